Source: an optimization exercise on an open RTL-to-GDS flow (aim: small area). Production flows keep margins and buffers that such runs may drop. The RTL was checked by simulation tests, not by an equivalence proof against the original design. Runs are listed by start time; runs that overlapped did not see each other's results, and the first one shown may already differ from the original design. Some runs may be left out. An edit can pass the tests and still lose a function that they never use. Power is estimated from default activity; no workload was simulated.

==> flow/design.v <==
package icb_pkg;
  localparam int XLEN   = 32;
  localparam int ADDR_W = 32;
  typedef logic [ADDR_W-1:0] addr_t;
  typedef logic [XLEN-1:0]   data_t;
  localparam addr_t CLINT_BASE = 32'h0200_0000;
  localparam addr_t PLIC_BASE  = 32'h0C00_0000;
  localparam addr_t GPIO_BASE  = 32'h1001_2000;
  localparam addr_t REGION_MASK = 32'hFFFF_0000;
  localparam logic [1:0] TGT_CLINT = 2'd0;
  localparam logic [1:0] TGT_PLIC  = 2'd1;
  localparam logic [1:0] TGT_GPIO  = 2'd2;
  localparam logic [1:0] TGT_NONE  = 2'd3;
endpackage
package perip_pkg;
  localparam int OFS_W = 16;
  typedef logic [OFS_W-1:0] ofs_t;
  localparam ofs_t CLINT_MSIP        = 16'h0000;
  localparam ofs_t CLINT_MTIMECMP_LO = 16'h4000;
  localparam ofs_t CLINT_MTIMECMP_HI = 16'h4004;
  localparam ofs_t CLINT_MTIME_LO    = 16'hBFF8;
  localparam ofs_t CLINT_MTIME_HI    = 16'hBFFC;
  localparam ofs_t PLIC_CLAIM   = 16'h0004;
  localparam ofs_t PLIC_PENDING = 16'h1000;
  localparam ofs_t PLIC_ENABLE  = 16'h2000;
  localparam int NUM_SRC  = 3;
  localparam int SRC_WDG  = 1;
  localparam int SRC_RTC  = 2;
  localparam int SRC_GPIO = 3;
  localparam int SRC_ID_W = $clog2(NUM_SRC + 1);
  localparam ofs_t GPIO_INPUT_VAL  = 16'h0000;
  localparam ofs_t GPIO_OUTPUT_EN  = 16'h0008;
  localparam ofs_t GPIO_OUTPUT_VAL = 16'h000C;
  localparam ofs_t GPIO_HIGH_IE    = 16'h0028;
  localparam int INSP_ADDR_W = 22;
  localparam int INSP_W      = 32;
endpackage
import icb_pkg::*;
module icb_splitter
(
  input  logic  hfclk,
  input  logic  reset,
  input  logic  icb_cmd_valid,
  output logic  icb_cmd_ready,
  input  logic [ADDR_W-1:0] icb_cmd_addr,
  input  logic  icb_cmd_read,
  input  logic [XLEN-1:0] icb_cmd_wdata,
  output logic  icb_rsp_valid,
  input  logic  icb_rsp_ready,
  output logic  icb_rsp_err,
  output logic [XLEN-1:0] icb_rsp_rdata,
  output logic [ADDR_W-1:0] bus_addr,
  output logic  bus_read,
  output logic [XLEN-1:0] bus_wdata,
  output logic  clint_cmd_valid,
  input  logic  clint_cmd_ready,
  input  logic  clint_rsp_valid,
  output logic  clint_rsp_ready,
  input  logic  clint_rsp_err,
  input  logic [XLEN-1:0] clint_rsp_data,
  output logic  plic_cmd_valid,
  input  logic  plic_cmd_ready,
  input  logic  plic_rsp_valid,
  output logic  plic_rsp_ready,
  input  logic  plic_rsp_err,
  input  logic [XLEN-1:0] plic_rsp_data,
  output logic  gpio_cmd_valid,
  input  logic  gpio_cmd_ready,
  input  logic  gpio_rsp_valid,
  output logic  gpio_rsp_ready,
  input  logic  gpio_rsp_err,
  input  logic [XLEN-1:0] gpio_rsp_data,
  output logic [ADDR_W-1:0] last_addr
);
  logic [1:0] cmd_tgt;
  logic [1:0] pend_tgt;
  logic    rsp_pend;
  logic    rsp_fire;
  logic    cmd_fire;
  logic    can_accept;
  logic    tgt_ready;
  always_comb begin
    if ((icb_cmd_addr & REGION_MASK) == (CLINT_BASE & REGION_MASK))
      cmd_tgt = TGT_CLINT;
    else if ((icb_cmd_addr & REGION_MASK) == (PLIC_BASE & REGION_MASK))
      cmd_tgt = TGT_PLIC;
    else if ((icb_cmd_addr & REGION_MASK) == (GPIO_BASE & REGION_MASK))
      cmd_tgt = TGT_GPIO;
    else
      cmd_tgt = TGT_NONE;
  end
  assign rsp_fire   = icb_rsp_valid & icb_rsp_ready;
  assign can_accept = ~rsp_pend | rsp_fire;
  always_comb begin
    case (cmd_tgt)
      TGT_CLINT: tgt_ready = clint_cmd_ready;
      TGT_PLIC:  tgt_ready = plic_cmd_ready;
      TGT_GPIO:  tgt_ready = gpio_cmd_ready;
      default:   tgt_ready = 1'b1;
    endcase
  end
  assign icb_cmd_ready = can_accept & tgt_ready;
  assign cmd_fire      = icb_cmd_valid & icb_cmd_ready;
  assign clint_cmd_valid = icb_cmd_valid & can_accept & (cmd_tgt == TGT_CLINT);
  assign plic_cmd_valid  = icb_cmd_valid & can_accept & (cmd_tgt == TGT_PLIC);
  assign gpio_cmd_valid  = icb_cmd_valid & can_accept & (cmd_tgt == TGT_GPIO);
  assign bus_addr  = icb_cmd_addr;
  assign bus_read  = icb_cmd_read;
  assign bus_wdata = icb_cmd_wdata;
  always_comb begin
    icb_rsp_valid = 1'b0;
    icb_rsp_err   = 1'b0;
    icb_rsp_rdata = '0;
    case (pend_tgt)
      TGT_CLINT: begin
        icb_rsp_valid = rsp_pend & clint_rsp_valid;
        icb_rsp_err   = clint_rsp_err;
        icb_rsp_rdata = clint_rsp_data;
      end
      TGT_PLIC: begin
        icb_rsp_valid = rsp_pend & plic_rsp_valid;
        icb_rsp_err   = plic_rsp_err;
        icb_rsp_rdata = plic_rsp_data;
      end
      TGT_GPIO: begin
        icb_rsp_valid = rsp_pend & gpio_rsp_valid;
        icb_rsp_err   = gpio_rsp_err;
        icb_rsp_rdata = gpio_rsp_data;
      end
      default: begin
        icb_rsp_valid = rsp_pend;
        icb_rsp_err   = 1'b1;
      end
    endcase
  end
  assign clint_rsp_ready = icb_rsp_ready & rsp_pend & (pend_tgt == TGT_CLINT);
  assign plic_rsp_ready  = icb_rsp_ready & rsp_pend & (pend_tgt == TGT_PLIC);
  assign gpio_rsp_ready  = icb_rsp_ready & rsp_pend & (pend_tgt == TGT_GPIO);
  always_ff @(posedge hfclk) begin
    if (reset) begin
      rsp_pend  <= 1'b0;
      pend_tgt  <= TGT_NONE;
      last_addr <= '0;
    end else if (cmd_fire) begin
      rsp_pend  <= 1'b1;
      pend_tgt  <= cmd_tgt;
      last_addr <= icb_cmd_addr;
    end else if (rsp_fire) begin
      rsp_pend  <= 1'b0;
    end
  end
endmodule
import icb_pkg::*;
import perip_pkg::*;
module clint
#(
  parameter int SYNC_STAGES = 2
) (
  input  logic hfclk,
  input  logic reset,
  input  logic tm_stop,
  input  logic rtc_toggle,
  input  logic [ADDR_W-1:0] bus_addr,
  input  logic  bus_read,
  input  logic [XLEN-1:0] bus_wdata,
  input  logic  bus_cmd_valid,
  output logic  bus_cmd_ready,
  output logic  bus_rsp_valid,
  input  logic  bus_rsp_ready,
  output logic  bus_rsp_err,
  output logic [XLEN-1:0] bus_rsp_data,
  output logic sft_irq,
  output logic tmr_irq
);
  logic [SYNC_STAGES-1:0] toggle_sync;
  logic                   toggle_q;
  logic                   tick;
  logic [63:0]            mtime;
  logic [63:0]            mtimecmp;
  logic                   msip;
  logic [OFS_W-1:0]                   ofs;
  logic                   cmd_fire;
  logic [XLEN-1:0]                  rd_data;
  logic                   rd_err;
  always_ff @(posedge hfclk) begin
    if (reset) begin
      toggle_sync <= '0;
      toggle_q    <= 1'b0;
    end else begin
      toggle_sync <= (toggle_sync << 1) | SYNC_STAGES'(rtc_toggle);
      toggle_q    <= toggle_sync[SYNC_STAGES-1];
    end
  end
  assign tick = toggle_sync[SYNC_STAGES-1] & ~toggle_q;
  assign ofs      = bus_addr[OFS_W-1:0] - CLINT_BASE[OFS_W-1:0];
  assign cmd_fire = bus_cmd_valid & bus_cmd_ready;
  always_ff @(posedge hfclk) begin
    if (reset) begin
      msip     <= 1'b0;
      mtime    <= '0;
      mtimecmp <= '1;
    end else begin
      if (tick && !tm_stop)
        mtime <= mtime + 64'd1;
      if (cmd_fire && !bus_read) begin
        case (ofs)
          CLINT_MSIP:        msip           <= bus_wdata[0];
          CLINT_MTIMECMP_LO: mtimecmp[31:0]  <= bus_wdata;
          CLINT_MTIMECMP_HI: mtimecmp[63:32] <= bus_wdata;
          CLINT_MTIME_LO:    mtime[31:0]     <= bus_wdata;
          CLINT_MTIME_HI:    mtime[63:32]    <= bus_wdata;
          default: ;
        endcase
      end
    end
  end
  always_comb begin
    rd_data = '0;
    rd_err  = 1'b0;
    case (ofs)
      CLINT_MSIP:        rd_data = XLEN'(msip);
      CLINT_MTIMECMP_LO: rd_data = mtimecmp[31:0];
      CLINT_MTIMECMP_HI: rd_data = mtimecmp[63:32];
      CLINT_MTIME_LO:    rd_data = mtime[31:0];
      CLINT_MTIME_HI:    rd_data = mtime[63:32];
      default:           rd_err  = 1'b1;
    endcase
  end
  assign sft_irq = msip;
  assign tmr_irq = mtime >= mtimecmp;
  assign bus_cmd_ready = ~bus_rsp_valid | bus_rsp_ready;
  always_ff @(posedge hfclk) begin
    if (reset)
      bus_rsp_valid <= 1'b0;
    else if (cmd_fire)
      bus_rsp_valid <= 1'b1;
    else if (bus_rsp_ready)
      bus_rsp_valid <= 1'b0;
  end
  always_ff @(posedge hfclk) begin
    if (cmd_fire) begin
      bus_rsp_data <= bus_read ? rd_data : '0;
      bus_rsp_err  <= rd_err;
    end
  end
endmodule
import icb_pkg::*;
import perip_pkg::*;
module plic
(
  input  logic hfclk,
  input  logic reset,
  input  logic wdg_irq,
  input  logic rtc_irq,
  input  logic gpio_irq,
  input  logic [ADDR_W-1:0] bus_addr,
  input  logic  bus_read,
  input  logic [XLEN-1:0] bus_wdata,
  input  logic  bus_cmd_valid,
  output logic  bus_cmd_ready,
  output logic  bus_rsp_valid,
  input  logic  bus_rsp_ready,
  output logic  bus_rsp_err,
  output logic [XLEN-1:0] bus_rsp_data,
  output logic ext_irq
);
  logic [NUM_SRC:1]    src;
  logic [NUM_SRC:1]    pending;
  logic [NUM_SRC:1]    enable;
  logic [NUM_SRC:1]    hit;
  logic [NUM_SRC:1]    claim_clr;
  logic [SRC_ID_W-1:0] claim_id;
  logic [OFS_W-1:0]                ofs;
  logic                cmd_fire;
  logic                claim_fire;
  logic [XLEN-1:0]               rd_data;
  logic                rd_err;
  assign src[SRC_WDG]  = wdg_irq;
  assign src[SRC_RTC]  = rtc_irq;
  assign src[SRC_GPIO] = gpio_irq;
  assign hit     = pending & enable;
  assign ext_irq = |hit;
  always_comb begin
    claim_id = '0;
    for (int i = NUM_SRC; i >= 1; i--) begin
      if (hit[i])
        claim_id = SRC_ID_W'(i);
    end
  end
  assign ofs        = bus_addr[OFS_W-1:0] - PLIC_BASE[OFS_W-1:0];
  assign cmd_fire   = bus_cmd_valid & bus_cmd_ready;
  assign claim_fire = cmd_fire & bus_read & (ofs == PLIC_CLAIM);
  always_comb begin
    claim_clr = '0;
    if (claim_fire && claim_id != '0)
      claim_clr[claim_id] = 1'b1;
  end
  always_ff @(posedge hfclk) begin
    if (reset) begin
      pending <= '0;
      enable  <= '0;
    end else begin
      pending <= (pending & ~claim_clr) | src;
      if (cmd_fire && !bus_read && ofs == PLIC_ENABLE)
        enable <= bus_wdata[NUM_SRC:1];
    end
  end
  always_comb begin
    rd_data = '0;
    rd_err  = 1'b0;
    case (ofs)
      PLIC_CLAIM:   rd_data = XLEN'(claim_id);
      PLIC_PENDING: rd_data = XLEN'({pending, 1'b0});
      PLIC_ENABLE:  rd_data = XLEN'({enable, 1'b0});
      default:      rd_err  = 1'b1;
    endcase
  end
  assign bus_cmd_ready = ~bus_rsp_valid | bus_rsp_ready;
  always_ff @(posedge hfclk) begin
    if (reset)
      bus_rsp_valid <= 1'b0;
    else if (cmd_fire)
      bus_rsp_valid <= 1'b1;
    else if (bus_rsp_ready)
      bus_rsp_valid <= 1'b0;
  end
  always_ff @(posedge hfclk) begin
    if (cmd_fire) begin
      bus_rsp_data <= bus_read ? rd_data : '0;
      bus_rsp_err  <= rd_err;
    end
  end
endmodule
import icb_pkg::*;
import perip_pkg::*;
module gpio
#(
  parameter int GPIO_W      = 32,
  parameter int SYNC_STAGES = 2
) (
  input  logic              hfclk,
  input  logic              reset,
  input  logic              inspect_mode,
  input  logic [GPIO_W-1:0] inspect_vec,
  input  logic [GPIO_W-1:0] pad_in,
  input  logic [ADDR_W-1:0] bus_addr,
  input  logic  bus_read,
  input  logic [XLEN-1:0] bus_wdata,
  input  logic  bus_cmd_valid,
  output logic  bus_cmd_ready,
  output logic  bus_rsp_valid,
  input  logic  bus_rsp_ready,
  output logic  bus_rsp_err,
  output logic [XLEN-1:0] bus_rsp_data,
  output logic [GPIO_W-1:0] pad_out,
  output logic [GPIO_W-1:0] pad_oe,
  output logic              gpio_irq
);
  logic [GPIO_W-1:0] sync_q [SYNC_STAGES];
  logic [GPIO_W-1:0] in_val;
  logic [GPIO_W-1:0] out_en;
  logic [GPIO_W-1:0] out_val;
  logic [GPIO_W-1:0] high_ie;
  logic [OFS_W-1:0]              ofs;
  logic              cmd_fire;
  logic [XLEN-1:0]             rd_data;
  logic              rd_err;
  always_ff @(posedge hfclk) begin
    sync_q[0] <= pad_in;
    for (int i = 1; i < SYNC_STAGES; i++) begin
      sync_q[i] <= sync_q[i-1];
    end
  end
  assign in_val   = sync_q[SYNC_STAGES-1];
  assign gpio_irq = |(in_val & high_ie);
  assign ofs      = bus_addr[OFS_W-1:0] - GPIO_BASE[OFS_W-1:0];
  assign cmd_fire = bus_cmd_valid & bus_cmd_ready;
  always_ff @(posedge hfclk) begin
    if (reset) begin
      out_en  <= '0;
      out_val <= '0;
      high_ie <= '0;
    end else if (cmd_fire && !bus_read) begin
      case (ofs)
        GPIO_OUTPUT_EN:  out_en  <= bus_wdata[GPIO_W-1:0];
        GPIO_OUTPUT_VAL: out_val <= bus_wdata[GPIO_W-1:0];
        GPIO_HIGH_IE:    high_ie <= bus_wdata[GPIO_W-1:0];
        default: ;
      endcase
    end
  end
  always_comb begin
    rd_data = '0;
    rd_err  = 1'b0;
    case (ofs)
      GPIO_INPUT_VAL:  rd_data = XLEN'(in_val);
      GPIO_OUTPUT_EN:  rd_data = XLEN'(out_en);
      GPIO_OUTPUT_VAL: rd_data = XLEN'(out_val);
      GPIO_HIGH_IE:    rd_data = XLEN'(high_ie);
      default:         rd_err  = 1'b1;
    endcase
  end
  assign pad_oe  = inspect_mode ? '1 : out_en;
  assign pad_out = inspect_mode ? inspect_vec : out_val;
  assign bus_cmd_ready = ~bus_rsp_valid | bus_rsp_ready;
  always_ff @(posedge hfclk) begin
    if (reset)
      bus_rsp_valid <= 1'b0;
    else if (cmd_fire)
      bus_rsp_valid <= 1'b1;
    else if (bus_rsp_ready)
      bus_rsp_valid <= 1'b0;
  end
  always_ff @(posedge hfclk) begin
    if (cmd_fire) begin
      bus_rsp_data <= bus_read ? rd_data : '0;
      bus_rsp_err  <= rd_err;
    end
  end
endmodule
import icb_pkg::*;
import perip_pkg::*;
module subsys_main
#(
  parameter int GPIO_W      = 32,
  parameter int SYNC_STAGES = 2
) (
  input  logic              hfclk,
  input  logic              reset,
  input  logic              inspect_mode,
  input  logic              inspect_por_rst,
  input  logic              inspect_32k_clk,
  input  logic              inspect_jtag_clk,
  input  logic              aon_wdg_irq_a,
  input  logic              aon_rtc_irq_a,
  input  logic              aon_rtc_toggle_a,
  input  logic              tm_stop,
  input  logic              icb_cmd_valid,
  output logic              icb_cmd_ready,
  input  logic [ADDR_W-1:0]             icb_cmd_addr,
  input  logic              icb_cmd_read,
  input  logic [XLEN-1:0]             icb_cmd_wdata,
  output logic              icb_rsp_valid,
  input  logic              icb_rsp_ready,
  output logic              icb_rsp_err,
  output logic [XLEN-1:0]             icb_rsp_rdata,
  input  logic [GPIO_W-1:0] gpio_a_i_ival,
  output logic [GPIO_W-1:0] gpio_a_o_oval,
  output logic [GPIO_W-1:0] gpio_a_o_oe,
  output logic              ext_irq,
  output logic              sft_irq,
  output logic              tmr_irq
);
  logic [ADDR_W-1:0] bus_addr;
  logic  bus_read;
  logic [XLEN-1:0] bus_wdata;
  logic  clint_cmd_valid, clint_cmd_ready, clint_rsp_valid, clint_rsp_ready, clint_rsp_err;
  logic  plic_cmd_valid,  plic_cmd_ready,  plic_rsp_valid,  plic_rsp_ready,  plic_rsp_err;
  logic  gpio_cmd_valid,  gpio_cmd_ready,  gpio_rsp_valid,  gpio_rsp_ready,  gpio_rsp_err;
  logic [XLEN-1:0] clint_rsp_data,  plic_rsp_data,   gpio_rsp_data;
  logic [ADDR_W-1:0]             last_addr;
  logic              gpio_irq;
  logic [INSP_W-1:0] insp_vec;
  assign insp_vec = {
    tmr_irq,
    sft_irq,
    inspect_32k_clk,
    inspect_por_rst,
    ext_irq,
    inspect_jtag_clk,
    icb_rsp_ready,
    icb_rsp_valid,
    icb_cmd_ready,
    icb_cmd_valid,
    last_addr[INSP_ADDR_W-1:0]
  };
  icb_splitter u_icb_splitter (
    .hfclk         (hfclk),
    .reset         (reset),
    .icb_cmd_valid (icb_cmd_valid),
    .icb_cmd_ready (icb_cmd_ready),
    .icb_cmd_addr  (icb_cmd_addr),
    .icb_cmd_read  (icb_cmd_read),
    .icb_cmd_wdata (icb_cmd_wdata),
    .icb_rsp_valid (icb_rsp_valid),
    .icb_rsp_ready (icb_rsp_ready),
    .icb_rsp_err   (icb_rsp_err),
    .icb_rsp_rdata (icb_rsp_rdata),
    .bus_addr        (bus_addr),
    .bus_read        (bus_read),
    .bus_wdata       (bus_wdata),
    .clint_cmd_valid (clint_cmd_valid),
    .clint_cmd_ready (clint_cmd_ready),
    .clint_rsp_valid (clint_rsp_valid),
    .clint_rsp_ready (clint_rsp_ready),
    .clint_rsp_err   (clint_rsp_err),
    .clint_rsp_data  (clint_rsp_data),
    .plic_cmd_valid (plic_cmd_valid),
    .plic_cmd_ready (plic_cmd_ready),
    .plic_rsp_valid (plic_rsp_valid),
    .plic_rsp_ready (plic_rsp_ready),
    .plic_rsp_err   (plic_rsp_err),
    .plic_rsp_data  (plic_rsp_data),
    .gpio_cmd_valid (gpio_cmd_valid),
    .gpio_cmd_ready (gpio_cmd_ready),
    .gpio_rsp_valid (gpio_rsp_valid),
    .gpio_rsp_ready (gpio_rsp_ready),
    .gpio_rsp_err   (gpio_rsp_err),
    .gpio_rsp_data  (gpio_rsp_data),
    .last_addr     (last_addr)
  );
  clint #(
    .SYNC_STAGES (SYNC_STAGES)
  ) u_clint (
    .hfclk      (hfclk),
    .reset      (reset),
    .tm_stop    (tm_stop),
    .rtc_toggle (aon_rtc_toggle_a),
    .bus_addr      (bus_addr),
    .bus_read      (bus_read),
    .bus_wdata     (bus_wdata),
    .bus_cmd_valid (clint_cmd_valid),
    .bus_cmd_ready (clint_cmd_ready),
    .bus_rsp_valid (clint_rsp_valid),
    .bus_rsp_ready (clint_rsp_ready),
    .bus_rsp_err   (clint_rsp_err),
    .bus_rsp_data  (clint_rsp_data),
    .sft_irq    (sft_irq),
    .tmr_irq    (tmr_irq)
  );
  plic u_plic (
    .hfclk    (hfclk),
    .reset    (reset),
    .wdg_irq  (aon_wdg_irq_a),
    .rtc_irq  (aon_rtc_irq_a),
    .gpio_irq (gpio_irq),
    .bus_addr      (bus_addr),
    .bus_read      (bus_read),
    .bus_wdata     (bus_wdata),
    .bus_cmd_valid (plic_cmd_valid),
    .bus_cmd_ready (plic_cmd_ready),
    .bus_rsp_valid (plic_rsp_valid),
    .bus_rsp_ready (plic_rsp_ready),
    .bus_rsp_err   (plic_rsp_err),
    .bus_rsp_data  (plic_rsp_data),
    .ext_irq  (ext_irq)
  );
  gpio #(
    .GPIO_W      (GPIO_W),
    .SYNC_STAGES (SYNC_STAGES)
  ) u_gpio_a (
    .hfclk        (hfclk),
    .reset        (reset),
    .inspect_mode (inspect_mode),
    .inspect_vec  (GPIO_W'(insp_vec)),
    .pad_in       (gpio_a_i_ival),
    .bus_addr      (bus_addr),
    .bus_read      (bus_read),
    .bus_wdata     (bus_wdata),
    .bus_cmd_valid (gpio_cmd_valid),
    .bus_cmd_ready (gpio_cmd_ready),
    .bus_rsp_valid (gpio_rsp_valid),
    .bus_rsp_ready (gpio_rsp_ready),
    .bus_rsp_err   (gpio_rsp_err),
    .bus_rsp_data  (gpio_rsp_data),
    .pad_out      (gpio_a_o_oval),
    .pad_oe       (gpio_a_o_oe),
    .gpio_irq     (gpio_irq)
  );
endmodule
==> flow/run.sh <==
#!/bin/bash
# synth_recipe.tcl (not shown) runs the flow's synth.tcl, then flattens the netlist and writes it again
# the make line also repeats each setting of config.mk as NAME=value (left out here)
make -C /OpenROAD-flow-scripts/flow DESIGN_CONFIG=/design/flow/config.mk WORK_HOME=/design/flow/orfs CLKGATE_MAP_FILE= SYNTH_SCRIPT=/design/flow/synth_recipe.tcl finish
==> flow/config.mk <==
export PLATFORM = sky130hd
export DESIGN_NAME = subsys_main
export DESIGN_NICKNAME = subsys_main
export VERILOG_FILES = /design/flow/design.v
export SDC_FILE = /design/flow/constraint.sdc
export NUM_CORES = 4
export LEC_CHECK = 0
export CAP_MARGIN = 20
export CORE_MARGIN = 2
export CORE_UTILIZATION = 40
export SLEW_MARGIN = 20
==> flow/constraint.sdc <==
create_clock -name core_clock -period 5.0 [get_ports {hfclk}]
set_input_delay 1.0000 -clock core_clock [delete_from_list [all_inputs] [get_ports {hfclk}]]
set_output_delay 1.0000 -clock core_clock [all_outputs]
set_load 0.01 [all_outputs]
==> run summary, run 1 <==
quantity of hold-fixing buffers added after cts 0; Vias per Instance 5.81; initial core utilization 40.3%; vias in the first global route 15800; largest net degree at the start of global routing 133; synth-to-layout area growth 22.5%; Worst Path Required 4.00 ns; gr ovfl total 0; die area 48400 um^2; count of endpoints failing setup in the final report 0; site row count 79; slew at the pin closest to its max-slew limit 1.01 ns; Final Hold Viols 0; die boundary width 220 um; number of CTS-inserted buffers 45; total global-route track usage 26.3%; final-stage net count 2394; Warnings, synthesis 5; most used flip-flop cell after synthesis dfxtp_1; CTS tree built; fraction of the cycle the final worst path needs 95.7%; post-CTS sizing 0; Setup Fix Bufs, Post-CTS 0; routability congestion estimate 0.924; clock latency on the worst-skew pair 0.58 ns; number of input and output port buffers inserted 210; First DRT Iteration DRCs 2060; via count of the routed design 16600; Detailed Place HPWL 45.4 mm; post-synthesis register bit count 397; Cell Count Post-Placement 2775; highest attainable clock frequency 209 MHz; DR WL/cell 22.6 um; Power Dens Cells 306 nW/um^2; clock root buffer clkbuf_16; cell area after synthesis 18700 um^2; RSZ-0062 raised after global routing false; Chip Height 220 um; final worst clock skew 0.0178 ns; number of antenna violations at the first check in global routing 0; final number of max-transition violations 0; Seq/Total Area, Yosys 46.4%; residual antenna-violating net count after detailed routing 0; count of H-tree levels built during CTS 2; max-capacitance violation count 0; outcome complete, no violations; endpoint class of the critical path primary output; Max clock buf depth 3; DRC viols 0; fraction of final layout cells with drive strength greater than 1 10.5%; data arrival time at the worst-slack endpoint 3.79 ns; final routed wirelength across all metal layers 64.4 mm; number of standard cells in the final layout excluding fillers 2858; average cell area after synthesis 9.06 um^2; Mapped Cells 2060; Clock transition at path regs 0.06 ns; Worst IR Drop VDD 239 uV; clock tree sinks 397; final setup TNS 0 ns; kind of critical path in2out; static power due to leakage 8.59 nW; Synth Net Count 2239; number of different library cells in the post-synthesis netlist 59; type of the most critical hold path reg2reg; minimum clock period after layout 4.79 ns; drt first pass iters 8; wire length of the first global-routing pass 96.6 mm; nature of the critical path startpoint primary input; Core Footprint 46400 um^2; I/O Pins 211; Slew headroom 32.6%; EDFF count, synth 71; CP Max Fanout 5; async set-or-reset flop fraction in the synthesized netlist 0%; final hold slack 0.325 ns; number of diodes 0
sequential cells by signal, indices dropped and copies added, names as in the netlist, 2 cells and up:
register / cells
u_gpio_a.out_val: 32
u_clint.mtime: 64
u_icb_splitter.last_addr: 22
u_clint.bus_rsp_data: 32
u_clint.toggle_sync: 2
u_plic.pending: 3
u_gpio_a.out_en: 32
u_gpio_a.sync_q: 64
u_clint.mtimecmp: 64
u_gpio_a.bus_rsp_data: 32
u_icb_splitter.pend_tgt: 2
u_plic.bus_rsp_data: 4
u_plic.enable: 3
u_gpio_a.high_ie: 32
Yosys cell counts (7+ instances only):
cell,instances,area (um^2)
a22o_1,7,61.3
and4_1,11,96.3
ha_1,70,876
inv_1,88,330
a21oi_1,164,821
clkbuf_1,113,424
nor3_1,30,150
o21ai_0,13,65.1
edfxtp_1,71,2130
buf_2,28,140
a211oi_1,64,480
a222oi_1,68,681
nor2_1,255,957
a211o_1,65,569
nor2b_1,11,68.8
xnor2_1,33,289
nand2_1,264,991
dfxtp_1,326,6530
or2_2,37,231
mux2_2,63,709
and3_1,11,68.8
a22oi_1,38,285
mux2i_1,27,270
nor4_1,10,62.6
xor2_1,29,254
nand4_1,37,231
nand3_1,46,230
logic make-up (layout without fill, tap and decap cells):
logic type | Yosys count | count (layout) | synth area share [%]
xor gates and xnor gates | 62 | 62 | 2.91
buffers and inverters | 232 | 423 | 4.85
AOI/OAI and AO/OA | 455 | 455 | 17.5
adders and majority gates | 70 | 70 | 4.69
DFF | 397 | 397 | 46.4
muxes | 90 | 90 | 5.25
and+or+nand+nor | 754 | 754 | 18.5
power by group:
part	leakage, nW	internal, mW	switching (mW)	total, mW
Combinational	4.39	0.169	0.187	0.355
Sequential	3.47	3.28	0.0277	3.31
Clock	0.736	1.96	1.38	3.34
cell type report:
cell class | count | area (um^2)
fillers | 4348 | 23500
multi-input cells | 1431 | 9190
flip-flops and latches | 397 | 8660
repair buffers | 252 | 2450
clock buffers | 66 | 1340
well taps | 607 | 759
inverters | 88 | 330
clock inverters | 17 | 163
worst max-delay path, cell delays in order:
cell and delay (ns):
clkdlybuf4s50_1 0.59, nand3_1 0.14, a2111oi_0 0.78, nand2_1 0.24
a31oi_1 0.31, mux2_2 0.20, clkdlybuf4s50_1 0.53
worst paths after layout:
path | endpoint | startpoint | slack (ns) | depth (start not counted)
worst max-delay path | gpio_a_o_oval[23] | icb_rsp_ready | 0.21 | 7
worst min-delay path | u_gpio_a.sync_q[1][17] | u_gpio_a.sync_q[0][17] | 0.33 | 0
worst max register to register | u_clint.mtimecmp[55] | u_icb_splitter.pend_tgt[0] | 1.79 | 10
worst min register to register | u_gpio_a.sync_q[1][17] | u_gpio_a.sync_q[0][17] | 0.33 | 0
stage by stage:
stage	util, %	instance area [um^2]	setup WS (ns)	power (mW)
after detailed placement	46.1	21400	0.267	3.74
after floorplan	-	18700	1.62	3.50
final	49.4	22900	0.213	7.00
after CTS	49.4	22900	0.263	7.04
after global placement	46.1	21400	0.310	3.73
after global routing	49.4	22900	0.0178	7.20
cells in the final DEF (no fill, tap or decap), types with 7 or more instances in the layout:
| cell | synthesis | final |
|---|---|---|
| a21oi_1 | 164 | 164 |
| nor2b_1 | 11 | 8 |
| nor4_1 | 10 | 10 |
| a22o_1 | 7 | 7 |
| mux2_2 | 63 | 63 |
| clkdlybuf4s50_1 | 0 | 207 |
| mux2i_1 | 27 | 27 |
| a22oi_1 | 38 | 38 |
| xnor2_1 | 33 | 33 |
| and3_1 | 11 | 11 |
| or2_2 | 37 | 37 |
| edfxtp_1 | 71 | 71 |
| inv_1 | 88 | 88 |
| nand3_1 | 46 | 46 |
| xor2_1 | 29 | 29 |
| buf_4 | 0 | 39 |
| clkbuf_8 | 0 | 12 |
| a211oi_1 | 64 | 64 |
| nor2_1 | 255 | 254 |
| clkbuf_1 | 113 | 9 |
| and4_1 | 11 | 11 |
| clkinv_2 | 0 | 7 |
| dfxtp_1 | 326 | 326 |
| ha_1 | 70 | 70 |
| a222oi_1 | 68 | 68 |
| clkbuf_16 | 0 | 46 |
| o21ai_0 | 13 | 13 |
| nand4_1 | 37 | 37 |
| nor3_1 | 30 | 30 |
| a211o_1 | 65 | 65 |
| nand2_1 | 264 | 264 |
routing by layer:
metal	track usage [%]	up-vias	part of all wire, %
met2	40.2	766	44
met4	11.3	0	4.0
met3	5.15	130	8.5
li1	-	7724	-
met1	35.9	7987	43
met5	0	-	0
==> run 2, diff against run 1 <==
==> flow/design.v (replaced) <==
package icb_pkg;
  localparam int XLEN   = 32;
  localparam int ADDR_W = 32;
  typedef logic [ADDR_W-1:0] addr_t;
  typedef logic [XLEN-1:0]   data_t;
  localparam addr_t CLINT_BASE = 32'h0200_0000;
  localparam addr_t PLIC_BASE  = 32'h0C00_0000;
  localparam addr_t GPIO_BASE  = 32'h1001_2000;
  localparam addr_t REGION_MASK = 32'hFFFF_0000;
  localparam logic [1:0] TGT_CLINT = 2'd0;
  localparam logic [1:0] TGT_PLIC  = 2'd1;
  localparam logic [1:0] TGT_GPIO  = 2'd2;
  localparam logic [1:0] TGT_NONE  = 2'd3;
endpackage
package perip_pkg;
  localparam int OFS_W = 16;
  typedef logic [OFS_W-1:0] ofs_t;
  localparam ofs_t CLINT_MSIP        = 16'h0000;
  localparam ofs_t CLINT_MTIMECMP_LO = 16'h4000;
  localparam ofs_t CLINT_MTIMECMP_HI = 16'h4004;
  localparam ofs_t CLINT_MTIME_LO    = 16'hBFF8;
  localparam ofs_t CLINT_MTIME_HI    = 16'hBFFC;
  localparam ofs_t PLIC_CLAIM   = 16'h0004;
  localparam ofs_t PLIC_PENDING = 16'h1000;
  localparam ofs_t PLIC_ENABLE  = 16'h2000;
  localparam int NUM_SRC  = 3;
  localparam int SRC_WDG  = 1;
  localparam int SRC_RTC  = 2;
  localparam int SRC_GPIO = 3;
  localparam int SRC_ID_W = $clog2(NUM_SRC + 1);
  localparam ofs_t GPIO_INPUT_VAL  = 16'h0000;
  localparam ofs_t GPIO_OUTPUT_EN  = 16'h0008;
  localparam ofs_t GPIO_OUTPUT_VAL = 16'h000C;
  localparam ofs_t GPIO_HIGH_IE    = 16'h0028;
  localparam int INSP_ADDR_W = 22;
  localparam int INSP_W      = 32;
endpackage
import icb_pkg::*;
import perip_pkg::*;
module subsys_main
#(
  parameter int GPIO_W      = 32,
  parameter int SYNC_STAGES = 2
) (
  input  logic              hfclk,
  input  logic              reset,
  input  logic              inspect_mode,
  input  logic              inspect_por_rst,
  input  logic              inspect_32k_clk,
  input  logic              inspect_jtag_clk,
  input  logic              aon_wdg_irq_a,
  input  logic              aon_rtc_irq_a,
  input  logic              aon_rtc_toggle_a,
  input  logic              tm_stop,
  input  logic              icb_cmd_valid,
  output logic              icb_cmd_ready,
  input  logic [ADDR_W-1:0] icb_cmd_addr,
  input  logic              icb_cmd_read,
  input  logic [XLEN-1:0]   icb_cmd_wdata,
  output logic              icb_rsp_valid,
  input  logic              icb_rsp_ready,
  output logic              icb_rsp_err,
  output logic [XLEN-1:0]   icb_rsp_rdata,
  input  logic [GPIO_W-1:0] gpio_a_i_ival,
  output logic [GPIO_W-1:0] gpio_a_o_oval,
  output logic [GPIO_W-1:0] gpio_a_o_oe,
  output logic              ext_irq,
  output logic              sft_irq,
  output logic              tmr_irq
);
  logic                   rsp_pend;
  logic [XLEN-1:0]        rsp_data;
  logic                   rsp_err;
  logic [INSP_ADDR_W-1:0] last_addr;
  logic [1:0]             toggle_sync;
  logic                   toggle_q;
  logic [63:0]            mtime;
  logic [63:0]            mtimecmp;
  logic                   msip;
  logic [3:1]             pending;
  logic [3:1]             enable;
  logic [GPIO_W-1:0]      gpio_s0, in_val;
  logic [GPIO_W-1:0]      out_en, out_val, high_ie;
  logic [15:0] ofs;
  logic        r_clint, r_plic, r_gpio;
  logic        s_msip, s_cmp_lo, s_cmp_hi, s_mt_lo, s_mt_hi;
  logic        s_claim, s_pend, s_en;
  logic        s_in, s_oe, s_ov, s_ie;
  logic        hit_any;
  logic        cmd_fire, wr;
  assign ofs     = icb_cmd_addr[15:0];
  assign r_clint = icb_cmd_addr[31:16] == 16'h0200;
  assign r_plic  = icb_cmd_addr[31:16] == 16'h0C00;
  assign r_gpio  = icb_cmd_addr[31:16] == 16'h1001;
  assign s_msip   = r_clint & (ofs == 16'h0000);
  assign s_cmp_lo = r_clint & (ofs == 16'h4000);
  assign s_cmp_hi = r_clint & (ofs == 16'h4004);
  assign s_mt_lo  = r_clint & (ofs == 16'hBFF8);
  assign s_mt_hi  = r_clint & (ofs == 16'hBFFC);
  assign s_claim  = r_plic  & (ofs == 16'h0004);
  assign s_pend   = r_plic  & (ofs == 16'h1000);
  assign s_en     = r_plic  & (ofs == 16'h2000);
  assign s_in     = r_gpio  & (ofs == 16'h2000);
  assign s_oe     = r_gpio  & (ofs == 16'h2008);
  assign s_ov     = r_gpio  & (ofs == 16'h200C);
  assign s_ie     = r_gpio  & (ofs == 16'h2028);
  assign hit_any = s_msip | s_cmp_lo | s_cmp_hi | s_mt_lo | s_mt_hi |
                   s_claim | s_pend | s_en | s_in | s_oe | s_ov | s_ie;
  assign icb_cmd_ready = ~rsp_pend | icb_rsp_ready;
  assign icb_rsp_valid = rsp_pend;
  assign cmd_fire      = icb_cmd_valid & icb_cmd_ready;
  assign wr            = cmd_fire & ~icb_cmd_read;
  logic [3:1] hit;
  logic [1:0] claim_id;
  logic [3:1] claim_clr;
  logic       gpio_irq;
  assign gpio_irq = |(in_val & high_ie);
  assign hit      = pending & enable;
  assign ext_irq  = |hit;
  assign claim_id = hit[1] ? 2'd1 : hit[2] ? 2'd2 : hit[3] ? 2'd3 : 2'd0;
  always_comb begin
    claim_clr = '0;
    if (cmd_fire && icb_cmd_read && s_claim)
      claim_clr = hit & ~(hit - 3'd1);
  end
  always_ff @(posedge hfclk) begin
    if (reset) begin
      pending <= '0;
      enable  <= '0;
    end else begin
      pending <= (pending & ~claim_clr) | {gpio_irq, aon_rtc_irq_a, aon_wdg_irq_a};
      if (wr && s_en)
        enable <= icb_cmd_wdata[3:1];
    end
  end
  logic        tick;
  logic [63:0] mtime_inc;
  assign tick      = toggle_sync[1] & ~toggle_q;
  assign mtime_inc = mtime + {63'd0, tick & ~tm_stop};
  always_ff @(posedge hfclk) begin
    if (reset) begin
      toggle_sync <= '0;
      toggle_q    <= 1'b0;
      msip        <= 1'b0;
      mtime       <= '0;
      mtimecmp    <= '1;
    end else begin
      toggle_sync <= {toggle_sync[0], aon_rtc_toggle_a};
      toggle_q    <= toggle_sync[1];
      mtime[31:0]  <= (wr && s_mt_lo) ? icb_cmd_wdata : mtime_inc[31:0];
      mtime[63:32] <= (wr && s_mt_hi) ? icb_cmd_wdata : mtime_inc[63:32];
      if (wr && s_msip)   msip            <= icb_cmd_wdata[0];
      if (wr && s_cmp_lo) mtimecmp[31:0]  <= icb_cmd_wdata;
      if (wr && s_cmp_hi) mtimecmp[63:32] <= icb_cmd_wdata;
    end
  end
  assign sft_irq = msip;
  assign tmr_irq = mtime >= mtimecmp;
  always_ff @(posedge hfclk) begin
    gpio_s0 <= gpio_a_i_ival;
    in_val  <= gpio_s0;
  end
  always_ff @(posedge hfclk) begin
    if (reset) begin
      out_en  <= '0;
      out_val <= '0;
      high_ie <= '0;
    end else begin
      if (wr && s_oe) out_en  <= icb_cmd_wdata;
      if (wr && s_ov) out_val <= icb_cmd_wdata;
      if (wr && s_ie) high_ie <= icb_cmd_wdata;
    end
  end
  logic [31:0] insp_vec;
  assign insp_vec = {tmr_irq, sft_irq, inspect_32k_clk, inspect_por_rst, ext_irq,
                     inspect_jtag_clk, icb_rsp_ready, icb_rsp_valid, icb_cmd_ready,
                     icb_cmd_valid, last_addr};
  assign gpio_a_o_oe   = inspect_mode ? '1 : out_en;
  assign gpio_a_o_oval = inspect_mode ? insp_vec : out_val;
  logic [31:0] rd_data;
  logic        rd;
  assign rd = icb_cmd_read;
  always_comb begin
    rd_data = ({32{rd & s_cmp_lo}} & mtimecmp[31:0])
            | ({32{rd & s_cmp_hi}} & mtimecmp[63:32])
            | ({32{rd & s_mt_lo}}  & mtime[31:0])
            | ({32{rd & s_mt_hi}}  & mtime[63:32])
            | ({32{rd & s_in}}     & in_val)
            | ({32{rd & s_oe}}     & out_en)
            | ({32{rd & s_ov}}     & out_val)
            | ({32{rd & s_ie}}     & high_ie);
    rd_data[0]   = rd_data[0] | (rd & s_msip & msip) | (rd & s_claim & claim_id[0]);
    rd_data[1]   = rd_data[1] | (rd & s_claim & claim_id[1]) | (rd & s_pend & pending[1]) | (rd & s_en & enable[1]);
    rd_data[3:2] = rd_data[3:2] | ({2{rd & s_pend}} & pending[3:2]) | ({2{rd & s_en}} & enable[3:2]);
  end
  always_ff @(posedge hfclk) begin
    if (reset) begin
      rsp_pend  <= 1'b0;
      last_addr <= '0;
    end else begin
      if (cmd_fire) begin
        rsp_pend  <= 1'b1;
        last_addr <= icb_cmd_addr[INSP_ADDR_W-1:0];
      end else if (icb_rsp_ready) begin
        rsp_pend  <= 1'b0;
      end
    end
  end
  always_ff @(posedge hfclk) begin
    if (icb_cmd_ready) begin
      rsp_data <= rd_data;
      rsp_err  <= ~hit_any;
    end
  end
  assign icb_rsp_rdata = rsp_data;
  assign icb_rsp_err   = rsp_err;
endmodule
==> run summary, run 2 <==
fraction of final layout cells with drive strength greater than 1 9.29%; final-stage net count 2212; residual antenna-violating net count after detailed routing 0; most frequently used cell type in the post-synthesis netlist dfxtp_1; die boundary width 207 um; CTS tree built; final setup TNS 0 ns; post-synthesis cell type with the largest combined area dfxtp_1; async set-or-reset flop fraction in the synthesized netlist 0%; vias in the first global route 14500; total global-route track usage 28.1%; max-capacitance violation count 0; worst setup slack after layout 0.286 ns; final worst clock skew 0.0156 ns; Final Hold Viols 0; worst reg2reg endpoint mtime[50]; Worst Path Required 4.00 ns; number of diodes 0; number of standard cells in the final layout excluding fillers 2599; Setup Fix Bufs, Post-CTS 0; Cell Count Post-Placement 2527; largest net degree at the start of global routing 118; worst r2r src toggle_sync[1]; share of Yosys cell area claimed by the top area cell type 39.1%; count of endpoints failing setup in the final report 0; wire length of the first global-routing pass 90.6 mm; clock root buffer clkbuf_16; leading registers by flop count mtime (64), mtimecmp (64); synth-to-layout area growth 23.6%; Synth Net Count 2046; post-CTS sizing 0; Max clock buf depth 3; Hold Startpoint gpio_s0[11]; I/O Pins 211; hold endpoint in_val[11]; Post-synth top cells dfxtp_1 (321), nand2_1 (295), nor2_1 (172); via count of the routed design 15000; main area contributors after synthesis dfxtp_1 (39%), nand2_1 (6.7%), edfxtp_1 (6.0%), ha_1 (5.0%), a21oi_1 (4.5%); Core Footprint 40700 um^2; type of the most critical hold path reg2reg; outcome complete, no violations; Seq/Total Area, Yosys 45.1%; most used flip-flop cell after synthesis dfxtp_1; final number of max-transition violations 0; count of H-tree levels built during CTS 2; sum of internal, switching and leakage power 6.29 mW; register-to-register setup slack 2.02 ns; Worst IR Drop VDD 199 uV; First DRT Iteration DRCs 1506; clock tree sinks 354; nature of the critical path startpoint flip-flop; number of input and output port buffers inserted 210; worst reg-to-reg path cell count 10; static power due to leakage 8.03 nW; EDFF count, synth 33; DRC viols 0; Vias per Instance 5.76; cell area after synthesis 16400 um^2; gr ovfl total 0; endpoint class of the critical path primary output; quantity of hold-fixing buffers added after cts 0; kind of critical path reg2out; data arrival time at the worst-slack endpoint 3.71 ns; drt first pass iters 5; fraction of the cycle the final worst path needs 94.3%; Slew headroom 33.4%; routability congestion estimate 0.870; slew at the pin closest to its max-slew limit 0.999 ns; final hold slack 0.325 ns; die area 42700 um^2; Clock transition at path regs 0.06 ns; average cell area after synthesis 8.79 um^2; post-synthesis register bit count 354; Warnings, synthesis 1; RSZ-0062 raised after global routing false; DR WL/cell 23.2 um; pre-CTS setup slack 0.885 ns; clock latency on the worst-skew pair 0.56 ns; Mapped Cells 1871; initial core utilization 40.3%; commonest non-fill, non-tap cell in the layout dfxtp_1; Chip Height 207 um; minimum clock period after layout 4.71 ns; commonest non-fill, non-tap cells in the layout dfxtp_1 (321), nand2_1 (293), clkdlybuf4s50_1 (208), nor2_1 (167), a21oi_1 (147); final routed wirelength across all metal layers 60.4 mm; Detailed Place HPWL 41.4 mm; Power Dens Cells 310 nW/um^2; CP Max Fanout 2; number of CTS-inserted buffers 40; highest attainable clock frequency 212 MHz; site row count 74; number of cells traversed by the worst hold path 0; number of antenna violations at the first check in global routing 3; number of different library cells in the post-synthesis netlist 57
run 2: cell types whose count changed in the layout (fill, tap and decap cells not counted), sizes merged, moves of 17 or more:
cell    change
a22oi      +40
mux2i      -23
nand3      +21
mux2       -33
a21oi      -17
a221oi     +28
edfxtp     -38
inv        -19
a22o       +26
a222oi     -66
nand2      +31
nor2       -82
run 2: metal layers:
layer	wire length [um]	up-vias	share of wire [%]	track usage [%]
li1	-	7013	-	-
met1	27000	7163	45	39.3
met2	26100	672	43	43.1
met3	5510	107	9.1	6.09
met4	1700	4	2.8	9.07
met5	23	-	0.038	0
run 2: through the flow:
step	instance area [um^2]	utilization, %
after floorplan	16400	-
after global placement	19000	46.6
after detailed placement	19000	46.6
after CTS	20300	49.9
after global routing	20300	49.9
final	20300	49.9
run 2: final cells by class:
class                           instances  area [um^2]
Inverter                               70          263
Sequential cell                       354         7420
Clock inverter                         13         73.8
Multi-Input combinational cell       1324         8230
Tap cell                              532          666
Clock buffer                           59         1270
Timing Repair Buffer                  247         2400
Fill cell                            3847        20400
run 2: cells by family (layout without fill, tap and decap cells):
group | after synthesis | in the layout | share of synthesized area (%)
adders and majority gates | 66 | 66 | 5.02
and+or+nand+nor | 711 | 711 | 19.9
buffers and inverters | 193 | 389 | 5.04
DFF | 354 | 354 | 45.1
xor gates and xnor gates | 62 | 62 | 3.30
AOI/OAI and AO/OA | 451 | 451 | 19.3
muxes | 34 | 34 | 2.30
run 2: where the power goes:
group          switching [mW]  total (mW)  internal [mW]  leakage, nW
clock network            1.24        2.99           1.76        0.666
registers              0.0345        2.95           2.91         3.00
logic                   0.183       0.352          0.170         4.37
total                    1.45        6.29           4.84         8.03
run 2: worst max path at each step:
stage	start	to	slack, ns	depth (start not counted)
global placement	icb_cmd_addr[21]	rsp_data[12]	0.90	9
CTS	mtimecmp[17]	tmr_irq	0.33	11
global route	mtimecmp[19]	tmr_irq	0.10	11
detailed placement	icb_cmd_addr[21]	rsp_data[12]	0.88	9
finish	mtimecmp[17]	tmr_irq	0.29	11
floorplan	icb_rsp_ready	mtime[11]	1.71	9
run 2: critical path: stages, from the launching register on:
cell and delay (ns):
dfxtp_1 0.33, inv_1 0.06, ha_1 0.28, a21oi_1 0.15
o21ai_0 0.18, a221o_1 0.40, a2111oi_0 0.42, buf_4 0.18
o21a_1 0.10, nor3_1 0.10, or3_1 0.45, clkdlybuf4s50_1 0.50
==> run 3, diff against run 2 <==
--- a/flow/design.v
+++ b/flow/design.v
@@ -142,34 +142,57 @@
       toggle_sync <= '0;
       toggle_q    <= 1'b0;
       msip        <= 1'b0;
-      mtime       <= '0;
-      mtimecmp    <= '1;
     end else begin
       toggle_sync <= {toggle_sync[0], aon_rtc_toggle_a};
       toggle_q    <= toggle_sync[1];
-      mtime[31:0]  <= (wr && s_mt_lo) ? icb_cmd_wdata : mtime_inc[31:0];
-      mtime[63:32] <= (wr && s_mt_hi) ? icb_cmd_wdata : mtime_inc[63:32];
       if (wr && s_msip)   msip            <= icb_cmd_wdata[0];
-      if (wr && s_cmp_lo) mtimecmp[31:0]  <= icb_cmd_wdata;
-      if (wr && s_cmp_hi) mtimecmp[63:32] <= icb_cmd_wdata;
-    end
+    end
+  end
+  logic ld_cl, ld_ch;
+  assign ld_cl = wr & s_cmp_lo;
+  assign ld_ch = wr & s_cmp_hi;
+  always_ff @(posedge hfclk) begin
+    mtimecmp[31:0]  <= {32{reset}} | (icb_cmd_wdata & {32{ld_cl}}) | (mtimecmp[31:0]  & {32{~ld_cl}});
+    mtimecmp[63:32] <= {32{reset}} | (icb_cmd_wdata & {32{ld_ch}}) | (mtimecmp[63:32] & {32{~ld_ch}});
+  end
+  logic ld_ml, ld_mh, kp_ml, kp_mh;
+  assign ld_ml = ~reset & wr & s_mt_lo;
+  assign ld_mh = ~reset & wr & s_mt_hi;
+  assign kp_ml = ~reset & ~(wr & s_mt_lo);
+  assign kp_mh = ~reset & ~(wr & s_mt_hi);
+  always_ff @(posedge hfclk) begin
+    mtime[31:0]  <= (icb_cmd_wdata & {32{ld_ml}}) | (mtime_inc[31:0]  & {32{kp_ml}});
+    mtime[63:32] <= (icb_cmd_wdata & {32{ld_mh}}) | (mtime_inc[63:32] & {32{kp_mh}});
   end
   assign sft_irq = msip;
-  assign tmr_irq = mtime >= mtimecmp;
+  logic [63:0] cg [7];
+  logic [63:0] cp [7];
+  assign cg[0] = mtime & ~mtimecmp;
+  assign cp[0] = mtime | ~mtimecmp;
+  for (genvar l = 0; l < 6; l++) begin : g_cmp
+    for (genvar k = 0; k < (64 >> (l + 1)); k++) begin : g_node
+      assign cg[l+1][k] = cg[l][2*k+1] | (cp[l][2*k+1] & cg[l][2*k]);
+      assign cp[l+1][k] = cp[l][2*k+1] & cp[l][2*k];
+    end
+    assign cg[l+1][63:(64 >> (l + 1))] = '0;
+    assign cp[l+1][63:(64 >> (l + 1))] = '0;
+  end
+  assign tmr_irq = cg[6][0] | cp[6][0];
   always_ff @(posedge hfclk) begin
     gpio_s0 <= gpio_a_i_ival;
     in_val  <= gpio_s0;
   end
-  always_ff @(posedge hfclk) begin
-    if (reset) begin
-      out_en  <= '0;
-      out_val <= '0;
-      high_ie <= '0;
-    end else begin
-      if (wr && s_oe) out_en  <= icb_cmd_wdata;
-      if (wr && s_ov) out_val <= icb_cmd_wdata;
-      if (wr && s_ie) high_ie <= icb_cmd_wdata;
-    end
+  logic ld_oe, ld_ov, ld_ie, hd_oe, hd_ov, hd_ie;
+  assign ld_oe = ~reset & wr & s_oe;
+  assign ld_ov = ~reset & wr & s_ov;
+  assign ld_ie = ~reset & wr & s_ie;
+  assign hd_oe = ~reset & ~(wr & s_oe);
+  assign hd_ov = ~reset & ~(wr & s_ov);
+  assign hd_ie = ~reset & ~(wr & s_ie);
+  always_ff @(posedge hfclk) begin
+    out_en  <= (icb_cmd_wdata & {32{ld_oe}}) | (out_en  & {32{hd_oe}});
+    out_val <= (icb_cmd_wdata & {32{ld_ov}}) | (out_val & {32{hd_ov}});
+    high_ie <= (icb_cmd_wdata & {32{ld_ie}}) | (high_ie & {32{hd_ie}});
   end
   logic [31:0] insp_vec;
   assign insp_vec = {tmr_irq, sft_irq, inspect_32k_clk, inspect_por_rst, ext_irq,
@@ -196,16 +219,20 @@
   always_ff @(posedge hfclk) begin
     if (reset) begin
       rsp_pend  <= 1'b0;
-      last_addr <= '0;
     end else begin
       if (cmd_fire) begin
         rsp_pend  <= 1'b1;
-        last_addr <= icb_cmd_addr[INSP_ADDR_W-1:0];
       end else if (icb_rsp_ready) begin
         rsp_pend  <= 1'b0;
       end
     end
   end
+  logic ld_la, kp_la;
+  assign ld_la = ~reset & cmd_fire;
+  assign kp_la = ~reset & ~cmd_fire;
+  always_ff @(posedge hfclk) begin
+    last_addr <= (icb_cmd_addr[INSP_ADDR_W-1:0] & {INSP_ADDR_W{ld_la}}) | (last_addr & {INSP_ADDR_W{kp_la}});
+  end
   always_ff @(posedge hfclk) begin
     if (icb_cmd_ready) begin
       rsp_data <= rd_data;
==> flow/flow/run.sh (new file) <==
#!/bin/bash
# The standard layout (standard.sh) with these changes:
#  - port buffers use the smallest buffer cell (sky130_fd_sc_hd__buf_1)
#  - the clock tree uses clkbuf_16 with larger sink clusters and no dummy loads
# Floorplan, power grid, tap cells, placement and routing are the standard ones.
set -euo pipefail
WORK=$(pwd)
export OWN_ABC_SCRIPT="$WORK/flow/abc_area.script"
bash standard.sh \
  "SYNTH_SCRIPT=$WORK/flow/synth.tcl" \
  "BUFFER_PORTS_ARGS=-buffer_cell sky130_fd_sc_hd__buf_1" \
  "CTS_ARGS=-sink_clustering_enable -repair_clock_nets -dont_use_dummy_load -buf_list sky130_fd_sc_hd__clkbuf_16 -sink_clustering_size 25 -sink_clustering_max_diameter 60" \
  finish > "$WORK/standard_flow.log" 2>&1
==> flow/flow/abc_area.script (new file) <==
&get -n
&st
&dch
&nf -R 1000 -p
&st
&syn2
&if -g -K 6
&synch2
&nf -R 1000 -p
&st
&syn2
&if -g -K 6
&synch2
&nf -R 1000 -p
&st
&dch
&nf -R 1000 -p -a
&put
topo
stime -c
==> flow/flow/synth.tcl (new file) <==
proc synth {args} { yosys synth -nofsm -noshare {*}$args }
proc abc {args} {
  set i [lsearch $args -script]
  lset args [expr {$i + 1}] $::env(OWN_ABC_SCRIPT)
  yosys abc {*}$args
}
source $::env(SCRIPTS_DIR)/synth.tcl
# left out here: clear keep_hierarchy, flatten, clean up, hide names made inside functions, write 1_2_yosys.v
==> flow/standard.sh (new file) <==
#!/bin/bash
# synth_recipe.tcl (not shown) runs the flow's synth.tcl, then flattens the netlist and writes it again
# the make line also repeats each setting of config.mk as NAME=value (left out here)
make -C /OpenROAD-flow-scripts/flow DESIGN_CONFIG=/design/flow/config.mk WORK_HOME=/design/flow/orfs CLKGATE_MAP_FILE= SYNTH_SCRIPT=/design/flow/synth_recipe.tcl "${@:-finish}"
--- a/flow/config.mk
+++ b/flow/config.mk
@@ -7,5 +7,5 @@
 export LEC_CHECK = 0
 export CAP_MARGIN = 20
 export CORE_MARGIN = 2
-export CORE_UTILIZATION = 40
+export CORE_UTILIZATION = 60
 export SLEW_MARGIN = 20
removed: flow/run.sh
==> run summary, run 3 <==
Synth Net Count 1589; crit path cell chain clkinv_1 > a22oi_1 > o21ai_0 > or4_1 > a21oi_1 > nand2_1 > nor4bb_1 > o2111ai_1 > nand4_1 > mux2_1 > buf_1; kind of critical path reg2out; die boundary width 159 um; static power due to leakage 5.79 nW; nature of the critical path startpoint flip-flop; minimum clock period after layout 4.74 ns; die area 25400 um^2; EDFF count, synth 33; post-synthesis cell type with the largest combined area dfxtp_1; leading registers by flop count mtime (64), mtimecmp (64); Warnings, synthesis 3; Clock transition at path regs 0.10 ns; routability congestion estimate 0.989; data arrival time at the worst-slack endpoint 3.74 ns; number of different library cells in the post-synthesis netlist 53; Placed Instance Area 16000 um^2; Setup Fix Bufs, Post-CTS 0; I/O Pins 211; vias in the first global route 13500; synth-to-layout area growth 15.3%; slew at the pin closest to its max-slew limit 1.06 ns; number of CTS-inserted buffers 27; Power Dens Cells 307 nW/um^2; initial core utilization 61.5%; Slew headroom 29.5%; DRC viols 0; number of antenna violations at the first check in global routing 1; outcome complete, no violations; amount of wire on met2 after detailed routing 24.1 mm; routed wl met3 6.32 mm; commonest non-fill, non-tap cell in the layout dfxtp_1; count of endpoints failing setup in the final report 0; most frequently used cell type in the post-synthesis netlist dfxtp_1; Worst Path Required 4.00 ns; Detailed Place HPWL 36.1 mm; Max clock buf depth 3; DR WL/cell 25.7 um; final worst clock skew 0.0384 ns; final routed wirelength across all metal layers 53.2 mm; main area contributors after synthesis dfxtp_1 (44%), edfxtp_1 (6.8%), a22o_1 (6.2%), a22oi_1 (4.0%), o21ai_0 (3.8%); share of Yosys cell area claimed by the top area cell type 44.4%; highest metal used met5; CP Max Fanout 6; wire length of the first global-routing pass 79.7 mm; RSZ-0062 raised after global routing false; Seq/Total Area, Yosys 51.3%; Final Hold Viols 0; post-CTS sizing 0; cell area after synthesis 14500 um^2; count of H-tree levels built during CTS 1; residual antenna-violating net count after detailed routing 0; via count of the routed design 14200; Mapped Cells 1478; type of the most critical hold path reg2reg; clock root buffer clkbuf_16; final-stage net count 1865; sum of internal, switching and leakage power 5.12 mW; wire length on met1 19.9 mm; average cell area after synthesis 9.79 um^2; total non-filler cell area in the finished layout 16700 um^2; First DRT Iteration DRCs 2033; highest attainable clock frequency 211 MHz; CTS tree built; fraction of the cycle the final worst path needs 94.7%; site row count 56; drt first pass iters 9; crit path max-delay cell type nor4bb_1; Core Footprint 23500 um^2; Vias per Instance 6.85; commonest non-fill, non-tap cells in the layout dfxtp_1 (321), buf_1 (208), nand2_1 (140), o21ai_0 (110), a22o_1 (102); filler cell count 1914; Post-synth top cells dfxtp_1 (321), nand2_1 (140), o21ai_0 (110); total global-route track usage 40.6%; final setup TNS 0 ns; async set-or-reset flop fraction in the synthesized netlist 0%; endpoint class of the critical path primary output; most used flip-flop cell after synthesis dfxtp_1; number of diodes 0; Worst IR Drop VDD 306 uV; quantity of hold-fixing buffers added after cts 0; clock tree sinks 354; Chip Height 159 um; max-capacitance violation count 0; clock latency on the worst-skew pair 0.56 ns; fraction of final layout cells with drive strength greater than 1 4.57%; post-synthesis register bit count 354; final number of max-transition violations 0; number of input and output port buffers inserted 210; CP max stage delay 0.66 ns; largest net degree at the start of global routing 73; gr ovfl total 0
[run 3: cell types whose count changed in the layout (fill, tap and decap cells not counted), sizes merged, moves of 55 or more]
| cell | before | now |
|---|---|---|
| a22o | 33 | 102 |
| nand2 | 295 | 140 |
| inv | 70 | 0 |
| a21oi | 147 | 57 |
| a211oi | 59 | 4 |
| nor2 | 173 | 97 |
| o21ai | 11 | 110 |
| a211o | 64 | 1 |
| clkdlybuf4s50 | 208 | 0 |
| buf | 39 | 245 |
| ha | 66 | 2 |
[run 3: final cells by class]
class / count / area [um^2] / share of cell area [%]
sequential: 354 / 7420 / 44.5
multi-input combinational: 1061 / 6870 / 41.2
tap: 319 / 399 / 2.39
timing repair buffer: 247 / 1080 / 6.50
inverter: 63 / 236 / 1.42
clock buffer: 27 / 676 / 4.05
[run 3: power by group]
| group | switching [mW] | internal, mW | leakage (nW) |
|---|---|---|---|
| combinational | 0.191 | 0.0756 | 2.46 |
| sequential | 0.0334 | 2.91 | 3.00 |
| clock | 0.957 | 0.949 | 0.333 |
[run 3: logic make-up after synthesis]
| group | after synthesis | synth area share (%) |
|---|---|---|
| compound gates | 478 | 24.1 |
| fa+ha+maj | 4 | 0.311 |
| flops | 354 | 51.3 |
| simple gates | 492 | 16.9 |
| buf+inv | 63 | 1.63 |
| mux | 33 | 2.54 |
| xor+xnor | 54 | 3.27 |
[run 3: final timing paths]
path               start                end  slack (ns)  depth (start not counted)
max            mtime[53]  gpio_a_o_oval[31]        0.26                         11
min          gpio_s0[11]         in_val[11]        0.30                          0
max reg2reg    mtime[14]          mtime[48]        1.07                         11
min reg2reg  gpio_s0[11]         in_val[11]        0.30                          0
[run 3: routing by layer]
layer,vias up,track usage (%)
met5,-,0
met4,2,19.7
met3,181,8.28
met2,1061,65.0
met1,6694,52.7
li1,6253,-
[run 3: critical path: cells and delay by family, from the launching register on]
kind | cells | cell delay (ns)
compound gates | 4 | 0.83
flops | 1 | 0.45
mux | 1 | 0.15
buf+inv | 2 | 0.26
simple gates | 4 | 1.50
[run 3: through the flow]
step	cells	hold WS [ns]	util [%]	setup slack, ns
finish	2071	0.299	70.9	0.265
global route	2071	0.321	70.9	0.0702
CTS	2071	0.306	70.9	0.371
detailed placement	2044	0.312	68.0	0.624
global placement	2044	0.310	68.0	0.832
floorplan	1478	0.310	-	0.352
==> run 4, diff against run 3 <==
--- a/flow/design.v
+++ b/flow/design.v
@@ -202,7 +202,7 @@
   assign gpio_a_o_oval = inspect_mode ? insp_vec : out_val;
   logic [31:0] rd_data;
   logic        rd;
-  assign rd = icb_cmd_read;
+  assign rd = icb_cmd_read & icb_cmd_ready;
   always_comb begin
     rd_data = ({32{rd & s_cmp_lo}} & mtimecmp[31:0])
             | ({32{rd & s_cmp_hi}} & mtimecmp[63:32])
@@ -233,11 +233,11 @@
   always_ff @(posedge hfclk) begin
     last_addr <= (icb_cmd_addr[INSP_ADDR_W-1:0] & {INSP_ADDR_W{ld_la}}) | (last_addr & {INSP_ADDR_W{kp_la}});
   end
-  always_ff @(posedge hfclk) begin
-    if (icb_cmd_ready) begin
-      rsp_data <= rd_data;
-      rsp_err  <= ~hit_any;
-    end
+  logic rsp_hold;
+  assign rsp_hold = rsp_pend & ~icb_rsp_ready & ~reset;
+  always_ff @(posedge hfclk) begin
+    rsp_data <= rd_data | (rsp_data & {32{rsp_hold}});
+    rsp_err  <= (~hit_any & icb_cmd_ready) | (rsp_err & rsp_hold);
   end
   assign icb_rsp_rdata = rsp_data;
   assign icb_rsp_err   = rsp_err;
==> flow/flow/run.sh (replaced) <==
#!/bin/bash
# The standard layout (standard.sh) with these changes:
#  - port buffers use the smallest buffer cell (sky130_fd_sc_hd__buf_1)
#  - the clock tree uses clkbuf_16 leaf buffers (clkbuf_4 above them) with larger
#    sink clusters and no dummy loads
# Floorplan, power grid, tap cells, placement and routing are the standard ones.
set -euo pipefail
WORK=$(pwd)
export OWN_ABC_SCRIPT="$WORK/flow/abc_area.script"
bash standard.sh \
  "SYNTH_SCRIPT=$WORK/flow/synth.tcl" \
  "BUFFER_PORTS_ARGS=-buffer_cell sky130_fd_sc_hd__buf_1" \
  "CTS_ARGS=-sink_clustering_enable -repair_clock_nets -dont_use_dummy_load -buf_list sky130_fd_sc_hd__clkbuf_16 -root_buf sky130_fd_sc_hd__clkbuf_4 -sink_clustering_size 24 -sink_clustering_max_diameter 100" \
  finish > "$WORK/standard_flow.log" 2>&1
==> run summary, run 4 <==
Post-synth top cells dfxtp_1 (354), nand2_1 (173), a22o_1 (119); Max clock buf depth 3; hold endpoint gpio_s0[15]; number of antenna violations at the first check in global routing 5; post-synthesis register bit count 354; max-capacitance violation count 0; CP Max Fanout 6; via count of the routed design 14600; Setup Fix Bufs, Post-CTS 0; final routed wirelength across all metal layers 54.0 mm; Detailed Place HPWL 35.9 mm; Final Hold Viols 0; fraction of final layout cells with drive strength greater than 1 3.98%; Synth Net Count 1662; Worst IR Drop VDD 231 uV; filler cell count 1976; First DRT Iteration DRCs 2039; initial core utilization 61.2%; Clock transition at path regs 0.10 ns; highest attainable clock frequency 211 MHz; clock tree sinks 354; number of different library cells in the post-synthesis netlist 52; gr ovfl total 0; worst r2r src mtime[7]; share of Yosys cell area claimed by the top area cell type 49.2%; Chip Height 159 um; clock root buffer clkbuf_4; Worst Path Required 4.00 ns; commonest non-fill, non-tap cells in the layout dfxtp_1 (354), buf_1 (208), nand2_1 (173), a22o_1 (119), o21ai_0 (112); final number of max-transition violations 0; number of cells traversed by the worst hold path 1; async set-or-reset flop fraction in the synthesized netlist 0%; Core Footprint 23500 um^2; count of H-tree levels built during CTS 1; Mapped Cells 1551; Slew headroom 36.0%; worst reg2reg endpoint mtime[63]; count of endpoints failing setup in the final report 0; Seq/Total Area, Yosys 49.2%; CTS tree built; drt first pass iters 9; RSZ-0062 raised after global routing false; clock latency on the worst-skew pair 0.78 ns; I/O Pins 211; register-to-register setup slack 1.06 ns; DR WL/cell 25.3 um; cell area after synthesis 14400 um^2; outcome complete, no violations; most used flip-flop cell after synthesis dfxtp_1; total global-route track usage 41.1%; wire length of the first global-routing pass 80.9 mm; main area contributors after synthesis dfxtp_1 (49%), a22o_1 (7.2%), nand2_1 (4.5%), o21ai_0 (3.9%), nor2_1 (3.0%); average cell area after synthesis 9.29 um^2; kind of critical path reg2out; total non-filler cell area in the finished layout 16300 um^2; Warnings, synthesis 3; routability congestion estimate 0.974; worst reg-to-reg path cell count 14; commonest non-fill, non-tap cell in the layout dfxtp_1; final-stage net count 1924; largest net degree at the start of global routing 67; static power due to leakage 5.68 nW; number of CTS-inserted buffers 18; post-synthesis cell type with the largest combined area dfxtp_1; type of the most critical hold path in2reg; most frequently used cell type in the post-synthesis netlist dfxtp_1; Power Dens Cells 281 nW/um^2; post-CTS sizing 0; vias in the first global route 13800; die boundary width 159 um; die area 25300 um^2; Placed Instance Area 15900 um^2; minimum clock period after layout 4.74 ns; Vias per Instance 6.84; DRC viols 0; nature of the critical path startpoint flip-flop; endpoint class of the critical path primary output; synth-to-layout area growth 13.5%; EDFF count, synth 0; final worst clock skew 0.0478 ns; fraction of the cycle the final worst path needs 94.9%; number of input and output port buffers inserted 210; final setup TNS 0 ns; slew at the pin closest to its max-slew limit 0.960 ns; data arrival time at the worst-slack endpoint 3.74 ns; site row count 56; quantity of hold-fixing buffers added after cts 0; Hold Startpoint gpio_a_i_ival[15]; Util after Layout 69.4%; leading registers by flop count mtime (64), mtimecmp (64); residual antenna-violating net count after detailed routing 0
-- run 4: cell count changes after synthesis, moves of 6 or more --
cell	previous run	this run
dfxtp_1	321	354
edfxtp_1	33	0
nand2_1	140	173
nand3_1	29	62
a22oi_1	77	45
nand4_1	56	29
a221oi_1	7	28
nor2_1	97	117
a21oi_1	57	75
a22o_1	102	119
nor2b_1	19	11
and3_1	14	7
or3_1	3	9
-- run 4: cell families after synthesis --
kind of cell | Yosys count | synth area share, %
muxes | 30 | 2.35
xor gates and xnor gates | 54 | 3.28
and+or+nand+nor | 545 | 18.1
adders and majority gates | 2 | 0.174
AOI/OAI and AO/OA | 499 | 25.2
DFF | 354 | 49.2
buffers and inverters | 67 | 1.75
-- run 4: worst max-delay path, stage by stage, from the launching register on --
cell and delay, ns:
dfxtp_1 0.50, clkinv_1 0.16, a222oi_1 0.39, a22oi_1 0.15, a21oi_1 0.16, o21ai_0 0.15, a21oi_1 0.21, nor4_1 0.08
or4_1 0.51, o21ai_0 0.16, a211o_1 0.20, mux2_1 0.14, buf_1 0.15
-- run 4: report_power, final --
| group | switching (mW) | internal (mW) | leakage [nW] |
|---|---|---|---|
| combinational | 0.187 | 0.0723 | 2.60 |
| sequential | 0.0332 | 2.86 | 2.88 |
| clock | 0.888 | 0.555 | 0.199 |
| total | 1.11 | 3.49 | 5.68 |
-- run 4: metrics by stage --
step	hold slack [ns]	worst slack [ns]	total power, mW	cells
6_report	0.308	0.256	4.60	2131
4_1_cts	0.309	0.389	4.58	2130
3_3_place_gp	0.309	0.789	3.21	2112
2_1_floorplan	0.310	0.0388	3.04	1551
3_5_place_dp	0.312	0.710	3.21	2112
5_1_grt	0.288	0.0392	4.71	2131
-- run 4: worst max-delay path by stage --
stage	end	cells after the start	start
after floorplan	mtimecmp[0]	6	icb_cmd_addr[8]
after global placement	mtime[63]	14	tm_stop
after detailed placement	mtime[63]	14	tm_stop
after CTS	gpio_a_o_oval[31]	12	mtime[3]
after global routing	gpio_a_o_oval[31]	12	mtime[3]
final	gpio_a_o_oval[31]	12	mtime[3]
-- run 4: cell type report --
class	count	area, um^2	area share (%)
Sequential cell	354	7090	43.4
Timing Repair Buffer	242	1030	6.32
Tap cell	319	399	2.44
Clock buffer	18	398	2.43
Inverter	67	251	1.54
Multi-Input combinational cell	1130	7170	43.9
Antenna cell	1	2.50	0.0153
-- run 4: layer usage --
| metal | track usage, % | vias up | share of wire, % |
|---|---|---|---|
| li1 | - | 6415 | - |
| met1 | 54.4 | 6884 | 38 |
| met2 | 64.5 | 1068 | 44 |
| met3 | 9.90 | 200 | 13 |
| met4 | 17.7 | 8 | 4.7 |
| met5 | 0 | - | 0.10 |
==> run 5, diff against run 4 <==
--- a/flow/design.v
+++ b/flow/design.v
@@ -202,7 +202,7 @@
   assign gpio_a_o_oval = inspect_mode ? insp_vec : out_val;
   logic [31:0] rd_data;
   logic        rd;
-  assign rd = icb_cmd_read & icb_cmd_ready;
+  assign rd = icb_cmd_read;
   always_comb begin
     rd_data = ({32{rd & s_cmp_lo}} & mtimecmp[31:0])
             | ({32{rd & s_cmp_hi}} & mtimecmp[63:32])
@@ -233,11 +233,11 @@
   always_ff @(posedge hfclk) begin
     last_addr <= (icb_cmd_addr[INSP_ADDR_W-1:0] & {INSP_ADDR_W{ld_la}}) | (last_addr & {INSP_ADDR_W{kp_la}});
   end
-  logic rsp_hold;
-  assign rsp_hold = rsp_pend & ~icb_rsp_ready & ~reset;
-  always_ff @(posedge hfclk) begin
-    rsp_data <= rd_data | (rsp_data & {32{rsp_hold}});
-    rsp_err  <= (~hit_any & icb_cmd_ready) | (rsp_err & rsp_hold);
+  always_ff @(posedge hfclk) begin
+    if (icb_cmd_ready) begin
+      rsp_data <= rd_data;
+      rsp_err  <= ~hit_any;
+    end
   end
   assign icb_rsp_rdata = rsp_data;
   assign icb_rsp_err   = rsp_err;
==> flow/flow/abc_area.script (replaced) <==
&get -n
&st
&dch
&nf -R 1000 -p
&st
&syn4
&if -g -K 6
&synch2
&nf -R 1000 -p
&st
&syn4
&if -g -K 6
&synch2
&nf -R 1000 -p
&st
&syn4
&dch
&nf -R 1000 -p -a
&put
topo
stime -c
==> run summary, run 5 <==
outcome complete, no violations; Detailed Place HPWL 34.3 mm; number of antenna violations at the first check in global routing 3; static power due to leakage 5.72 nW; First DRT Iteration DRCs 2050; nature of the critical path startpoint flip-flop; highest attainable clock frequency 206 MHz; I/O Pins 211; crit path max-delay cell type dfxtp_1; share of Yosys cell area claimed by the top area cell type 45.6%; Max clock buf depth 3; type of the most critical hold path reg2reg; slew at the pin closest to its max-slew limit 1.06 ns; most frequently used cell type in the post-synthesis netlist dfxtp_1; async set-or-reset flop fraction in the synthesized netlist 0%; initial core utilization 60.5%; kind of critical path reg2out; commonest non-fill, non-tap cells in the layout dfxtp_1 (315), buf_1 (209), a22o_1 (128), nand2_1 (93), a222oi_1 (68); final routed wirelength across all metal layers 49.6 mm; Warnings, synthesis 3; post-synthesis cell type with the largest combined area dfxtp_1; CTS tree built; site row count 56; max-capacitance violation count 0; RSZ-0062 raised after global routing false; Post-synth top cells dfxtp_1 (321), a22o_1 (128), nand2_1 (93); quantity of hold-fixing buffers added after cts 0; final number of max-transition violations 0; routability congestion estimate 0.959; clock latency on the worst-skew pair 0.77 ns; wire length of the first global-routing pass 74.0 mm; Core Footprint 23300 um^2; residual antenna-violating net count after detailed routing 0; Worst Path Required 4.00 ns; average cell area after synthesis 10.5 um^2; Vias per Instance 6.90; count of H-tree levels built during CTS 1; worst reg-to-reg path cell count 14; DR WL/cell 25.7 um; minimum clock period after layout 4.85 ns; Slew headroom 29.3%; drt first pass iters 10; Power Dens Cells 287 nW/um^2; via count of the routed design 13300; Worst IR Drop VDD 301 uV; final setup TNS 0 ns; CP max stage delay 0.37 ns; Chip Height 157 um; post-synthesis register bit count 354; EDFF count, synth 33; final-stage net count 1723; Mapped Cells 1339; commonest non-fill, non-tap cell in the layout dfxtp_1; clock tree sinks 354; worst r2r src toggle_sync[1]; Clock transition at path regs 0.11 ns; leading registers by flop count mtime (64), mtimecmp (64); most used flip-flop cell after synthesis dfxtp_1; clock root buffer clkbuf_4; Hold Startpoint gpio_s0[12]; CP Max Fanout 3; number of input and output port buffers inserted 210; DRC viols 0; worst reg2reg endpoint mtime[51]; gr ovfl total 0; die area 24700 um^2; total global-route track usage 39.4%; Synth Net Count 1450; number of cells traversed by the worst hold path 0; main area contributors after synthesis dfxtp_1 (46%), a22o_1 (8.0%), edfxtp_1 (7.0%), a222oi_1 (4.8%), o22a_1 (4.0%); endpoint class of the critical path primary output; Setup Fix Bufs, Post-CTS 0; number of CTS-inserted buffers 18; number of different library cells in the post-synthesis netlist 53; worst setup slack after layout 0.146 ns; cell area after synthesis 14100 um^2; largest net degree at the start of global routing 41; Seq/Total Area, Yosys 52.7%; synth-to-layout area growth 14.6%; data arrival time at the worst-slack endpoint 3.85 ns; die boundary width 157 um; hold endpoint in_val[12]; vias in the first global route 12300; Final Hold Viols 0; fraction of the cycle the final worst path needs 97.1%; register-to-register setup slack 1.20 ns; count of endpoints failing setup in the final report 0; fraction of final layout cells with drive strength greater than 1 5.84%; pre-CTS setup slack 0.487 ns; final worst clock skew 0.0329 ns; crit path cell chain clkinv_1 > a2bb2oi_2 > a221oi_1 > o22ai_1 > a21oi_1 > o41ai_2 > o2111ai_1 > nand3_1 > a31oi_1 > o21ai_1 > a41oi_2 > o31ai_2 > a31o_1 > mux2_1 > buf_1
run 5: cell count changes in the layout (fill, tap and decap cells not counted), sizes merged, moves of 43 or more:
cell	previous run	this run
o21ai	112	58
o22a	1	64
a21oi	75	32
nor2	117	54
nand2	173	93
run 5: how the worst max path moves through the flow:
stage | depth (start not counted) | slack (ns) | endpoint | start
3_5_place_dp | 16 | 0.49 | gpio_a_o_oval[31] | mtimecmp[1]
4_1_cts | 16 | 0.02 | gpio_a_o_oval[31] | mtimecmp[1]
6_report | 15 | 0.15 | gpio_a_o_oval[31] | mtimecmp[14]
2_1_floorplan | 16 | 0.88 | mtime[62] | tm_stop
3_3_place_gp | 16 | 0.60 | gpio_a_o_oval[31] | mtimecmp[1]
5_1_grt | 15 | 0.001 | gpio_a_o_oval[31] | mtime[4]
run 5: what timing repair did:
| action | in CTS | in global routing |
|---|---|---|
| endpoints found under the setup margin | 2 | 2 |
| gates resized for setup | 6 | 15 |
| pin swaps | 1 | 7 |
run 5: routing by layer:
layer	global-route usage, %	vias to the layer above	part of all wire (%)	wire, um
li1	-	5860	-	-
met1	56.2	6431	41	20400
met2	58.7	931	43	21300
met3	9.33	99	13	6450
met4	13.8	2	3.0	1480
met5	0	-	0.024	12
run 5: layout make-up:
type / instances / area, um^2
fillers: 1898 / 7130
diodes: 2 / 5.00
inverters: 61 / 229
well taps: 319 / 399
repair buffers: 253 / 1110
multi-input cells: 924 / 6560
flip-flops and latches: 354 / 7420
clock buffers: 18 / 398
run 5: cells by family (layout without fill, tap and decap cells):
kind of cell    count (synthesis)  after routing  synth area share (%)
xor+xnor                       36             36                  2.24
buf+inv                        61            332                  1.63
mux                            31             31                  2.48
other cells                     0              2                     0
fa+ha+maj                       5              5                 0.391
compound gates                483            483                  27.3
simple gates                  369            369                  13.3
flops                         354            354                  52.7
run 5: critical path: cells and delay by family (launching register included):
| kind | cells | cell delay, ns |
|---|---|---|
| AO/OA/AOI/OAI | 11 | 2.08 |
| multiplexers | 1 | 0.29 |
| AND/OR/NAND/NOR | 1 | 0.11 |
| flip-flops | 1 | 0.37 |
| buffers and inverters | 2 | 0.23 |
run 5: report_power, final:
group	switching [mW]	leakage [nW]	internal (mW)
combinational	0.174	2.52	0.0696
sequential	0.0341	3.00	2.91
clock	0.886	0.199	0.555
total	1.09	5.72	3.53
run 5: through the flow:
stage | cells | total power, mW | instance area, um^2 | utilization [%] | hold slack [ns]
after CTS | 1929 | 4.62 | 16100 | 69.1 | 0.304
after floorplan | 1339 | 3.08 | 14100 | - | 0.310
final | 1931 | 4.63 | 16100 | 69.3 | 0.302
after global placement | 1911 | 3.24 | 15600 | 67.2 | 0.310
after detailed placement | 1911 | 3.24 | 15600 | 67.2 | 0.312
after global routing | 1930 | 4.74 | 16100 | 69.3 | 0.309
==> run 6, diff against run 5 <==
==> flow/flow/run.sh (replaced) <==
#!/bin/bash
# The standard layout (standard.sh) with these changes:
#  - port buffers use the smallest buffer cell (sky130_fd_sc_hd__buf_1)
#  - the clock tree uses clkbuf_16 leaf buffers (clkbuf_8 above them) with larger
#    sink clusters and no dummy loads
# Floorplan, power grid, tap cells, placement and routing are the standard ones.
set -euo pipefail
WORK=$(pwd)
export OWN_ABC_SCRIPT="$WORK/flow/abc_area.script"
bash standard.sh \
  "SYNTH_SCRIPT=$WORK/flow/synth.tcl" \
  "BUFFER_PORTS_ARGS=-buffer_cell sky130_fd_sc_hd__buf_1" \
  "CTS_ARGS=-sink_clustering_enable -repair_clock_nets -dont_use_dummy_load -buf_list sky130_fd_sc_hd__clkbuf_16 -root_buf sky130_fd_sc_hd__clkbuf_8 -sink_clustering_size 24 -sink_clustering_max_diameter 100" \
  finish > "$WORK/standard_flow.log" 2>&1
==> run summary, run 6 <==
outcome complete, no violations; routability congestion estimate 0.959; post-synthesis register bit count 354; die boundary width 157 um; CTS tree built; Max clock buf depth 3; I/O Pins 211; commonest non-fill, non-tap cells in the layout dfxtp_1 (321), buf_1 (209), a22o_1 (128), nand2_1 (93), a222oi_1 (68); Slew headroom 29.4%; Worst IR Drop VDD 302 uV; Worst Path Required 4.00 ns; proportion of total power due to net switching 23.4%; cell area after synthesis 14100 um^2; combinational cell fraction of total power 5.2%; clock root buffer clkbuf_8; final worst clock skew 0.0233 ns; DRC viols 0; post-synthesis cell type with the largest combined area dfxtp_1; most used flip-flop cell after synthesis dfxtp_1; leading registers by flop count mtime (64), mtimecmp (64); final-stage net count 1723; clock latency on the worst-skew pair 0.60 ns; minimum clock period after layout 4.78 ns; First DRT Iteration DRCs 1979; Power Dens Cells 289 nW/um^2; DR WL/cell 25.7 um; CP Max Fanout 7; part of the total power dissipated in sequential elements 63.2%; count of H-tree levels built during CTS 1; data arrival time at the worst-slack endpoint 3.78 ns; Core Footprint 23300 um^2; clock tree sinks 354; EDFF count, synth 33; endpoint class of the critical path primary output; total global-route track usage 39.4%; Cell Int Power 3.57 mW; drt first pass iters 10; gr ovfl total 0; Chip Height 157 um; Setup Fix Bufs, Post-CTS 0; die area 24700 um^2; vias in the first global route 12300; number of input and output port buffers inserted 210; commonest non-fill, non-tap cell in the layout dfxtp_1; crit path max-delay cell type dfxtp_1; CP max stage delay 0.47 ns; Vias per Instance 6.87; share of Yosys cell area claimed by the top area cell type 45.6%; highest attainable clock frequency 209 MHz; final routed wirelength across all metal layers 49.5 mm; number of diodes 0; Synth Net Count 1450; slew at the pin closest to its max-slew limit 1.06 ns; Post-synth top cells dfxtp_1 (321), a22o_1 (128), nand2_1 (93); Detailed Place HPWL 34.3 mm; kind of critical path reg2out; async set-or-reset flop fraction in the synthesized netlist 0%; largest net degree at the start of global routing 41; Final Hold Viols 0; via count of the routed design 13200; synth-to-layout area growth 14.3%; initial core utilization 60.5%; nature of the critical path startpoint flip-flop; top cell family by delay on the critical path compound AO/OA/AOI/OAI gates; final number of max-transition violations 0; static power due to leakage 5.71 nW; wire length of the first global-routing pass 73.9 mm; RSZ-0062 raised after global routing false; sw power 1.09 mW; Clock transition at path regs 0.10 ns; fraction of final layout cells with drive strength greater than 1 5.09%; type of the most critical hold path reg2reg; fraction of the cycle the final worst path needs 95.6%; main area contributors after synthesis dfxtp_1 (46%), a22o_1 (8.0%), edfxtp_1 (7.0%), a222oi_1 (4.8%), o22a_1 (4.0%); number of buffers and inverters on the critical path 1; Mapped Cells 1339; proportion of power drawn by the clock network 31.5%; final hold slack 0.312 ns; average cell area after synthesis 10.5 um^2; site row count 56; number of antenna violations at the first check in global routing 1; max-capacitance violation count 0; Seq/Total Area, Yosys 52.7%; final setup TNS 0 ns; number of CTS-inserted buffers 18; crit path cell chain o22ai_1 > nor2_1 > a221oi_2 > nor4_2 > a2111oi_2 > o41ai_1 > o2111ai_1 > nand3_1 > a31oi_1 > o21ai_1 > a41oi_2 > o31ai_2 > a31o_1 > mux2_1 > buf_1; count of endpoints failing setup in the final report 0; residual antenna-violating net count after detailed routing 0; number of different library cells in the post-synthesis netlist 53; Warnings, synthesis 3; most frequently used cell type in the post-synthesis netlist dfxtp_1
## run 6: cell counts after synthesis
Identical to the previous run, type by type.
## run 6: logic make-up after synthesis
logic type | synth area share [%]
mux | 2.48
xor+xnor | 2.24
simple gates | 13.3
flops | 52.7
buf+inv | 1.63
fa+ha+maj | 0.391
compound gates | 27.3
## run 6: worst paths after layout
check                                    start                end  slack, ns  cells after the start
worst max-delay path                  mtime[2]  gpio_a_o_oval[31]       0.22                     15
worst min-delay path               gpio_s0[12]         in_val[12]       0.31                      0
worst max register to register  toggle_sync[1]          mtime[51]       1.16                     14
worst min register to register     gpio_s0[12]         in_val[12]       0.31                      0
## run 6: cell type report
cell class	count	area [um^2]
Sequential cell	354	7420
Fill cell	1895	7170
Multi-Input combinational cell	924	6520
Timing Repair Buffer	253	1110
Clock buffer	18	417
Tap cell	319	399
Inverter	61	229
## run 6: stage by stage
| stage | worst slack (ns) | instances | total power, mW | instance area (um^2) | util (%) |
|---|---|---|---|---|---|
| after detailed placement | 0.487 | 1911 | 3.24 | 15600 | 67.2 |
| after CTS | 0.0807 | 1929 | 4.65 | 16100 | 69.0 |
| after global placement | 0.597 | 1911 | 3.24 | 15600 | 67.2 |
| final | 0.219 | 1929 | 4.66 | 16100 | 69.2 |
| after global routing | 0.00815 | 1929 | 4.77 | 16100 | 69.2 |
| after floorplan | 0.877 | 1339 | 3.08 | 14100 | - |
## run 6: worst register-to-register path, cell delays in order, from the launching register on
cell	delay [ns]
dfxtp_1	0.34
nor3b_1	0.33
ha_1	0.25
nand3_1	0.19
nor3_1	0.57
and3_1	0.29
and3_1	0.18
and3_1	0.17
and2_0	0.16
nand3b_1	0.15
nor3_1	0.24
and2_0	0.43
a21oi_1	0.13
a311oi_1	0.28
a21o_1	0.11
## run 6: metal layers
metal	track usage (%)	vias up	wire [um]
met3	9.14	102	6320
met2	58.9	924	21300
met1	56.1	6365	20400
met4	13.5	2	1490
met5	0	-	12
li1	-	5856	-
## run 6: what timing repair did
item,in CTS,in global routing
setup endpoints to repair,1,2
pin swaps,0,0
gates resized for setup,2,5
hold buffers,0,0
## run 6: power groups by stage
stage | Combinational (mW) | Sequential (mW) | Clock (mW)
floorplan | 0.0821 | 3.00 | 0
global placement | 0.234 | 3.01 | 0
detailed placement | 0.237 | 3.01 | 0
CTS | 0.239 | 2.94 | 1.47
global route | 0.260 | 2.95 | 1.57
finish | 0.244 | 2.94 | 1.47

re-timing with driven ports:
The flow's constraints put no driver on any port. The routed layouts listed below were extracted and timed again, unchanged, in two steps. Step 1 sets driving cells, clkbuf_16 on the clock port and buf_2 on the other inputs (assumed; they add their load-dependent delay and slew). Step 2 adds t to the input delays and takes it off the output delays; t is the mean of the earliest and latest rising clock arrival at the registers after step 1. Input paths then give back, and output paths get back, about the clock's delay inside the block. Slacks: ideal / step 1 / step 2; pairs: ideal / step 1.
| run | t, ns | setup WS [ns] | worst hold slack (ns) | clock arrival spread, ns |
|---|---|---|---|---|
| run 1 | 0.629 | 0.213 / 0.178 / 0.178 | 0.325 / 0.325 / 0.325 | 0.020 / 0.020 |
| run 2 | 0.606 | 0.286 / 0.234 / 0.800 | 0.325 / 0.325 / 0.325 | 0.015 / 0.016 |
| run 3 | 0.591 | 0.265 / 0.213 / 0.444 | 0.299 / 0.299 / 0.299 | 0.049 / 0.049 |
| run 4 | 0.803 | 0.256 / 0.205 / 0.567 | 0.308 / 0.281 / 0.319 | 0.049 / 0.049 |
| run 5 | 0.802 | 0.146 / 0.100 / 0.454 | 0.302 / 0.299 / 0.302 | 0.035 / 0.034 |
| run 6 | 0.637 | 0.219 / 0.171 / 0.418 | 0.312 / 0.312 / 0.312 | 0.027 / 0.028 |
After both steps setup and hold are still met in every run listed. For run 1, which loses most, drivers alone change the setup slack by -0.035 ns; drivers and shift together by -0.035 ns.
